This is an optimization exercise on Yosys and OpenROAD, whose aim is small area and a short achievable clock period, not a production implementation. Function was checked by simulation only, so behaviour that the tests miss may differ from the original. The runs stand in the order in which they began. Some may have run side by side, so a run need not build on the results above it, and the first need not be the original design. Not every run is shown, and edits may drop behaviour that the tests do not exercise. Power is estimated from default activity; no workload was simulated.

[flow/design.v]
package deflect_port_alloc_pkg;
  localparam int CONTROL_W = 13;
  localparam int RMATRIX_W = 4;
  localparam int NPORT     = 4;
  localparam logic [3:0] AGE_MAX = 4'hF;
  localparam logic [1:0] DIR_N = 2'd0;
  localparam logic [1:0] DIR_S = 2'd1;
  localparam logic [1:0] DIR_E = 2'd2;
  localparam logic [1:0] DIR_W = 2'd3;
  typedef logic [CONTROL_W-1:0] control_t;
endpackage
import deflect_port_alloc_pkg::*;
module deflect_prio_rank
(
  input  logic [NPORT-1:0][3:0]       age,
  input  logic [NPORT-1:0]            vld,
  output logic [NPORT-1:0][NPORT-1:0] slot
);
  logic [NPORT-1:0][NPORT-1:0] ahead;    
  logic [NPORT-1:0][1:0]       rank;
  for (genvar i = 0; i < NPORT; i++) begin : g_i
    for (genvar j = 0; j < NPORT; j++) begin : g_j
      if (j < i)      assign ahead[i][j] = vld[j] && (age[j] >= age[i]);
      else if (j > i) assign ahead[i][j] = vld[j] && (age[j] > age[i]);
      else            assign ahead[i][j] = 1'b0;
    end
    assign rank[i] = 2'(ahead[i][0]) + 2'(ahead[i][1]) + 2'(ahead[i][2]) + 2'(ahead[i][3]);
    for (genvar k = 0; k < NPORT; k++) begin : g_k
      assign slot[k][i] = vld[i] && (rank[i] == 2'(k));
    end
  end
endmodule
import deflect_port_alloc_pkg::*;
module deflect_port_alloc
#(
  parameter int DATA_W     = 32,
  parameter int STARVE_LIM = 8
) (
  input  logic                             clk,
  input  logic                             rst,
  input  logic [NPORT-1:0][CONTROL_W-1:0]  in_control,
  input  logic [NPORT-1:0][DATA_W-1:0]     in_data,
  input  logic [NPORT-1:0][RMATRIX_W-1:0]  in_rmatrix,
  input  logic [NPORT-1:0]                 in_resource_go,
  input  logic                             inj_valid,
  input  logic [CONTROL_W-1:0]             inj_control,
  input  logic [DATA_W-1:0]                inj_data,
  input  logic [RMATRIX_W-1:0]             inj_rmatrix,
  output logic                             inj_ready,
  output logic [NPORT-1:0][CONTROL_W-1:0]  out_control,
  output logic [NPORT-1:0][DATA_W-1:0]     out_data,
  output logic                             eject_valid,
  output logic [CONTROL_W-1:0]             eject_control,
  output logic [DATA_W-1:0]                eject_data,
  output logic                             inj_starve
  ,
  output logic [15:0]                      deflect_count
);
  localparam int NSRC = NPORT + 1;               
  localparam int PW   = CONTROL_W - 1 + DATA_W;  
  function automatic logic [NPORT-1:0] pick(input logic [NPORT-1:0] busy,
                                            input logic [RMATRIX_W-1:0] rm);
    logic [NPORT-1:0] f, g;
    f = rm & ~busy;
    g = '0;
    if      (f[DIR_E]) g[DIR_E] = 1'b1;
    else if (f[DIR_W]) g[DIR_W] = 1'b1;
    else if (f[DIR_N]) g[DIR_N] = 1'b1;
    else if (f[DIR_S]) g[DIR_S] = 1'b1;
    else if (!busy[0]) g[0] = 1'b1;
    else if (!busy[1]) g[1] = 1'b1;
    else if (!busy[2]) g[2] = 1'b1;
    else               g[3] = 1'b1;
    pick = g;
  endfunction
  logic [NPORT-1:0]                vld, go;
  logic [NPORT-1:0][3:0]           age;
  logic [NPORT-1:0][NPORT-1:0]     slot;       
  logic [NPORT-1:0][RMATRIX_W-1:0] s_rm;
  logic [NPORT-1:0]                s_vld, s_go, s_ej, s_fwd, s_defl, s_seen;
  logic [NPORT:0][NPORT-1:0]       busy;
  logic [NPORT-1:0][NPORT-1:0]     s_gnt;      
  logic [NPORT-1:0]                i_gnt;
  logic                            i_defl, inj_ok, full;
  logic [NPORT-1:0][NSRC-1:0]      sel_d, sel_q;    
  logic [NPORT-1:0]                ej_d, ej_q;      
  logic [NSRC-1:0][PW-1:0]         flit_q;
  logic [2:0]                      starve_cnt_d, starve_cnt_q;
  logic                            inj_starve_d, inj_starve_q;
  logic [2:0]                      n_defl;
  logic [16:0]                     defl_sum;
  logic [15:0]                     deflect_count_d, deflect_count_q;
  for (genvar i = 0; i < NPORT; i++) begin : g_in
    assign vld[i] = in_control[i][12];
    assign age[i] = in_control[i][3:0];
    assign go[i]  = in_resource_go[i];
  end
  deflect_prio_rank u_rank (
    .age  (age),
    .vld  (vld),
    .slot (slot)
  );
  assign full      = &vld && !(|go);
  assign inj_ready = !rst && inj_valid && !full;
  assign inj_ok    = inj_valid && !full;
  assign busy[0] = '0;
  for (genvar k = 0; k < NPORT; k++) begin : g_slot
    assign s_vld[k] = |slot[k];
    assign s_go[k]  = |(slot[k] & go);
    assign s_rm[k]  = ({RMATRIX_W{slot[k][0]}} & in_rmatrix[0]) |
                      ({RMATRIX_W{slot[k][1]}} & in_rmatrix[1]) |
                      ({RMATRIX_W{slot[k][2]}} & in_rmatrix[2]) |
                      ({RMATRIX_W{slot[k][3]}} & in_rmatrix[3]);
    if (k == 0) begin : g_first
      assign s_ej[k]   = s_go[k];
      assign s_seen[k] = s_go[k];
    end else begin : g_rest
      assign s_ej[k]   = s_go[k] && !s_seen[k-1];
      assign s_seen[k] = s_go[k] || s_seen[k-1];
    end
    assign s_fwd[k]  = s_vld[k] && !s_ej[k];
    assign s_gnt[k]  = s_fwd[k] ? pick(busy[k], s_rm[k]) : '0;
    assign s_defl[k] = s_fwd[k] && !(|(s_rm[k] & ~busy[k]));
    assign busy[k+1] = busy[k] | s_gnt[k];
  end
  assign i_gnt  = inj_ok ? pick(busy[NPORT], inj_rmatrix) : '0;
  assign i_defl = inj_ok && !(|(inj_rmatrix & ~busy[NPORT]));
  for (genvar p = 0; p < NPORT; p++) begin : g_sel
    for (genvar i = 0; i < NPORT; i++) begin : g_src
      assign sel_d[p][i] = (slot[0][i] && s_gnt[0][p]) || (slot[1][i] && s_gnt[1][p]) ||
                           (slot[2][i] && s_gnt[2][p]) || (slot[3][i] && s_gnt[3][p]);
    end
    assign sel_d[p][NPORT] = i_gnt[p];
  end
  for (genvar i = 0; i < NPORT; i++) begin : g_ej
    assign ej_d[i] = (slot[0][i] && s_ej[0]) || (slot[1][i] && s_ej[1]) ||
                     (slot[2][i] && s_ej[2]) || (slot[3][i] && s_ej[3]);
  end
  always_comb begin
    if (inj_valid && full) begin
      starve_cnt_d = starve_cnt_q + 3'd1;
      inj_starve_d = inj_starve_q || (starve_cnt_q == 3'(STARVE_LIM - 1));
    end else begin
      starve_cnt_d = 3'd0;
      inj_starve_d = 1'b0;
    end
    n_defl          = 3'(s_defl[0]) + 3'(s_defl[1]) + 3'(s_defl[2]) + 3'(s_defl[3]) + 3'(i_defl);
    defl_sum        = {1'b0, deflect_count_q} + 17'(n_defl);
    deflect_count_d = defl_sum[16] ? 16'hFFFF : defl_sum[15:0];
  end
  always_ff @(posedge clk or posedge rst) begin
    if (rst) begin
      sel_q           <= '0;
      ej_q            <= '0;
      starve_cnt_q    <= 3'd0;
      inj_starve_q    <= 1'b0;
      deflect_count_q <= 16'd0;
    end else begin
      sel_q           <= sel_d;
      ej_q            <= ej_d;
      starve_cnt_q    <= starve_cnt_d;
      inj_starve_q    <= inj_starve_d;
      deflect_count_q <= deflect_count_d;
    end
  end
  always_ff @(posedge clk) begin
    flit_q <= {inj_control[11:0], inj_data,
               in_control[3][11:0], in_data[3], in_control[2][11:0], in_data[2],
               in_control[1][11:0], in_data[1], in_control[0][11:0], in_data[0]};
  end
  for (genvar p = 0; p < NPORT; p++) begin : g_out
    logic [PW-1:0] f;
    logic [3:0]    a;
    logic          v;
    assign f = ({PW{sel_q[p][0]}} & flit_q[0]) | ({PW{sel_q[p][1]}} & flit_q[1]) |
               ({PW{sel_q[p][2]}} & flit_q[2]) | ({PW{sel_q[p][3]}} & flit_q[3]) |
               ({PW{sel_q[p][4]}} & flit_q[4]);
    assign v = |sel_q[p];
    assign a = f[DATA_W +: 4];
    assign out_control[p] = {v, f[PW-1 -: 8], v ? ((a == AGE_MAX) ? AGE_MAX : a + 4'd1) : 4'd0};
    assign out_data[p]    = f[DATA_W-1:0];
  end
  logic [PW-1:0] ej_flit;
  assign ej_flit = ({PW{ej_q[0]}} & flit_q[0]) | ({PW{ej_q[1]}} & flit_q[1]) |
                   ({PW{ej_q[2]}} & flit_q[2]) | ({PW{ej_q[3]}} & flit_q[3]);
  assign eject_valid   = |ej_q;
  assign eject_control = {|ej_q, ej_flit[PW-1 -: CONTROL_W-1]};
  assign eject_data    = ej_flit[DATA_W-1:0];
  assign inj_starve    = inj_starve_q;
  assign deflect_count = deflect_count_q;
endmodule
[flow/run.sh]
#!/bin/bash
# synth_recipe.tcl (not shown) runs the flow's synth.tcl, then flattens the netlist and writes it again
# the make line also repeats each setting of config.mk as NAME=value (left out here)
make -C /OpenROAD-flow-scripts/flow DESIGN_CONFIG=/design/flow/config.mk WORK_HOME=/design/flow/orfs CLKGATE_MAP_FILE= SYNTH_SCRIPT=/design/flow/synth_recipe.tcl finish
[flow/constraint.sdc]
create_clock -name core_clock -period 40.0 [get_ports {clk}]
set_input_delay 8.0000 -clock core_clock [delete_from_list [all_inputs] [get_ports {clk}]]
set_output_delay 8.0000 -clock core_clock [all_outputs]
set_load 0.01 [all_outputs]
[flow/config.mk]
export PLATFORM = sky130hd
export DESIGN_NAME = deflect_port_alloc
export DESIGN_NICKNAME = deflect_port_alloc
export VERILOG_FILES = /design/flow/design.v
export SDC_FILE = /design/flow/constraint.sdc
export NUM_CORES = 4
export LEC_CHECK = 0
export CAP_MARGIN = 20
export CORE_MARGIN = 2
export CORE_UTILIZATION = 25
export PLACE_DENSITY = 0.35
export SLEW_MARGIN = 20
==> reports/qor.txt, run 1 <==
Seq/Total Area, Yosys = 38.5%
Pwr Total = 1.31 mW
CP peak stage delay = 0.96 ns
Static Leakage = 8.50 nW
CTS Buf Count = 37
CTS tree = done
RSZ-0062 raised after global routing = false
endpoints failing hold = 0
first-pass GRT wire length = 125 mm
initial antenna violation count = 19
wire length per cell = 31.6 um
Avg Cell Area, Syn = 8.85 um2
crit start category = primary input
die area = 59100 um2
core region area = 56500 um2
final core utilization = 37.3%
cts hold-fix bufs = 0
initial core utilization = 25.3%
post-placement cell count = 2739
GRT Overall Usage = 28.7%
setup_tns = 0 ns
vias in the first global route = 16400
maxcap violations = 0
CP top delay family = buffers and inverters
worst path cell trace = clkdlybuf4s50_1 -> inv_2 -> nor4_1 -> nand4_1 -> nand2_1 -> nor2_1 -> clkdlybuf4s50_1
minimum clock period = 18.69 ns
Slew Viols, Final = 0
ys flop type = dfxtp_1
Detailed Place HPWL = 56.8 mm
critical path launch point = in_control[12]
Nets = 2315
Post-CTS Resized = 0
share of layout cells above drive strength 1 = 6.93%
Post-synth ARST share = 16.7%
Die X = 243 um
row cnt = 87
area leader, netlist = dfxtp_1
DR vias = 16700
Synth-to-Final Area Change = 47.4%
clk buf depth = 3
Finish-stage setup viols = 0
IO buf count = 494
Synthesized Nets = 1908
Synth area leaders = dfxtp_1, a22oi_1, a222oi_1
fmax = 0.0535 GHz
status = complete, no violations
arrival time worst endpoint = 10.69 ns
Mapped Cells = 1615
remaining antenna violation count = 0
vias per cell = 5.91
Reg2Reg Launch Point = deflect_count_q[0]
Synth cell types = 80
min-delay src = starve_cnt_q[0]
PD cells = 62.0 nW/um2
chip height = 243 um
clock slew at reported path FFs = 0.04 ns
gr ovfl total = 0
total setup buffers inserted after CTS = 0
fin cells = 2817
Worst Path Required = 32.00 ns
IO Count = 496
DR iter-0 viols = 2585
Worst setup EP type = output pin
crit-path max FO = 14
Worst-Margin Slew = 0.953 ns
area share of the largest cell type after synthesis = 30.8%
Hold Crit Class = flop to flop
Final Wtd Congestion = 0.869
Post-Route WL = 89.0 mm
EDFF count, synth = 0
DRT Pass-1 Iters = 10
CTS root buf = clkbuf_16
Ys Warns = 1
Final period util = 46.7%
CP Class = primary input to output pin
Slowest cell on crit path = clkdlybuf4s50_1
post-synthesis register bit count = 264
DRC viols = 0
largest net degree at the start of global routing = 46
Worst Path Buf+Inv = 3
CP most frequent cell = clkdlybuf4s50_1
relative slew slack = 36.5%
Worst-Skew Late Latency = 0.55 ns
Peak VDD IR = 31.6 uV
fillcell total = 5653
H-tree lvl count = 2
Syn Std Cell Area = 14300 um2
Fin Clk Skew = 0.00127 ns
# clock sinks = 264
layout by cell type (no fill, tap or decap), types with 7 or more instances in the layout:
| cell | count |
|---|---|
| fa_1 | 7 |
| inv_1 | 43 |
| o211a_1 | 7 |
| dfrtp_2 | 17 |
| nand4_1 | 15 |
| nand2b_1 | 17 |
| clkbuf_16 | 39 |
| o22ai_1 | 17 |
| buf_4 | 25 |
| dfrtp_1 | 20 |
| a21oi_1 | 32 |
| ha_1 | 34 |
| a222oi_1 | 176 |
| clkdlybuf4s50_1 | 494 |
| a22oi_1 | 261 |
| a221oi_1 | 7 |
| and3_1 | 13 |
| o211ai_1 | 16 |
| nor2_1 | 43 |
| clkbuf_8 | 8 |
| o22a_1 | 7 |
| o21ai_0 | 26 |
| diode_2 | 12 |
| nand2_1 | 296 |
| nor2b_1 | 14 |
| nand4b_1 | 8 |
| dfxtp_1 | 220 |
| nand3_1 | 23 |
| dfrtp_4 | 7 |
| nor3_1 | 14 |
| clkbuf_1 | 7 |
kinds of logic (layout without fill, tap and decap cells):
kind of cell             after synthesis  count (layout)  synth area share [%]
AO/OA/AOI/OAI                        606             606                  34.6
XOR/XNOR                              10              10                 0.613
buffers and inverters                197             631                  5.44
other                                  0              12                     0
AND/OR/NAND/NOR                      484             484                  15.6
multiplexers                          13              13                  1.30
adder cells (fa/ha/maj)               41              41                  3.96
flip-flops                           264             264                  38.5
Yosys cell counts, types with 5 or more instances:
cell type / count
a22oi_1: 261
and3_1: 13
clkbuf_1: 129
o221ai_1: 5
a211oi_1: 5
dfrtp_1: 44
nand3_1: 23
or3_1: 6
a221oi_1: 7
o21ai_0: 26
nand2b_1: 17
nand2_1: 296
o211ai_1: 16
nand4_1: 15
nor2b_1: 14
fa_1: 7
nor3_1: 14
a222oi_1: 176
o22a_1: 7
o31ai_1: 5
xor2_1: 6
nand3b_1: 5
mux2_2: 5
nor2_1: 43
o22ai_1: 17
ha_1: 34
nand4b_1: 8
o211a_1: 7
inv_1: 44
buf_4: 6
buf_2: 12
or4_1: 5
dfxtp_1: 220
a21oi_1: 32
power breakdown:
part | total [mW] | internal [mW] | leakage [nW] | switching, mW
Combinational | 0.629 | 0.282 | 5.48 | 0.347
Clock | 0.334 | 0.200 | 0.605 | 0.134
Sequential | 0.343 | 0.284 | 2.41 | 0.0584
area by class of cell:
type                            instances  area [um2]  area share [%]
Tap cell                              756         946            4.49
Clock buffer                           54        1110            5.28
Inverter                               46         174           0.825
Clock inverter                         12         110           0.523
Antenna cell                           12        30.0           0.143
Multi-Input combinational cell       1154        8010            38.0
Sequential cell                       264        5550            26.4
Timing Repair Buffer                  519        5130            24.4
metrics by stage:
stage / hold WS, ns / setup slack, ns / instance area, um2
3_3_place_gp: 0.436 / 21.18 / 19800
4_1_cts: 0.443 / 21.18 / 21000
6_report: 0.445 / 21.31 / 21100
2_1_floorplan: 0.408 / 23.22 / 14300
3_5_place_dp: 0.437 / 21.19 / 19800
5_1_grt: 0.449 / 21.17 / 21100
worst paths after layout:
check,end,slack [ns],depth (start not counted)
max in group asynchronous,sel_q[5],31.44,2
max,inj_ready,21.31,7
min reg2reg,starve_cnt_q[0],0.45,1
min,starve_cnt_q[0],0.45,1
max reg2reg,deflect_count_q[0],37.02,9
min in group asynchronous,deflect_count_q[2],7.93,2
metal layers:
metal  GRT usage (%)  part of all wire, %  up-vias
met5               0                0.085        -
met4            10.3                  3.3       12
met3            7.80                  9.9      183
met2            48.2                   48     1039
met1            35.2                   39     8159
li1                -                    -     7266
registers in the layout, indices dropped and copies added, names as in the netlist:
name / flops
deflect_count_q: 16
ej_q: 4
flit_q: 220
inj_starve_q: 1
sel_q: 20
starve_cnt_q: 3
==> run 2: changes to the inputs <==
==> flow/design.v (replaced) <==
package deflect_port_alloc_pkg;
  localparam int CONTROL_W = 13;
  localparam int RMATRIX_W = 4;
  localparam int NPORT     = 4;
  localparam logic [3:0] AGE_MAX = 4'hF;
  localparam logic [1:0] DIR_N = 2'd0;
  localparam logic [1:0] DIR_S = 2'd1;
  localparam logic [1:0] DIR_E = 2'd2;
  localparam logic [1:0] DIR_W = 2'd3;
  typedef logic [CONTROL_W-1:0] control_t;
endpackage
import deflect_port_alloc_pkg::*;
module deflect_prio_rank
(
  input  logic [NPORT-1:0][3:0]       age,
  input  logic [NPORT-1:0]            vld,
  input  logic [NPORT-1:0]            go,
  output logic [NPORT-1:0]            ej,
  output logic [NPORT-1:0][NPORT-1:0] slot
);
  function automatic logic age_ge(input logic [3:0] a, input logic [3:0] b);
    logic c;
    c = a[0] | ~b[0];
    for (int n = 1; n < 4; n++)
      c = (a[n] & ~b[n]) | ((a[n] | ~b[n]) & c);
    age_ge = c;
  endfunction
  logic [NPORT-1:0][NPORT-1:0] bef;
  logic [NPORT-1:0]            eg, fwd;
  for (genvar a = 0; a < NPORT; a++) begin : g_a
    for (genvar b = a + 1; b < NPORT; b++) begin : g_b
      logic ge;
      assign ge     = age_ge(age[a], age[b]);
      assign bef[b][a] = ge;
      assign bef[a][b] = !ge;
    end
    assign bef[a][a] = 1'b0;
  end
  assign eg = vld & go;
  for (genvar i = 0; i < NPORT; i++) begin : g_i
    assign ej[i]  = eg[i] && !(|(eg & bef[i]));
    assign fwd[i] = vld[i] && !ej[i];
  end
  for (genvar i = 0; i < NPORT; i++) begin : g_r
    logic [NPORT-1:0] ah;
    logic [2:0]       o;         
    assign ah = fwd & bef[i];
    assign o  = (i == 0) ? ah[3:1] : (i == 1) ? {ah[3:2], ah[0]} :
                (i == 2) ? {ah[3], ah[1:0]} : ah[2:0];
    assign slot[0][i] = fwd[i] && !(|o);
    assign slot[1][i] = fwd[i] && ((o[0] && !o[1] && !o[2]) || (!o[0] && o[1] && !o[2]) ||
                                   (!o[0] && !o[1] && o[2]));
    assign slot[2][i] = fwd[i] && ((o[0] && o[1] && !o[2]) || (o[0] && !o[1] && o[2]) ||
                                   (!o[0] && o[1] && o[2]));
    assign slot[3][i] = fwd[i] && (&o);
  end
endmodule
import deflect_port_alloc_pkg::*;
module deflect_port_alloc
#(
  parameter int DATA_W     = 32,
  parameter int STARVE_LIM = 8
) (
  input  logic                             clk,
  input  logic                             rst,
  input  logic [NPORT-1:0][CONTROL_W-1:0]  in_control,
  input  logic [NPORT-1:0][DATA_W-1:0]     in_data,
  input  logic [NPORT-1:0][RMATRIX_W-1:0]  in_rmatrix,
  input  logic [NPORT-1:0]                 in_resource_go,
  input  logic                             inj_valid,
  input  logic [CONTROL_W-1:0]             inj_control,
  input  logic [DATA_W-1:0]                inj_data,
  input  logic [RMATRIX_W-1:0]             inj_rmatrix,
  output logic                             inj_ready,
  output logic [NPORT-1:0][CONTROL_W-1:0]  out_control,
  output logic [NPORT-1:0][DATA_W-1:0]     out_data,
  output logic                             eject_valid,
  output logic [CONTROL_W-1:0]             eject_control,
  output logic [DATA_W-1:0]                eject_data,
  output logic                             inj_starve
  ,
  output logic [15:0]                      deflect_count
);
  localparam int NSRC = NPORT + 1;               
  localparam int PW   = CONTROL_W - 1 + DATA_W;  
  logic                            full;
  logic [NPORT-1:0][NSRC-1:0]      sel_d, sel_q;    
  logic [NPORT-1:0]                ej_d, ej_q;      
  logic [NSRC-1:0][PW-1:0]         flit_q;
  logic [2:0]                      starve_cnt_d, starve_cnt_q;
  logic                            inj_starve_d, inj_starve_q;
  logic [2:0]                      n_defl;
  logic [16:0]                     defl_sum;
  logic [15:0]                     deflect_count_d, deflect_count_q;
  deflect_alloc_core u_alloc (
    .in_control     (in_control),
    .in_rmatrix     (in_rmatrix),
    .in_resource_go (in_resource_go),
    .inj_valid      (inj_valid),
    .inj_rmatrix    (inj_rmatrix),
    .full           (full),
    .sel_d          (sel_d),
    .ej_d           (ej_d),
    .n_defl         (n_defl)
  );
  assign inj_ready = !rst && inj_valid && !full;
  always_comb begin
    if (inj_valid && full) begin
      starve_cnt_d = starve_cnt_q + 3'd1;
      inj_starve_d = inj_starve_q || (starve_cnt_q == 3'(STARVE_LIM - 1));
    end else begin
      starve_cnt_d = 3'd0;
      inj_starve_d = 1'b0;
    end
    defl_sum        = {1'b0, deflect_count_q} + 17'(n_defl);
    deflect_count_d = defl_sum[16] ? 16'hFFFF : defl_sum[15:0];
  end
  always_ff @(posedge clk or posedge rst) begin
    if (rst) begin
      sel_q           <= '0;
      ej_q            <= '0;
      starve_cnt_q    <= 3'd0;
      inj_starve_q    <= 1'b0;
      deflect_count_q <= 16'd0;
    end else begin
      sel_q           <= sel_d;
      ej_q            <= ej_d;
      starve_cnt_q    <= starve_cnt_d;
      inj_starve_q    <= inj_starve_d;
      deflect_count_q <= deflect_count_d;
    end
  end
  always_ff @(posedge clk) begin
    flit_q <= {inj_control[11:0], inj_data,
               in_control[3][11:0], in_data[3], in_control[2][11:0], in_data[2],
               in_control[1][11:0], in_data[1], in_control[0][11:0], in_data[0]};
  end
  for (genvar p = 0; p < NPORT; p++) begin : g_out
    logic [PW-1:0] f;
    logic [3:0]    a;
    logic          v;
    assign f = ({PW{sel_q[p][0]}} & flit_q[0]) | ({PW{sel_q[p][1]}} & flit_q[1]) |
               ({PW{sel_q[p][2]}} & flit_q[2]) | ({PW{sel_q[p][3]}} & flit_q[3]) |
               ({PW{sel_q[p][4]}} & flit_q[4]);
    assign v = |sel_q[p];
    assign a = f[DATA_W +: 4];
    assign out_control[p] = {v, f[PW-1 -: 8], v ? ((a == AGE_MAX) ? AGE_MAX : a + 4'd1) : 4'd0};
    assign out_data[p]    = f[DATA_W-1:0];
  end
  logic [PW-1:0] ej_flit;
  assign ej_flit = ({PW{ej_q[0]}} & flit_q[0]) | ({PW{ej_q[1]}} & flit_q[1]) |
                   ({PW{ej_q[2]}} & flit_q[2]) | ({PW{ej_q[3]}} & flit_q[3]);
  assign eject_valid   = |ej_q;
  assign eject_control = {|ej_q, ej_flit[PW-1 -: CONTROL_W-1]};
  assign eject_data    = ej_flit[DATA_W-1:0];
  assign inj_starve    = inj_starve_q;
  assign deflect_count = deflect_count_q;
endmodule
module deflect_alloc_core
(
  input  logic [NPORT-1:0][CONTROL_W-1:0]  in_control,
  input  logic [NPORT-1:0][RMATRIX_W-1:0]  in_rmatrix,
  input  logic [NPORT-1:0]                 in_resource_go,
  input  logic                             inj_valid,
  input  logic [RMATRIX_W-1:0]             inj_rmatrix,
  output logic                             full,
  output logic [NPORT-1:0][NPORT:0]        sel_d,
  output logic [NPORT-1:0]                 ej_d,
  output logic [2:0]                       n_defl
);
  function automatic logic [NPORT-1:0] pick(input logic [NPORT-1:0] busy,
                                            input logic [RMATRIX_W-1:0] rm);
    logic [NPORT-1:0] f, g;
    f = rm & ~busy;
    g = '0;
    if      (f[DIR_E]) g[DIR_E] = 1'b1;
    else if (f[DIR_W]) g[DIR_W] = 1'b1;
    else if (f[DIR_N]) g[DIR_N] = 1'b1;
    else if (f[DIR_S]) g[DIR_S] = 1'b1;
    else if (!busy[0]) g[0] = 1'b1;
    else if (!busy[1]) g[1] = 1'b1;
    else if (!busy[2]) g[2] = 1'b1;
    else               g[3] = 1'b1;
    pick = g;
  endfunction
  logic [NPORT-1:0]                vld, go;
  logic [NPORT-1:0][3:0]           age;
  logic [NPORT-1:0][NPORT-1:0]     slot;       
  logic [NPORT-1:0][RMATRIX_W-1:0] s_rm;
  logic [NPORT-1:0]                s_fwd, s_defl;
  logic [NPORT:0][NPORT-1:0]       busy;
  logic [NPORT-1:0][NPORT-1:0]     s_gnt;      
  logic [NPORT-1:0]                i_gnt;
  logic                            i_defl, inj_ok;
  for (genvar i = 0; i < NPORT; i++) begin : g_in
    assign vld[i] = in_control[i][12];
    assign age[i] = in_control[i][3:0];
    assign go[i]  = in_resource_go[i];
  end
  deflect_prio_rank u_rank (
    .age  (age),
    .vld  (vld),
    .go   (go),
    .ej   (ej_d),
    .slot (slot)
  );
  assign full   = &vld && !(|go);
  assign inj_ok = inj_valid && !full;
  assign busy[0] = '0;
  for (genvar k = 0; k < NPORT; k++) begin : g_slot
    logic [NPORT-1:0] f, d, g;
    assign s_fwd[k] = |slot[k];
    assign s_rm[k]  = ({RMATRIX_W{slot[k][0]}} & in_rmatrix[0]) |
                      ({RMATRIX_W{slot[k][1]}} & in_rmatrix[1]) |
                      ({RMATRIX_W{slot[k][2]}} & in_rmatrix[2]) |
                      ({RMATRIX_W{slot[k][3]}} & in_rmatrix[3]);
    assign f = s_rm[k] & ~busy[k];
    if (k == 0) begin : g_d0
      assign d = 4'b0001;
    end else if (k == 1) begin : g_d1
      assign d = {2'b00, busy[k][0], !busy[k][0]};
    end else if (k == 2) begin : g_d2
      assign d = {1'b0, busy[k][0] & busy[k][1], busy[k][0] & !busy[k][1], !busy[k][0]};
    end else begin : g_d3
      assign d = ~busy[k];
    end
    if (k == NPORT - 1) begin : g_last
      assign g = ~busy[k];
    end else begin : g_pick
      assign g[DIR_E] = f[DIR_E] | (!(|f) & d[DIR_E]);
      assign g[DIR_W] = (f[DIR_W] & !f[DIR_E]) | (!(|f) & d[DIR_W]);
      assign g[DIR_N] = (f[DIR_N] & !f[DIR_E] & !f[DIR_W]) | (!(|f) & d[DIR_N]);
      assign g[DIR_S] = (f[DIR_S] & !f[DIR_N] & !f[DIR_E] & !f[DIR_W]) | (!(|f) & d[DIR_S]);
    end
    assign s_gnt[k]  = {NPORT{s_fwd[k]}} & g;
    assign s_defl[k] = s_fwd[k] && !(|f);
    assign busy[k+1] = busy[k] | s_gnt[k];
  end
  assign i_gnt  = inj_ok ? pick(busy[NPORT], inj_rmatrix) : '0;
  assign i_defl = inj_ok && !(|(inj_rmatrix & ~busy[NPORT]));
  for (genvar p = 0; p < NPORT; p++) begin : g_sel
    for (genvar i = 0; i < NPORT; i++) begin : g_src
      assign sel_d[p][i] = (slot[0][i] && s_gnt[0][p]) || (slot[1][i] && s_gnt[1][p]) ||
                           (slot[2][i] && s_gnt[2][p]) || (slot[3][i] && s_gnt[3][p]);
    end
    assign sel_d[p][NPORT] = i_gnt[p];
  end
  assign n_defl = 3'(s_defl[0]) + 3'(s_defl[1]) + 3'(s_defl[2]) + 3'(s_defl[3]) + 3'(i_defl);
endmodule
==> flow/flow/run.sh (new file) <==
#!/bin/bash
set -euo pipefail
HERE=$(pwd)
export BUFFER_PORTS_ARGS="-buffer_cell sky130_fd_sc_hd__buf_1"
export POST_RESIZE_TCL="$HERE/flow/post_resize.tcl"
bash standard.sh > standard_flow.log 2>&1
==> flow/flow/post_resize.tcl (new file) <==
# Runs inside ORFS's resize step, after repair_design. For this step only,
# inj_ready's output delay is raised so that repair_timing works on the
# input-to-inj_ready path (the design's only combinational path, and its
# critical one) until it can improve it no further. The constraint is put
# back before the step ends; later steps read the SDC file, unchanged.
set inj_port [get_ports inj_ready]
set_output_delay 31.5 -clock core_clock $inj_port
estimate_parasitics -placement
report_checks -through $inj_port -format end
repair_timing -setup -verbose
report_checks -through $inj_port
set_output_delay 8.0 -clock core_clock $inj_port
report_design_area
==> flow/standard.sh (new file) <==
#!/bin/bash
# synth_recipe.tcl (not shown) runs the flow's synth.tcl, then flattens the netlist and writes it again
# the make line also repeats each setting of config.mk as NAME=value (left out here)
make -C /OpenROAD-flow-scripts/flow DESIGN_CONFIG=/design/flow/config.mk WORK_HOME=/design/flow/orfs CLKGATE_MAP_FILE= SYNTH_SCRIPT=/design/flow/synth_recipe.tcl "${@:-finish}"
--- a/flow/config.mk
+++ b/flow/config.mk
@@ -9,4 +9,5 @@
 export CORE_MARGIN = 2
-export CORE_UTILIZATION = 25
-export PLACE_DENSITY = 0.35
+export CORE_UTILIZATION = 35
+export CTS_BUF_LIST = sky130_fd_sc_hd__clkbuf_8
+export PLACE_DENSITY = 0.45
 export SLEW_MARGIN = 20
removed: flow/run.sh
==> reports/qor.txt, run 2 <==
cts hold-fix bufs = 0 (unchanged)
internal power = 0.539 mW (-30%)
IO buf count = 494 (unchanged)
GRT Overall Usage = 33.0% (+4.3 points)
Static Leakage = 6.95 nW (-18%)
area leader, netlist = dfxtp_1
EDFF count, synth = 0 (unchanged)
chip height = 204 um (-16%)
DR vias = 16500 (-0.88%)
DR iter-0 viols = 2483 (-3.9%)
Detailed Place HPWL = 46.3 mm (-18%)
DRC viols = 0 (unchanged)
row cnt = 73 (-16%)
gr ovfl total = 0 (unchanged)
Die X = 204 um (-16%)
Finish-stage setup viols = 0 (unchanged)
CP Class = primary input to output pin
minimum clock period = 16.96 ns (-1.73 ns)
Worst-Margin Slew = 0.890 ns (-0.0627 ns)
H-tree lvl count = 2 (unchanged)
max reg flops = 220 (unchanged)
Pwr Total = 0.917 mW (-30%)
Post-synth ARST share = 16.7% (unchanged)
clock share of power = 29.9% (+4.3 points)
share of layout cells above drive strength 1 = 8.65% (+1.7 points)
crit-path max FO = 2 (-12)
Ys Warns = 3 (+2)
maxcap violations = 0 (unchanged)
sw frac = 41.2% (-0.056 points)
remaining antenna violation count = 0 (unchanged)
arrival time worst endpoint = 8.96 ns (-1.73 ns)
Seq/Total Area, Yosys = 39.3% (+0.81 points)
Syn Std Cell Area = 14000 um2 (-2.0%)
endpoints failing hold = 0 (unchanged)
initial antenna violation count = 9 (-10)
largest net degree at the start of global routing = 46 (unchanged)
Worst Reg-to-Reg Cells = 11 (+2)
CTS root buf = clkbuf_8
biggest regs = flit_q: 220 flops, sel_q: 20 flops, deflect_count_q: 16 flops
Worst Path Required = 32.00 ns (about the same)
ys flop type = dfxtp_1
IO Count = 496 (unchanged)
CTS Buf Count = 49 (+32%)
Synth-to-Final Area Change = 23.8%
Nets = 2262 (-2.3%)
Final period util = 42.4% (-4.3 points)
# clock sinks = 264 (unchanged)
vias per cell = 6.43 (+8.8%)
Peak VDD IR = 28.9 uV (-8.5%)
Hold Crit Class = flop to flop
Post-CTS Resized = 0 (unchanged)
flop2flop setup slack = 37.42 ns (+0.40 ns)
most frequent cells in the layout = buf_1, a22oi_1, nand2_1, dfxtp_1, a222oi_1
RR Endpoint = deflect_count_q[11]
CTS tree = done
crit start category = primary input
Post-Route WL = 72.0 mm (-19%)
Reg with most FFs = flit_q
DRT Pass-1 Iters = 13 (+3)
Fin Clk Skew = 0.00665 ns (+0.00538 ns)
Worst setup EP type = output pin
Final Wtd Congestion = 0.897 (+3.3%)
crit path capture = inj_ready
Synth top cells by count = a22oi_1, nand2_1, dfxtp_1
Psw = 0.378 mW (-30%)
clk buf depth = 3 (unchanged)
Synth cell types = 95 (+19%)
Reg2Reg Launch Point = deflect_count_q[0]
post-synthesis register bit count = 264 (unchanged)
wire length per cell = 28.1 um (-11%)
vias in the first global route = 15800 (-3.7%)
Logic pwr share = 35.9% (-12 points)
relative slew slack = 39.1% (+2.6 points)
Avg Cell Area, Syn = 8.99 um2 (+1.6%)
Mapped Cells = 1557 (-3.6%)
die area = 41600 um2 (-30%)
initial core utilization = 35.3% (+10 points)
setup_tns = 0 ns (unchanged)
sequential share of power = 34.2% (+7.9 points)
total setup buffers inserted after CTS = 0 (unchanged)
Synthesized Nets = 1823 (-4.5%)
PD cells = 52.9 nW/um2 (-15%)
area share of the largest cell type after synthesis = 31.5% (+0.64 points)
status = complete, no violations
clock slew at reported path FFs = 0.05 ns (about the same)
RSZ-0062 raised after global routing = false
commonest non-fill, non-tap cell in the layout = buf_1
first-pass GRT wire length = 103 mm (-17%)
Slew Viols, Final = 0 (unchanged)
critical path launch point = in_control[38]
core region area = 39600 um2 (-30%)
fmax = 0.0589 GHz (+10%)
Synth area leaders = dfxtp_1, a22oi_1, a222oi_1
Worst-Skew Late Latency = 0.61 ns (+0.06 ns)
count leader, synth = a22oi_1
-- run 2: changes by cell type after synthesis, sizes merged, moves of 9 or more --
cell    before  now
o22ai       17    3
buf         22   11
ha          34   11
nand2      298  266
and2         4   14
a22oi      261  274
o221ai       5   14
o211ai      17    5
-- run 2: how the worst min path moves through the flow --
stage | slack, ns | cells past startpoint | from | end
after floorplan | 0.41 | 1 | starve_cnt_q[0] | starve_cnt_q[0]
after global placement | 0.43 | 1 | starve_cnt_q[0] | starve_cnt_q[0]
after detailed placement | 0.43 | 1 | starve_cnt_q[0] | starve_cnt_q[0]
after CTS | 0.44 | 1 | starve_cnt_q[0] | starve_cnt_q[0]
after global routing | 0.46 | 1 | starve_cnt_q[0] | starve_cnt_q[0]
final | 0.44 | 1 | starve_cnt_q[0] | starve_cnt_q[0]
-- run 2: critical path, cell delays in order --
cell     delay (ns)
buf_8          0.08
inv_6          0.03
nor4b_4        0.26
nand4_1        0.20
nand2_2        0.19
nor2_1         0.06
buf_2          0.13
-- run 2: metal layers --
layer	share of wire, %	GRT usage, %	wire [um]
met5	0.068	0	49
met2	45	51.2	32200
met3	12	8.98	8380
met4	3.5	13.9	2560
met1	40	43.2	28800
-- run 2: final cells by class --
| type | count | area (um2) |
|---|---|---|
| Antenna cell | 6 | 15.0 |
| Clock buffer | 69 | 950 |
| Clock inverter | 21 | 88.8 |
| Fill cell | 4051 | 22300 |
| Inverter | 40 | 155 |
| Multi-Input combinational cell | 1118 | 7840 |
| Sequential cell | 264 | 5540 |
| Tap cell | 525 | 657 |
| Timing Repair Buffer | 523 | 2090 |
-- run 2: power by group through the flow --
stage	combinational, mW	clock (mW)	sequential [mW]
6_report	0.329	0.274	0.314
5_1_grt	0.352	0.292	0.316
4_1_cts	0.324	0.280	0.312
3_5_place_dp	0.322	0	0.318
3_3_place_gp	0.321	0	0.317
2_1_floorplan	0.195	0	0.304
-- run 2: logic make-up after synthesis --
| family | share of synthesized area [%] |
|---|---|
| compound gates | 37.9 |
| simple gates | 15.2 |
| flops | 39.3 |
| buf+inv | 4.92 |
| fa+ha+maj | 1.71 |
| xor+xnor | 0.751 |
| mux | 0.223 |
-- run 2: stage by stage --
stage,instances,cell area (um2),setup slack [ns],hold WS [ns],utilization [%]
3_5_place_dp,2470,16300,23.02,0.430,41.0
4_1_cts,2560,17300,23.01,0.437,43.6
5_1_grt,2565,17300,22.97,0.461,43.7
2_1_floorplan,1557,14000,23.39,0.408,-
3_3_place_gp,2466,16200,22.64,0.433,40.8
6_report,2566,17300,23.04,0.436,43.7
==> run 3: changes to the inputs <==
--- a/flow/design.v
+++ b/flow/design.v
@@ -105,3 +105,9 @@
   );
-  assign inj_ready = !rst && inj_valid && !full;
+  deflect_inj_ready u_ready (
+    .rst        (rst),
+    .inj_valid  (inj_valid),
+    .vld        ({in_control[3][12], in_control[2][12], in_control[1][12], in_control[0][12]}),
+    .go         (in_resource_go),
+    .inj_ready  (inj_ready)
+  );
   always_comb begin
@@ -249 +255,11 @@
 endmodule
+module deflect_inj_ready
+(
+  input  logic             rst,
+  input  logic             inj_valid,
+  input  logic [NPORT-1:0] vld,
+  input  logic [NPORT-1:0] go,
+  output logic             inj_ready
+);
+  assign inj_ready = !((&vld && !(|go)) || rst || !inj_valid);
+endmodule
--- a/flow/config.mk
+++ b/flow/config.mk
@@ -13 +13,3 @@
 export SLEW_MARGIN = 20
+export SYNTH_HIERARCHICAL = 1
+export SYNTH_MINIMUM_KEEP_SIZE = 0
==> reports/qor.txt, run 3 <==
status = complete, no violations
sequential share of power = 34.9% (+0.7 points)
Synth-to-Final Area Change = 23.7% (about the same)
vias per cell = 6.42 (-0.19%)
fin cells = 2546 (-0.78%)
CP peak stage delay = 0.27 ns (about the same)
Ys Warns = 9 (+6)
Mapped Cells = 1539 (-1.2%)
Peak VDD IR = 31.3 uV (+8.2%)
internal power = 0.530 mW (-1.6%)
RR Endpoint = deflect_count_q[13]
wire length per cell = 28.7 um (+2.1%)
crit path capture = inj_ready
initial antenna violation count = 13 (+4)
most frequent cells in the layout = buf_1, nand2_1, a22oi_1, dfxtp_1, a222oi_1
arrival time worst endpoint = 8.62 ns (-0.34 ns)
clk buf depth = 3 (unchanged)
Synth cell types = 103 (+8.4%)
PD cells = 51.8 nW/um2 (-2.2%)
Post-synth ARST share = 16.7% (unchanged)
CP top delay family = simple AND/OR/NAND/NOR gates
Finish-stage setup viols = 0 (unchanged)
initial core utilization = 35.3% (-0.054 points)
Hold Crit Class = flop to flop
share of layout cells above drive strength 1 = 10.1% (+1.4 points)
clock slew at reported path FFs = 0.06 ns (about the same)
Psw = 0.362 mW (-4.1%)
GRT Overall Usage = 33.5% (+0.44 points)
CTS root buf = clkbuf_8
minimum clock period = 16.62 ns (-0.340 ns)
Synth top cells by count = nand2_1, a22oi_1, dfxtp_1
# clock sinks = 264 (unchanged)
Worst-Skew Late Latency = 0.62 ns (about the same)
final core utilization = 43.6% (-0.10 points)
fmax = 0.0602 GHz (+2.0%)
Synthesized Nets = 1804 (-1.0%)
ys flop type = dfxtp_1
EDFF count, synth = 0 (unchanged)
clock share of power = 29.7% (-0.2 points)
Synth area leaders = dfxtp_1, a22oi_1, a222oi_1
vias in the first global route = 15800 (-0.41%)
Nets = 2238 (-1.1%)
Logic pwr share = 35.3% (-0.6 points)
CP Class = primary input to output pin
Final period util = 41.6% (-0.85 points)
maxcap violations = 0 (unchanged)
Worst Path Required = 32.00 ns (about the same)
CTS Buf Count = 48 (-2.0%)
Worst-Margin Slew = 1.13 ns (+0.244 ns)
Syn Std Cell Area = 13900 um2 (-0.38%)
remaining antenna violation count = 0 (unchanged)
area leader, netlist = dfxtp_1
max reg flops = 220 (unchanged)
Final Wtd Congestion = 0.914 (+1.8%)
IO buf count = 494 (unchanged)
crit start category = primary input
post-placement cell count = 2448 (-0.89%)
H-tree lvl count = 2 (unchanged)
biggest regs = flit_q: 220 flops, sel_q: 20 flops, deflect_count_q: 16 flops
total setup buffers inserted after CTS = 0 (unchanged)
first-pass GRT wire length = 104 mm (+0.40%)
worst hold slack = 0.433 ns (-0.00250 ns)
Detailed Place HPWL = 46.1 mm (-0.61%)
IO Count = 496 (unchanged)
Worst setup EP type = output pin
number of cells on the critical path = 4 (-3)
post-synthesis register bit count = 264 (unchanged)
commonest non-fill, non-tap cell in the layout = buf_1
Pwr Total = 0.893 mW (-2.6%)
DR iter-0 viols = 2589 (+4.3%)
core region area = 39500 um2 (-0.23%)
largest net degree at the start of global routing = 47 (+2.2%)
Static Leakage = 7.12 nW (+2.4%)
endpoints failing hold = 0 (unchanged)
Worst Reg-to-Reg Cells = 5 (-6)
Fin Clk Skew = 0.00828 ns (+0.00163 ns)
Avg Cell Area, Syn = 9.06 um2 (+0.78%)
Seq/Total Area, Yosys = 39.5% (+0.15 points)
RSZ-0062 raised after global routing = false
DR vias = 16400 (-0.97%)
Post-Route WL = 73.0 mm (+1.3%)
row cnt = 73 (unchanged)
Slowest cell on crit path = and4bb_1
CTS tree = done
setup_tns = 0 ns (unchanged)
Worst Path Buf+Inv = 2 (-1)
die area = 41500 um2 (-0.38%)
DRT Pass-1 Iters = 12 (-1)
worst path cell trace = buf_8 -> and4bb_1 -> a41oi_2 -> buf_2
relative slew slack = 24.4% (-15 points)
DRC viols = 0 (unchanged)
flop2flop setup slack = 37.78 ns (+0.36 ns)
crit-path max FO = 2 (unchanged)
count leader, synth = nand2_1
critical path launch point = in_resource_go[1]
Post-CTS Resized = 0 (unchanged)
Slew Viols, Final = 0 (unchanged)
gr ovfl total = 0 (unchanged)
area share of the largest cell type after synthesis = 31.6% (+0.12 points)
sw frac = 40.6% (-0.64 points)
Reg with most FFs = flit_q
Die X = 204 um (-0.19%)
chip height = 204 um (-0.19%)
Reg2Reg Launch Point = deflect_count_q[1]
cts hold-fix bufs = 0 (unchanged)
## run 3: cell count changes after synthesis, moves of 10 or more
| cell | before | now |
|---|---|---|
| inv_1 | 40 | 27 |
| nor2b_1 | 16 | 6 |
| nand2_1 | 266 | 295 |
| a22o_1 | 2 | 12 |
| o221ai_1 | 14 | 2 |
| a21oi_1 | 34 | 20 |
| nand3_1 | 30 | 20 |
## run 3: power by group through the flow
stage | logic, mW | registers, mW | clock network (mW)
after floorplan | 0.187 | 0.303 | 0
after global placement | 0.308 | 0.315 | 0
after detailed placement | 0.310 | 0.316 | 0
after CTS | 0.311 | 0.311 | 0.270
after global routing | 0.338 | 0.314 | 0.282
final | 0.315 | 0.312 | 0.266
## run 3: cell type report
type                       instances  area (um2)
timing repair buffer             530        2170
tap                              525         657
inverter                          29         109
multi-input combinational       1100        7760
sequential                       264        5540
fill                            4102       22300
clock inverter                    26         133
clock buffer                      63         867
antenna                            9        22.5
## run 3: metrics by stage
step	setup slack, ns	area (um2)
floorplan	23.57	13900
global placement	23.14	16200
detailed placement	23.37	16200
CTS	23.37	17200
global route	23.36	17200
finish	23.38	17200
## run 3: per-layer routing
metal / part of all wire [%] / global-route usage (%) / wire length, um / vias to the layer above
met1: 39 / 42.6 / 28100 / 7892
met5: 0.078 / 0 / 57 / -
li1: - / - / - / 7103
met2: 46 / 52.3 / 33500 / 1155
met3: 12 / 8.98 / 8410 / 194
met4: 4.0 / 16.3 / 2890 / 8
## run 3: how the worst min path moves through the flow
stage	start	to	slack, ns	cells after the start
2_1_floorplan	starve_cnt_q[0]	starve_cnt_q[0]	0.41	1
6_report	starve_cnt_q[0]	starve_cnt_q[0]	0.43	1
3_3_place_gp	starve_cnt_q[0]	starve_cnt_q[0]	0.43	1
5_1_grt	starve_cnt_q[0]	starve_cnt_q[0]	0.47	1
3_5_place_dp	starve_cnt_q[0]	starve_cnt_q[0]	0.43	1
4_1_cts	starve_cnt_q[0]	starve_cnt_q[0]	0.44	1
## run 3: kinds of logic (layout without fill, tap and decap cells)
| logic type | Yosys count | after routing | synth area share, % |
|---|---|---|---|
| multiplexers | 7 | 7 | 0.529 |
| flip-flops | 264 | 264 | 39.5 |
| AND/OR/NAND/NOR | 458 | 458 | 15.6 |
| adder cells (fa/ha/maj) | 17 | 17 | 1.65 |
| other | 0 | 9 | 0 |
| AO/OA/AOI/OAI | 609 | 609 | 37.1 |
| XOR/XNOR | 9 | 9 | 0.565 |
| buffers and inverters | 175 | 648 | 5.06 |
## run 3: Yosys stat by module, one instance, submodules excluded
module,copies in the design,cells inside
deflect_prio_rank,1,159
deflect_alloc_core,1,198
deflect_port_alloc,1,1178
deflect_inj_ready,1,4
==> run 4: changes to the inputs <==
--- a/flow/flow/run.sh
+++ b/flow/flow/run.sh
@@ -5,2 +5,3 @@
 export POST_RESIZE_TCL="$HERE/flow/post_resize.tcl"
+export CTS_ARGS="-sink_clustering_enable -repair_clock_nets -buf_list sky130_fd_sc_hd__clkbuf_16 -sink_clustering_size 30 -sink_clustering_max_diameter 100 -dont_use_dummy_load"
 bash standard.sh > standard_flow.log 2>&1
--- a/flow/config.mk
+++ b/flow/config.mk
@@ -9,5 +9,4 @@
 export CORE_MARGIN = 2
-export CORE_UTILIZATION = 35
-export CTS_BUF_LIST = sky130_fd_sc_hd__clkbuf_8
-export PLACE_DENSITY = 0.45
+export CORE_UTILIZATION = 45
+export PLACE_DENSITY = 0.55
 export SLEW_MARGIN = 20
==> reports/qor.txt, run 4 <==
status = complete, no violations
Post-Route WL = 64.1 mm (-12%)
Die X = 180 um (-12%)
commonest non-fill, non-tap cell in the layout = buf_1
fillcell total = 2985 (-27%)
Finish-stage setup viols = 0 (unchanged)
biggest regs = flit_q: 220 flops, sel_q: 20 flops, deflect_count_q: 16 flops
DR iter-0 viols = 2955 (+14%)
Syn Std Cell Area = 13900 um2 (unchanged)
Reg with most FFs = flit_q
crit start category = primary input
RSZ-0062 raised after global routing = false
Synth cell types = 103 (unchanged)
hold endpoint = starve_cnt_q[0]
row cnt = 64 (-12%)
IO Count = 496 (unchanged)
Synth top cells by count = nand2_1, a22oi_1, dfxtp_1
remaining antenna violation count = 0 (unchanged)
count leader, synth = nand2_1
initial antenna violation count = 4 (-9)
complex-gate fraction of the synthesized area = 37.1% (unchanged)
minimum clock period = 16.63 ns (+0.00180 ns)
Reg area = 5540 um2 (about the same)
Nets = 2201 (-1.7%)
max reg flops = 220 (unchanged)
post-synthesis xor/xnor area fraction = 0.565% (unchanged)
IO buf count = 494 (unchanged)
DRT Pass-1 Iters = 12 (unchanged)
adder-cell area share of the yosys netlist = 1.65% (unchanged)
Avg Cell Area, Syn = 9.06 um2 (unchanged)
multi-input logic area = 7760 um2 (unchanged)
most frequent cells in the layout = buf_1, nand2_1, a22oi_1, dfxtp_1, a222oi_1
cts hold-fix bufs = 0 (unchanged)
mux cell area share after synthesis = 0.529% (unchanged)
RR Endpoint = deflect_count_q[13]
GRT Overall Usage = 37.3% (+3.8 points)
Post-synth ARST share = 16.7% (unchanged)
vias per cell = 6.92 (+7.8%)
Synth-to-Final Area Change = 17.6%
min-delay src = starve_cnt_q[0]
Post-CTS Resized = 0 (unchanged)
gr ovfl total = 0 (unchanged)
clk buf depth = 3 (unchanged)
die area = 32400 um2 (-22%)
chip height = 180 um (-12%)
Peak VDD IR = 30.4 uV (-3.0%)
arrival time worst endpoint = 8.63 ns (about the same)
post-placement cell count = 2316 (-5.4%)
fmax = 0.0601 GHz (about the same)
CTS Buf Count = 14 (-71%)
area leader, netlist = dfxtp_1
maxcap violations = 0 (unchanged)
vias in the first global route = 15200 (-3.7%)
setup_tns = 0 ns (unchanged)
Hold Path Cell Cnt = 1 (unchanged)
Detailed Place HPWL = 40.9 mm (-11%)
core region area = 30600 um2 (-23%)
clock slew at reported path FFs = 0.06 ns (about the same)
Mapped Cells = 1539 (unchanged)
DR vias = 16200 (-1.2%)
Seq/Total Area, Yosys = 39.5% (unchanged)
PD cells = 46.7 nW/um2 (-9.8%)
Hold Crit Class = flop to flop
Slew Viols, Final = 0 (unchanged)
Pwr Total = 0.767 mW (-14%)
initial core utilization = 45.6% (+10 points)
Static Leakage = 6.68 nW (-6.2%)
fin cells = 2335 (-8.3%)
Final Wtd Congestion = 0.963 (+5.4%)
post-synthesis register bit count = 264 (unchanged)
Worst setup EP type = output pin
EDFF count, synth = 0 (unchanged)
largest net degree at the start of global routing = 47 (unchanged)
Ys Warns = 9 (unchanged)
Reg2Reg Launch Point = deflect_count_q[1]
ys flop type = dfxtp_1
flop2flop setup slack = 37.85 ns (+0.07 ns)
Worst-Margin Slew = 1.24 ns (+0.108 ns)
Worst Path Required = 32.00 ns (about the same)
Fin Clk Skew = 0.00519 ns (-0.00309 ns)
CTS root buf = clkbuf_16
crit-path max FO = 2 (unchanged)
CTS tree = done
area share of and/or/nand/nor cells after synthesis = 15.6% (unchanged)
largest family of logic cells by synthesized area = compound AO/OA/AOI/OAI gates
first-pass GRT wire length = 95.0 mm (-8.5%)
area share of the largest cell type after synthesis = 31.6% (unchanged)
CP Class = primary input to output pin
share of layout cells above drive strength 1 = 7.45% (-2.6 points)
wire length per cell = 27.4 um (-4.3%)
Worst Reg-to-Reg Cells = 5 (unchanged)
DRC viols = 0 (unchanged)
# clock sinks = 264 (unchanged)
relative slew slack = 17.0% (-7.4 points)
H-tree lvl count = 1 (-1)
Synthesized Nets = 1804 (unchanged)
total setup buffers inserted after CTS = 0 (unchanged)
endpoints failing hold = 0 (unchanged)
Final period util = 41.6% (about the same)
Worst-Skew Late Latency = 0.49 ns (-0.13 ns)
Synth area leaders = dfxtp_1, a22oi_1, a222oi_1
## run 4: where the power goes
part           internal (mW)  switching [mW]
clock network         0.0633          0.0867
registers              0.282          0.0300
logic                  0.101           0.204
## run 4: metrics by stage
stage / worst slack (ns) / cell area [um2] / utilization [%] / hold WS, ns
floorplan: 23.57 / 13900 / - / 0.408
global placement: 23.16 / 16000 / 52.2 / 0.425
detailed placement: 23.37 / 16000 / 52.4 / 0.449
CTS: 23.37 / 16400 / 53.5 / 0.457
global route: 23.31 / 16400 / 53.6 / 0.479
finish: 23.37 / 16400 / 53.6 / 0.456
## run 4: cell families (layout without fill, tap and decap cells)
family	count (synthesis)	in the layout
flops	264	264
compound gates	609	609
xor+xnor	9	9
simple gates	458	458
other cells	0	5
fa+ha+maj	17	17
mux	7	7
buf+inv	175	570
## run 4: area by class of cell
type                            count  area share (%)
Multi-Input combinational cell   1100            47.3
Sequential cell                   264            33.8
Timing Repair Buffer              527            13.1
Tap cell                          396            3.02
Clock buffer                       14            2.14
Inverter                           29           0.663
Antenna cell                        5          0.0763
## run 4: how the worst max path moves through the flow
stage,start,endpoint,cells after the start
2_1_floorplan,in_resource_go[0],inj_ready,2
3_3_place_gp,in_resource_go[1],inj_ready,4
3_5_place_dp,in_resource_go[1],inj_ready,4
5_1_grt,inj_valid,inj_ready,4
4_1_cts,in_resource_go[1],inj_ready,4
6_report,in_resource_go[1],inj_ready,4
## run 4: worst max-delay path: stages
cell and delay [ns]:
buf_8 0.09, and4bb_1 0.26, a41oi_2 0.11, buf_2 0.16
## run 4: routing by layer
layer,wire length (um),track usage (%),vias up
met5,0,0,-
met4,3130,17.5,0
met3,8170,8.23,217
met2,29000,59.0,1344
met1,23800,48.6,7613
li1,-,-,6989
## run 4: Yosys stat by module (local to each module, per instance)
module | flops+latches | cell area, um2 | copies in the design | cells
deflect_prio_rank | 0 | 1110 | 1 | 159
deflect_alloc_core | 0 | 1380 | 1 | 198
deflect_inj_ready | 0 | 38.8 | 1 | 4
deflect_port_alloc | 264 | 11400 | 1 | 1178
==> run 5: changes to the inputs <==
==> flow/flow/run.sh (replaced) <==
#!/bin/bash
# The standard layout with these changes to how it is made:
#  - synthesis is the standard flow's, except that ABC maps the logic with flow/area.abc
#    (flow/synth_area.tcl); registers are mapped before ABC, unchanged;
#  - every input and output port is buffered by a sky130_fd_sc_hd__buf_1
#    instead of the buffer buffer_ports picks by itself;
#  - after placement resizing, post_resize.tcl repairs setup timing against
#    tighter targets (see that file);
set -euo pipefail
HERE=$(pwd)
export FLOW_SYNTH_TCL="$HERE/synth_recipe.tcl"
export AREA_ABC_SCRIPT="$HERE/flow/area.abc"
export BUFFER_PORTS_ARGS="-buffer_cell sky130_fd_sc_hd__buf_1"
export POST_RESIZE_TCL="$HERE/flow/post_resize.tcl"
export CTS_ARGS="-sink_clustering_enable -repair_clock_nets -buf_list sky130_fd_sc_hd__clkbuf_16 -sink_clustering_size 30 -sink_clustering_max_diameter 100 -dont_use_dummy_load"
sed "s#SYNTH_SCRIPT=[^ ]*#SYNTH_SCRIPT=$HERE/flow/synth_area.tcl#" standard.sh > standard_area.sh
grep -q "SYNTH_SCRIPT=$HERE/flow/synth_area.tcl" standard_area.sh
bash standard_area.sh > standard_flow.log 2>&1
==> flow/flow/area.abc (new file) <==
&get -n
&st
&dch
&nf -R 1000 -p
&put
topo
stime -c
dnsize -c
==> flow/flow/post_resize.tcl (replaced) <==
# Runs inside ORFS's resize step, after repair_design. Two setup repairs
# against tighter targets than the constraints, for this step only:
#  1. inj_ready's output delay is raised so that repair_timing works on the
#     input-to-inj_ready path (the only combinational path) until it can
#     improve it no further; the output delay is then put back;
#  2. every path is repaired to a setup slack of at least 23 ns.
# Later steps read the SDC file, unchanged.
set inj_port [get_ports inj_ready]
set_output_delay 31.5 -clock core_clock $inj_port
estimate_parasitics -placement
report_checks -through $inj_port -format end
repair_timing -setup -verbose
report_checks -through $inj_port
set_output_delay 8.0 -clock core_clock $inj_port
report_checks -group_path_count 5 -format end
repair_timing -setup -setup_margin 23.0 -verbose
report_checks -group_path_count 5 -format end
report_design_area
==> flow/flow/synth_area.tcl (new file) <==
# The standard flow's synthesis script (synth_recipe.tcl, sourced below) with one change:
# ABC maps the combinational logic with flow/area.abc, an area-recovering
# script, instead of ORFS's speed script. Registers are mapped before ABC
# runs, so they are exactly the standard synthesis's.
proc abc {args} {
  set i [lsearch -exact $args -script]
  if {$i >= 0} { lset args [expr {$i + 1}] $::env(AREA_ABC_SCRIPT) }
  yosys abc {*}$args
}
source $::env(FLOW_SYNTH_TCL)
==> reports/qor.txt, run 5 <==
total setup buffers inserted after CTS = 0 (unchanged)
wire length per cell = 27.9 um (+1.6%)
Final Wtd Congestion = 0.954 (-0.88%)
post-placement cell count = 2200 (-5.0%)
fin area = 15400 um2 (-6.1%)
share of layout cells above drive strength 1 = 4.49% (-3.0 points)
Post-DP Area = 15000 um2 (-6.2%)
Synth area leaders = dfxtp_1, a222oi_1, a22oi_1
remaining antenna violation count = 0 (unchanged)
Ys Warns = 9 (unchanged)
vias per cell = 7.02 (+1.4%)
Post-Route WL = 62.2 mm (-3.0%)
Avg Cell Area, Syn = 9.34 um2 (+3.1%)
CP top delay family = simple AND/OR/NAND/NOR gates
PD cells = 50.4 nW/um2 (+7.9%)
Worst Path Required = 32.00 ns (about the same)
number of cells on the critical path = 5 (+1)
Post-CTS Resized = 0 (unchanged)
metal3 WL = 8.59 mm (+5.2%)
core region area = 27000 um2 (-12%)
met1 WL = 21.6 mm (-9.5%)
post-synthesis register bit count = 264 (unchanged)
Synth-to-Final Area Change = 23.9%
sw frac = 42.7% (+0.82 points)
gr ovfl total = 0 (unchanged)
crit-path max FO = 2 (unchanged)
clock slew at reported path FFs = 0.09 ns (+0.03 ns)
critical path launch point = in_resource_go[2]
die area = 29000 um2 (-11%)
largest net degree at the start of global routing = 46 (-2.1%)
internal power = 0.445 mW (-0.16%)
count leader, synth = nand2_1
relative slew slack = 44.1% (+27 points)
CP Class = primary input to output pin
Synth top cells by count = nand2_1, a222oi_1, dfxtp_1
WL met2 = 27.7 mm (-4.3%)
Worst Path Buf+Inv = 2 (unchanged)
status = complete, no violations
Reg2Reg Launch Point = deflect_count_q[0]
initial core utilization = 46.0% (+0.40 points)
Worst Reg-to-Reg Cells = 9 (+4)
crit start category = primary input
DRT Pass-1 Iters = 14 (+2)
Worst-Margin Slew = 0.832 ns (-0.410 ns)
DRC viols = 0 (unchanged)
CTS tree = done
fin cells = 2229 (-4.5%)
Slowest cell on crit path = or4_1
Syn Std Cell Area = 12400 um2 (-11%)
Synthesized Nets = 1596 (-12%)
setup_tns = 0 ns (unchanged)
Slew Viols, Final = 0 (unchanged)
DR iter-0 viols = 3076 (+4.1%)
Die X = 170 um (-5.5%)
GRT Overall Usage = 40.2% (+2.9 points)
EDFF count, synth = 0 (unchanged)
RSZ-0062 raised after global routing = false
# clock sinks = 264 (unchanged)
minimum clock period = 16.94 ns (+0.313 ns)
initial antenna violation count = 12 (+8)
ys flop type = dfxtp_1
clock share of power = 18.7% (-0.9 points)
Worst-Skew Late Latency = 0.49 ns (about the same)
Seq/Total Area, Yosys = 44.3% (+4.8 points)
first-pass GRT wire length = 88.8 mm (-6.5%)
Fin Clk Skew = 0.00228 ns (-0.00290 ns)
Highest Signal Layer = met5
maxcap violations = 0 (unchanged)
endpoints failing hold = 0 (unchanged)
Hold Crit Class = flop to flop
sequential share of power = 40.3% (-0.4 points)
pre-CTS worst setup slack = 22.86 ns (-0.512 ns)
Static Leakage = 6.22 nW (-6.8%)
RR Endpoint = deflect_count_q[15]
crit path capture = inj_ready
cts hold-fix bufs = 0 (unchanged)
area share of the largest cell type after synthesis = 35.4% (+3.9 points)
Synth cell types = 44 (-57%)
Nets = 2139 (-2.8%)
Finish-stage setup viols = 0 (unchanged)
Psw = 0.331 mW (+3.3%)
clk buf depth = 3 (unchanged)
Final period util = 42.3% (+0.78 points)
flop2flop setup slack = 37.75 ns (-0.10 ns)
Peak VDD IR = 39.1 uV (+29%)
chip height = 170 um (-5.5%)
CTS Buf Count = 13 (-1)
area leader, netlist = dfxtp_1
arrival time worst endpoint = 8.94 ns (+0.31 ns)
fmax = 0.0590 GHz (-1.8%)
Post-synth ARST share = 16.7% (unchanged)
vias in the first global route = 14500 (-4.7%)
Reg with most FFs = flit_q
max reg flops = 220 (unchanged)
Logic pwr share = 40.9% (+1.1 points)
worst hold slack = 0.441 ns (-0.0156 ns)
commonest non-fill, non-tap cell in the layout = buf_1
worst path cell trace = buf_1 -> or4_1 -> nor2_1 -> nor3b_1 -> buf_2
Detailed Place HPWL = 40.1 mm (-1.9%)
H-tree lvl count = 1 (unchanged)
fillcell total = 2633 (-12%)
CP peak stage delay = 0.51 ns (+0.25 ns)
Final WS setup = 23.06 ns (-0.313 ns)
DR vias = 15600 (-3.2%)
IO Count = 496 (unchanged)
biggest regs = flit_q: 220 flops, sel_q: 20 flops, deflect_count_q: 16 flops
most frequent cells in the layout = buf_1, nand2_1, a222oi_1, dfxtp_1, a22oi_1
CTS root buf = clkbuf_16
IO buf count = 494 (unchanged)
Mapped Cells = 1331 (-14%)
row cnt = 60 (-6.3%)
Worst setup EP type = output pin
## run 5: cell count changes after synthesis, sizes merged, moves of 7 or more
cell	change
a22oi	-100
a221oi	-8
o211ai	-8
inv	-29
a221o	-8
nand2	+59
and3	-7
a22o	-13
a222oi	+64
clkinv	+27
clkbuf	-126
buf	-15
## run 5: modules after synthesis, one instance, submodules excluded
module	flops+latches	area, um2	times used	cells inside
deflect_port_alloc	264	10800	1	1050
deflect_inj_ready	0	25.0	1	4
deflect_prio_rank	0	608	1	110
deflect_alloc_core	0	997	1	167
## run 5: logic make-up after synthesis
family,synth area share (%)
adder cells (fa/ha/maj),2.29
XOR/XNOR,1.13
AO/OA/AOI/OAI,34.2
buffers and inverters,1.12
flip-flops,44.3
AND/OR/NAND/NOR,17.0
## run 5: worst register-to-register path: cells and delay by family (launching register included)
kind | cells | cell delay [ns]
simple gates | 4 | 0.55
compound gates | 3 | 0.55
flops | 1 | 0.42
fa+ha+maj | 2 | 0.63
## run 5: area by class of cell
cell class	instances	area, um2	area share, %
clock buffers	13	325	2.11
repair buffers	533	2160	14.0
multi-input cells	1035	6810	44.2
inverters	27	101	0.658
diodes	16	40.0	0.260
flip-flops and latches	264	5540	35.9
well taps	341	427	2.77
## run 5: power by group through the flow
stage,clock network [mW],registers [mW],logic (mW)
after detailed placement,0,0.317,0.307
after floorplan,0,0.327,0.157
after global routing,0.155,0.315,0.337
after CTS,0.147,0.311,0.309
after global placement,0,0.316,0.305
final,0.145,0.313,0.318
## run 5: worst min-delay path by stage
stage,startpoint,cells past startpoint,endpoint,slack (ns)
final,starve_cnt_q[0],1,starve_cnt_q[0],0.44
after global routing,starve_cnt_q[0],1,starve_cnt_q[0],0.45
after CTS,starve_cnt_q[0],1,starve_cnt_q[0],0.45
after detailed placement,starve_cnt_q[0],1,starve_cnt_q[0],0.43
after global placement,starve_cnt_q[0],1,starve_cnt_q[0],0.43
after floorplan,starve_cnt_q[0],1,starve_cnt_q[0],0.41
## run 5: routing by layer
| metal | vias up | GRT usage (%) |
|---|---|---|
| li1 | 6680 | - |
| met4 | 2 | 27.3 |
| met3 | 296 | 10.7 |
| met1 | 7257 | 49.4 |
| met5 | - | 0 |
| met2 | 1409 | 61.6 |
## run 5: stage by stage
stage / total power, mW / utilization [%]
finish: 0.776 / 57.0
global route: 0.807 / 56.9
detailed placement: 0.624 / 55.6
CTS: 0.767 / 56.8
global placement: 0.621 / 55.5
floorplan: 0.484 / -
==> run 6: changes to the inputs <==
--- a/flow/design.v
+++ b/flow/design.v
@@ -94,2 +94,3 @@
   logic [15:0]                     deflect_count_d, deflect_count_q;
+  logic [2:0]                      n_defl_q;    
   deflect_alloc_core u_alloc (
@@ -120,3 +121,3 @@
     end
-    defl_sum        = {1'b0, deflect_count_q} + 17'(n_defl);
+    defl_sum        = {1'b0, deflect_count_q} + 17'(n_defl_q);
     deflect_count_d = defl_sum[16] ? 16'hFFFF : defl_sum[15:0];
@@ -130,2 +131,3 @@
       deflect_count_q <= 16'd0;
+      n_defl_q        <= 3'd0;
     end else begin
@@ -136,2 +138,3 @@
       deflect_count_q <= deflect_count_d;
+      n_defl_q        <= n_defl;
     end
@@ -162,3 +165,3 @@
   assign inj_starve    = inj_starve_q;
-  assign deflect_count = deflect_count_q;
+  assign deflect_count = deflect_count_d;
 endmodule
--- a/flow/flow/run.sh
+++ b/flow/flow/run.sh
@@ -14,3 +14,3 @@
 export POST_RESIZE_TCL="$HERE/flow/post_resize.tcl"
-export CTS_ARGS="-sink_clustering_enable -repair_clock_nets -buf_list sky130_fd_sc_hd__clkbuf_16 -sink_clustering_size 30 -sink_clustering_max_diameter 100 -dont_use_dummy_load"
+export CTS_ARGS="-sink_clustering_enable -repair_clock_nets -buf_list sky130_fd_sc_hd__clkbuf_16 -sink_clustering_size 20 -sink_clustering_max_diameter 70 -dont_use_dummy_load"
 sed "s#SYNTH_SCRIPT=[^ ]*#SYNTH_SCRIPT=$HERE/flow/synth_area.tcl#" standard.sh > standard_area.sh
--- a/flow/flow/post_resize.tcl
+++ b/flow/flow/post_resize.tcl
@@ -15,3 +15,3 @@
 report_checks -group_path_count 5 -format end
-repair_timing -setup -setup_margin 23.0 -verbose
+repair_timing -setup -setup_margin 23.3 -verbose
 report_checks -group_path_count 5 -format end
--- a/flow/config.mk
+++ b/flow/config.mk
@@ -9,3 +9,3 @@
 export CORE_MARGIN = 2
-export CORE_UTILIZATION = 45
+export CORE_UTILIZATION = 40
 export PLACE_DENSITY = 0.55
==> reports/qor.txt, run 6 <==
Reg area = 5610 um2 (+1.4%)
gr ovfl total = 0 (unchanged)
crit start category = primary input
crit-path max FO = 4 (+2)
clk buf depth = 3 (unchanged)
minimum clock period = 16.89 ns (-0.0479 ns)
Post-CTS Resized = 0 (unchanged)
Synth top cells by count = nand2_1, a222oi_1, dfxtp_1
Pwr Total = 0.839 mW (+8.0%)
Fin Clk Skew = 0.0467 ns (+0.0444 ns)
Reg2Reg Launch Point = deflect_count_q[0]
fmax = 0.0592 GHz (+0.28%)
Post-synth ARST share = 17.6% (+0.94 points)
flop2flop setup slack = 37.71 ns (-0.04 ns)
Ys Warns = 9 (unchanged)
DRT Pass-1 Iters = 14 (unchanged)
post-synthesis register bit count = 267 (+1.1%)
IO Count = 496 (unchanged)
Final Wtd Congestion = 0.939 (-1.7%)
wire length per cell = 28.3 um (+1.6%)
Synth-to-Final Area Change = 26.2%
largest net degree at the start of global routing = 48 (+4.3%)
DR iter-0 viols = 2980 (-3.1%)
Worst-Skew Late Latency = 0.56 ns (+0.07 ns)
CTS root buf = clkbuf_16
worst hold slack = 0.427 ns (-0.0139 ns)
EDFF count, synth = 0 (unchanged)
critical path launch point = in_resource_go[3]
biggest regs = flit_q: 220 flops, sel_q: 20 flops, deflect_count_q: 16 flops
Synth cell types = 44 (unchanged)
row cnt = 64 (+6.7%)
Static Leakage = 6.40 nW (+2.9%)
min-delay src = starve_cnt_q[0]
PD cells = 53.2 nW/um2 (+5.4%)
Seq/Total Area, Yosys = 44.6% (+0.33 points)
cts hold-fix bufs = 0 (unchanged)
multi-input logic area = 6790 um2 (-0.37%)
Worst-Margin Slew = 0.811 ns (-0.0209 ns)
Finish-stage setup viols = 0 (unchanged)
vias in the first global route = 14500 (-0.090%)
worst path cell trace = buf_1 -> or4_1 -> nor2_1 -> nor3b_1 -> buf_2
max reg flops = 220 (unchanged)
vias per cell = 6.77 (-3.5%)
Reg with most FFs = flit_q
final core utilization = 51.4% (-5.5 points)
initial core utilization = 40.8% (-5.2 points)
clock slew at reported path FFs = 0.06 ns (-0.03 ns)
share of layout cells above drive strength 1 = 4.77% (+0.28 points)
CP Class = primary input to output pin
core region area = 30700 um2 (+13%)
fillcell total = 3053 (+16%)
relative slew slack = 45.9% (+1.8 points)
RSZ-0062 raised after global routing = false
Synth area leaders = dfxtp_1, a222oi_1, a22oi_1
Die X = 181 um (+6.2%)
ys flop type = dfxtp_1
most frequent cells in the layout = buf_1, nand2_1, a222oi_1, dfxtp_1, a22oi_1
first-pass GRT wire length = 93.8 mm (+5.6%)
remaining antenna violation count = 0 (unchanged)
Hold Crit Class = flop to flop
arrival time worst endpoint = 8.89 ns (-0.05 ns)
commonest non-fill, non-tap cell in the layout = buf_1
Mapped Cells = 1334 (+0.23%)
Post-Route WL = 64.9 mm (+4.4%)
total setup buffers inserted after CTS = 0 (unchanged)
Worst Path Required = 32.00 ns (about the same)
Slew Viols, Final = 0 (unchanged)
Detailed Place HPWL = 42.7 mm (+6.3%)
die area = 32700 um2 (+13%)
Slowest cell on crit path = or4_1
Final WS setup = 23.11 ns (+0.0479 ns)
GRT Overall Usage = 37.3% (-2.9 points)
chip height = 181 um (+6.2%)
H-tree lvl count = 1 (unchanged)
Nets = 2153 (+0.65%)
CTS tree = done
Syn Std Cell Area = 12500 um2 (+0.60%)
CP peak stage delay = 0.47 ns (-0.04 ns)
Worst setup EP type = output pin
IO buf count = 494 (unchanged)
setup_tns = 0 ns (unchanged)
DR vias = 15500 (-0.85%)
Synthesized Nets = 1599 (+0.19%)
pre-CTS worst setup slack = 23.10 ns (+0.244 ns)
endpoints failing hold = 0 (unchanged)
DRC viols = 0 (unchanged)
# clock sinks = 267 (+1.1%)
maxcap violations = 0 (unchanged)
CTS Buf Count = 24 (+11)
Peak VDD IR = 48.0 uV (+23%)
status = complete, no violations
count leader, synth = nand2_1
area leader, netlist = dfxtp_1
Final period util = 42.2% (-0.12 points)
initial antenna violation count = 10 (-2)
area share of the largest cell type after synthesis = 35.2% (-0.21 points)
Avg Cell Area, Syn = 9.37 um2 (+0.38%)
[run 6: changes by cell type in the layout (fill, tap and decap cells not counted), moves of 3 or more]
cell	previous run	this run
clkbuf_16	13	24
dfrtp_1	20	23
diode_2	16	9
nor2_1	39	42
nor2_2	3	0
[run 6: worst paths after layout]
check	to	cells past startpoint
setup / recovery	inj_ready	5
hold / removal	starve_cnt_q[0]	1
setup reg to reg	deflect_count_q[15]	9
hold reg to reg	starve_cnt_q[0]	1
max in group asynchronous	sel_q[12]	3
min in group asynchronous	deflect_count_q[0]	3
[run 6: metal layers]
layer / vias to the layer above / routed length, um / global-route usage (%) / part of all wire, %
met5: - / 23 / 0 / 0.035
met2: 1330 / 29100 / 57.8 / 45
li1: 6692 / - / - / -
met3: 213 / 9330 / 10.0 / 14
met4: 4 / 3310 / 18.1 / 5.1
met1: 7272 / 23200 / 48.1 / 36
[run 6: modules after synthesis (local to each module, per instance)]
module / cell area (um2) / cells inside / copies in the design / flops+latches
deflect_alloc_core: 997 / 167 / 1 / 0
deflect_inj_ready: 25.0 / 4 / 1 / 0
deflect_port_alloc: 10900 / 1053 / 1 / 267
deflect_prio_rank: 608 / 110 / 1 / 0
[run 6: power breakdown]
part           leakage [nW]  switching [mW]  internal (mW)
Clock                 0.296           0.100          0.105
Sequential             2.45          0.0328          0.286
Combinational          3.65           0.212          0.103
[run 6: worst max-delay path: cells and delay by family]
kind	cells	cell delay, ns
buffers and inverters	2	0.26
and+or+nand+nor	3	0.62
[run 6: stage by stage]
step / std cells / cell area, um2
2_1_floorplan: 1334 / 12500
3_3_place_gp: 2255 / 15100
3_5_place_dp: 2258 / 15200
4_1_cts: 2282 / 15800
5_1_grt: 2288 / 15800
6_report: 2291 / 15800
[run 6: layout make-up]
type,instances,area share [%]
Multi-Input combinational cell,1035,43.0
Sequential cell,267,35.6
Timing Repair Buffer,533,13.7
Clock buffer,24,3.81
Tap cell,396,3.14
Inverter,27,0.642
Antenna cell,9,0.143
[run 6: cell families (layout without fill, tap and decap cells)]
group                    Yosys count  in the layout  share of synthesized area (%)
other                              0              9                              0
flip-flops                       267            267                           44.6
XOR/XNOR                          16             16                           1.12
AO/OA/AOI/OAI                    497            497                           34.0
buffers and inverters             32            584                           1.11
AND/OR/NAND/NOR                  499            499                           16.9
adder cells (fa/ha/maj)           23             23                           2.28
==> run 7: changes to the inputs <==
--- a/flow/flow/run.sh
+++ b/flow/flow/run.sh
@@ -14,3 +14,3 @@
 export POST_RESIZE_TCL="$HERE/flow/post_resize.tcl"
-export CTS_ARGS="-sink_clustering_enable -repair_clock_nets -buf_list sky130_fd_sc_hd__clkbuf_16 -sink_clustering_size 20 -sink_clustering_max_diameter 70 -dont_use_dummy_load"
+export CTS_ARGS="-sink_clustering_enable -repair_clock_nets -buf_list sky130_fd_sc_hd__clkbuf_16 -sink_clustering_size 28 -sink_clustering_max_diameter 90 -dont_use_dummy_load"
 sed "s#SYNTH_SCRIPT=[^ ]*#SYNTH_SCRIPT=$HERE/flow/synth_area.tcl#" standard.sh > standard_area.sh
==> flow/flow/synth_area.tcl (replaced) <==
# The standard flow's synthesis script (synth_recipe.tcl, sourced below) with one change
# to how ABC maps the combinational logic: the small deflect_inj_ready
# module (inj_ready, the only combinational output) keeps ORFS's speed
# script; all other logic is mapped with flow/area.abc, an area-recovering
# script. Registers are mapped before ABC runs, so they are exactly the
# standard synthesis's.
proc abc {args} {
  set i [lsearch -exact $args -script]
  if {$i >= 0} {
    if {[catch {yosys abc {*}$args deflect_inj_ready} err]} {
      puts "speed mapping of deflect_inj_ready skipped: $err"
    }
    lset args [expr {$i + 1}] $::env(AREA_ABC_SCRIPT)
  }
  yosys abc {*}$args
}
source $::env(FLOW_SYNTH_TCL)
==> reports/qor.txt, run 7 <==
maxcap violations = 0 (unchanged)
largest net degree at the start of global routing = 46 (-4.2%)
Post-DP Area = 15200 um2 (+0.33%)
minimum clock period = 16.62 ns (-0.268 ns)
vias in the first global route = 14600 (+1.3%)
Final period util = 41.6% (-0.67 points)
row cnt = 64 (unchanged)
Syn Std Cell Area = 12500 um2 (+0.11%)
CTS Buf Count = 15 (-38%)
fin area = 15600 um2 (-1.1%)
min-delay src = starve_cnt_q[0]
clock share of power = 19.9% (-4.6 points)
GRT Overall Usage = 37.4% (+0.066 points)
RR Endpoint = deflect_count_q[15]
met2 Use GR = 60.5% (+2.6 points)
fillcell total = 3063 (+0.33%)
area leader, netlist = dfxtp_1
relative slew slack = 45.6% (-0.36 points)
Nets = 2143 (-0.46%)
crit-path max FO = 2 (-2)
hold endpoint = starve_cnt_q[0]
Worst Path Buf+Inv = 2 (unchanged)
DR vias = 15500 (+0.090%)
core region area = 30700 um2 (unchanged)
Synth-to-Final Area Change = 24.6%
Post-Route WL = 64.9 mm (about the same)
Reg area = 5610 um2 (unchanged)
IO buf count = 494 (unchanged)
setup_tns = 0 ns (unchanged)
max reg flops = 220 (unchanged)
DRC viols = 0 (unchanged)
PD cells = 50.9 nW/um2 (-4.3%)
# clock sinks = 267 (unchanged)
Hold Path Cell Cnt = 1 (unchanged)
most frequent cells in the layout = buf_1, nand2_1, a222oi_1, dfxtp_1, a22oi_1
CP top delay family = simple AND/OR/NAND/NOR gates
Synth cell types = 46 (+4.5%)
Synth area leaders = dfxtp_1, a222oi_1, a22oi_1
Die X = 181 um (about the same)
chip height = 181 um (about the same)
met3 GRT Util = 9.31% (-0.73 points)
Fin Clk Skew = 0.00316 ns (-0.0436 ns)
initial antenna violation count = 12 (+2)
crit start category = primary input
Slowest cell on crit path = and4bb_1
clock slew at reported path FFs = 0.07 ns (about the same)
H-tree lvl count = 1 (unchanged)
Worst-Skew Late Latency = 0.50 ns (-0.06 ns)
CTS root buf = clkbuf_16
Worst Reg-to-Reg Cells = 9 (unchanged)
initial core utilization = 40.8% (+0.045 points)
post-placement cell count = 2257 (-0.044%)
Post-CTS Resized = 0 (unchanged)
EDFF count, synth = 0 (unchanged)
Worst Path Required = 32.00 ns (about the same)
post-synthesis register bit count = 267 (unchanged)
Worst-Margin Slew = 0.813 ns (+0.00246 ns)
largest family of logic cells by synthesized area = compound AO/OA/AOI/OAI gates
Avg Cell Area, Syn = 9.38 um2 (+0.11%)
status = complete, no violations
DR iter-0 viols = 3575 (+20%)
wire length per cell = 28.4 um (+0.34%)
count leader, synth = nand2_1
arrival time worst endpoint = 8.62 ns (-0.27 ns)
first-pass GRT wire length = 94.0 mm (+0.28%)
Synthesized Nets = 1599 (unchanged)
Reg with most FFs = flit_q
ys flop type = dfxtp_1
adder-cell area share of the yosys netlist = 2.28% (-0.0025 points)
Hold Crit Class = flop to flop
Psw = 0.337 mW (-2.2%)
worst hold slack = 0.438 ns (+0.0118 ns)
sw frac = 42.5% (+1.4 points)
Synth top cells by count = nand2_1, a222oi_1, dfxtp_1
Slew Viols, Final = 0 (unchanged)
Peak VDD IR = 37.0 uV (-23%)
met1 GRT Util = 47.1% (-1.0 points)
Seq/Total Area, Yosys = 44.6% (-0.049 points)
mux cell area share after synthesis = 0% (unchanged)
area share of and/or/nand/nor cells after synthesis = 16.8% (-0.039 points)
CP peak stage delay = 0.27 ns (-0.20 ns)
Detailed Place HPWL = 41.7 mm (-2.2%)
remaining antenna violation count = 0 (unchanged)
Worst setup EP type = output pin
CP Class = primary input to output pin
vias per cell = 6.80 (+0.49%)
endpoints failing hold = 0 (unchanged)
internal power = 0.457 mW (-7.6%)
commonest non-fill, non-tap cell in the layout = buf_1
DRT Pass-1 Iters = 14 (unchanged)
Post-synth ARST share = 17.6% (unchanged)
fmax = 0.0602 GHz (+1.6%)
flop2flop setup slack = 37.66 ns (-0.05 ns)
clk buf depth = 3 (unchanged)
IO Count = 496 (unchanged)
sequential share of power = 40.0% (+2.0 points)
cts hold-fix bufs = 0 (unchanged)
complex-gate fraction of the synthesized area = 34.1% (+0.093 points)
Reg2Reg Launch Point = deflect_count_q[0]
Finish-stage setup viols = 0 (unchanged)
area share of the largest cell type after synthesis = 35.2% (-0.039 points)
biggest regs = flit_q: 220 flops, sel_q: 20 flops, deflect_count_q: 16 flops
post-synthesis xor/xnor area fraction = 1.12% (-0.0012 points)
Mapped Cells = 1334 (unchanged)
Ys Warns = 9 (unchanged)
worst path cell trace = buf_8 -> and4bb_1 -> a41oi_2 -> buf_2
share of layout cells above drive strength 1 = 4.53% (-0.24 points)
gr ovfl total = 0 (unchanged)
fin cells = 2282 (-0.39%)
RSZ-0062 raised after global routing = false
Final Wtd Congestion = 0.899 (-4.2%)
multi-input logic area = 6810 um2 (+0.29%)
Logic pwr share = 40.1% (+2.6 points)
die area = 32700 um2 (+0.11%)
total setup buffers inserted after CTS = 0 (unchanged)
Static Leakage = 6.32 nW (-1.3%)
most used routing layer = met2
CTS tree = done
-- run 7: cell count changes after synthesis, sizes merged --
| cell | delta |
|---|---|
| a41oi | +1 |
| and4bb | +1 |
| nand2b | +1 |
| nand4 | -1 |
| nor3b | -1 |
| or4 | -1 |
-- run 7: layer usage --
metal  up-vias  wire length (um)
met2      1320             29400
met4         6              3160
li1       6666                 -
met3       219              9360
met5         -                36
met1      7314             22900
-- run 7: stage by stage --
stage / power, mW / utilization, % / worst slack [ns]
after floorplan: 0.488 / - / 23.57
after global placement: 0.629 / 49.4 / 23.26
after detailed placement: 0.632 / 49.6 / 23.38
after CTS: 0.788 / 50.8 / 23.37
after global routing: 0.827 / 50.8 / 23.35
final: 0.794 / 50.9 / 23.38
-- run 7: per-module statistics from Yosys (local to each module, per instance) --
module,flip-flops and latches,copies in the design
deflect_inj_ready,0,1
deflect_alloc_core,0,1
deflect_prio_rank,0,1
deflect_port_alloc,267,1
-- run 7: area by class of cell --
type | instances | share of cell area, %
tap | 396 | 3.18
antenna | 10 | 0.160
multi-input combinational | 1035 | 43.6
inverter | 27 | 0.649
clock buffer | 15 | 2.41
sequential | 267 | 36.0
timing repair buffer | 532 | 14.0
-- run 7: how the worst max path moves through the flow --
stage                      start   endpoint  slack (ns)  cells after the start
6_report       in_resource_go[0]  inj_ready       23.38                      4
5_1_grt           in_control[25]  inj_ready       23.35                      4
4_1_cts        in_resource_go[0]  inj_ready       23.37                      4
3_5_place_dp   in_resource_go[0]  inj_ready       23.38                      4
3_3_place_gp   in_resource_go[0]  inj_ready       23.26                      4
2_1_floorplan  in_resource_go[0]  inj_ready       23.57                      2
-- run 7: cell families after synthesis --
logic type | Yosys count
and+or+nand+nor | 498
adders and majority gates | 23
AOI/OAI and AO/OA | 498
DFF | 267
xor gates and xnor gates | 16
buffers and inverters | 32
-- run 7: power by group through the flow --
stage / logic (mW) / registers [mW] / clock network [mW]
2_1_floorplan: 0.159 / 0.328 / 0
3_3_place_gp: 0.308 / 0.321 / 0
3_5_place_dp: 0.310 / 0.322 / 0
4_1_cts: 0.311 / 0.316 / 0.161
5_1_grt: 0.339 / 0.320 / 0.168
6_report: 0.318 / 0.318 / 0.158
-- run 7: worst reg2reg max path, delay by kind of cell (launching register included) --
kind | cells | cell delay (ns)
compound gates | 3 | 0.63
fa+ha+maj | 2 | 0.63
simple gates | 4 | 0.55
flops | 1 | 0.38
==> run 8: changes to the inputs <==
--- a/flow/design.v
+++ b/flow/design.v
@@ -198,3 +198,3 @@
   logic [NPORT-1:0][RMATRIX_W-1:0] s_rm;
-  logic [NPORT-1:0]                s_fwd, s_defl;
+  logic [NPORT-1:0]                s_fwd;
   logic [NPORT:0][NPORT-1:0]       busy;
@@ -244,3 +244,2 @@
     assign s_gnt[k]  = {NPORT{s_fwd[k]}} & g;
-    assign s_defl[k] = s_fwd[k] && !(|f);
     assign busy[k+1] = busy[k] | s_gnt[k];
@@ -256,3 +255,9 @@
   end
-  assign n_defl = 3'(s_defl[0]) + 3'(s_defl[1]) + 3'(s_defl[2]) + 3'(s_defl[3]) + 3'(i_defl);
+  logic [NPORT-1:0] in_defl;
+  for (genvar i = 0; i < NPORT; i++) begin : g_defl
+    logic [NPORT-1:0] gp;
+    assign gp = {sel_d[3][i], sel_d[2][i], sel_d[1][i], sel_d[0][i]};
+    assign in_defl[i] = (|gp) && !(|(gp & in_rmatrix[i]));
+  end
+  assign n_defl = 3'(in_defl[0]) + 3'(in_defl[1]) + 3'(in_defl[2]) + 3'(in_defl[3]) + 3'(i_defl);
 endmodule
--- a/flow/config.mk
+++ b/flow/config.mk
@@ -9,3 +9,3 @@
 export CORE_MARGIN = 2
-export CORE_UTILIZATION = 40
+export CORE_UTILIZATION = 45
 export PLACE_DENSITY = 0.55
==> reports/qor.txt, run 8 <==
status = complete, no violations
post-synthesis register bit count = 267 (unchanged)
CP top delay family = buffers and inverters
commonest non-fill, non-tap cell in the layout = buf_1
Psw = 0.339 mW (+0.71%)
minimum clock period = 16.63 ns (+0.00190 ns)
Worst setup EP type = output pin
CP Class = primary input to output pin
multi-input logic area = 6790 um2 (-0.24%)
core region area = 27600 um2 (-10%)
Syn Std Cell Area = 12500 um2 (-0.14%)
setup_tns = 0 ns (unchanged)
DR iter-0 viols = 3189 (-11%)
chip height = 171 um (-5.7%)
final core utilization = 56.2% (+5.3 points)
endpoints failing hold = 0 (unchanged)
worst path cell trace = buf_6 -> and4bb_1 -> a41oi_2 -> buf_2
Static Leakage = 6.27 nW (-0.69%)
ys flop type = dfxtp_1
Worst Path Buf+Inv = 2 (unchanged)
share of layout cells above drive strength 1 = 4.17% (-0.36 points)
Final period util = 41.6% (about the same)
Seq/Total Area, Yosys = 44.6% (+0.062 points)
Finish-stage setup viols = 0 (unchanged)
CTS root buf = clkbuf_16
IO Count = 496 (unchanged)
max reg flops = 220 (unchanged)
first-pass GRT wire length = 88.8 mm (-5.5%)
fin area = 15500 um2 (-0.78%)
gr ovfl total = 0 (unchanged)
arrival time worst endpoint = 8.63 ns (about the same)
CTS tree = done
Synth area leaders = dfxtp_1, a222oi_1, a22oi_1
Avg Cell Area, Syn = 9.36 um2 (-0.29%)
Logic pwr share = 40.6% (+0.5 points)
Nets = 2139 (-0.19%)
CP peak stage delay = 0.20 ns (-0.07 ns)
Reg with most FFs = flit_q
Ys Warns = 9 (unchanged)
fmax = 0.0601 GHz (about the same)
Reg area = 5610 um2 (unchanged)
clock slew at reported path FFs = 0.09 ns (+0.02 ns)
sw frac = 42.6% (+0.16 points)
Synthesized Nets = 1601 (+0.13%)
Post-DP Area = 15100 um2 (-0.66%)
CTS Buf Count = 14 (-1)
Peak VDD IR = 40.4 uV (+9.5%)
area share of the largest cell type after synthesis = 35.2% (+0.049 points)
crit-path max FO = 7 (+5)
GRT Overall Usage = 40.5% (+3.1 points)
Slew Viols, Final = 0 (unchanged)
biggest regs = flit_q: 220 flops, sel_q: 20 flops, deflect_count_q: 16 flops
Worst-Skew Late Latency = 0.50 ns (about the same)
internal power = 0.457 mW (about the same)
largest net degree at the start of global routing = 48 (+4.3%)
wire length per cell = 28.0 um (-1.6%)
DRC viols = 0 (unchanged)
Post-synth ARST share = 17.6% (unchanged)
total setup buffers inserted after CTS = 0 (unchanged)
Post-Route WL = 63.3 mm (-2.5%)
area leader, netlist = dfxtp_1
most frequent cells in the layout = buf_1, nand2_1, a222oi_1, dfxtp_1, a22oi_1
clk buf depth = 3 (unchanged)
fillcell total = 2637 (-14%)
crit start category = primary input
Final Wtd Congestion = 0.999 (+11%)
count leader, synth = nand2_1
Synth-to-Final Area Change = 23.8%
initial antenna violation count = 12 (unchanged)
remaining antenna violation count = 0 (unchanged)
DRT Pass-1 Iters = 12 (-2)
PD cells = 51.4 nW/um2 (+1.1%)
sequential share of power = 40.4% (+0.4 points)
relative slew slack = 22.9% (-23 points)
clock share of power = 19.0% (-0.9 points)
Detailed Place HPWL = 40.8 mm (-2.1%)
vias in the first global route = 14300 (-2.1%)
Slowest cell on crit path = and4bb_1
# clock sinks = 267 (unchanged)
die area = 29100 um2 (-11%)
Fin Clk Skew = 0.0163 ns (+0.0131 ns)
Synth cell types = 41 (-11%)
Worst-Margin Slew = 1.15 ns (+0.334 ns)
row cnt = 61 (-4.7%)
DR vias = 15600 (+0.56%)
cts hold-fix bufs = 0 (unchanged)
Mapped Cells = 1336 (+0.15%)
Hold Crit Class = flop to flop
RSZ-0062 raised after global routing = false
Post-CTS Resized = 0 (unchanged)
H-tree lvl count = 1 (unchanged)
Die X = 171 um (-5.7%)
EDFF count, synth = 0 (unchanged)
initial core utilization = 45.4% (+4.6 points)
Worst Path Required = 32.00 ns (about the same)
maxcap violations = 0 (unchanged)
Synth top cells by count = nand2_1, a222oi_1, dfxtp_1
vias per cell = 6.90 (+1.5%)
IO buf count = 494 (unchanged)
==> run 8: cell count changes after synthesis, sizes merged, moves of 3 or more <==
cell	change
a21oi	+4
nand3	-4
nand4	+5
nor2	+6
o21ai	+3
==> run 8: layout make-up <==
class | count | share of cell area [%]
inverter | 25 | 0.614
sequential | 267 | 36.2
tap | 378 | 3.05
timing repair buffer | 527 | 13.8
multi-input combinational | 1039 | 43.9
antenna | 11 | 0.178
clock buffer | 14 | 2.26
==> run 8: metrics by stage <==
stage	cells	hold WS, ns	setup slack, ns	total power [mW]
final	2261	0.442	23.37	0.796
after global routing	2258	0.473	23.35	0.828
after CTS	2250	0.444	23.37	0.787
after detailed placement	2236	0.432	23.37	0.638
after global placement	2235	0.426	23.25	0.636
after floorplan	1336	0.408	23.57	0.495
==> run 8: path summary, 6_finish.rpt <==
path                                 startpoint             endpoint  slack, ns  cells after the start
worst max-delay path             in_control[25]            inj_ready      23.37                      4
worst min-delay path            starve_cnt_q[0]      starve_cnt_q[0]       0.44                      1
worst max register to register      n_defl_q[0]  deflect_count_q[11]      37.35                      8
worst min register to register  starve_cnt_q[0]      starve_cnt_q[0]       0.44                      1
max in group asynchronous                   rst             sel_q[9]      31.80                      2
min in group asynchronous                   rst            sel_q[15]       7.62                      2
==> run 8: modules after synthesis (local to each module, per instance) <==
module,area [um2],cells,flops+latches,times used
deflect_inj_ready,38.8,4,0,1
deflect_alloc_core,968,168,0,1
deflect_port_alloc,10900,1054,267,1
deflect_prio_rank,608,110,0,1
==> run 8: metal layers <==
metal	track usage [%]	share of wire (%)	vias to the layer above
met2	60.5	44	1361
met3	11.7	14	277
met4	25.6	6.4	6
li1	-	-	6662
met1	51.2	36	7306
met5	0	0.057	-
==> run 8: cells by family (layout without fill, tap and decap cells) <==
kind of cell	after synthesis	count (layout)	share of synthesized area [%]
buffers and inverters	30	566	1.05
flip-flops	267	267	44.6
AO/OA/AOI/OAI	496	496	33.9
XOR/XNOR	17	17	1.19
AND/OR/NAND/NOR	503	503	17.0
adder cells (fa/ha/maj)	23	23	2.28
other	0	11	0
==> run 8: power groups by stage <==
stage	Clock (mW)	Combinational, mW	Sequential [mW]
floorplan	0	0.166	0.329
global placement	0	0.312	0.324
detailed placement	0	0.313	0.325
CTS	0.153	0.315	0.319
global route	0.162	0.343	0.323
finish	0.151	0.324	0.321

==> afterwards: timing with drivers on the ports <==
The results above use ideal ports. As a check the final layouts listed here were re-extracted and re-timed, cells and wires unchanged. Step 1 (the two cells are an assumption about what drives the block):
set clk [get_ports {clk}]
set_driving_cell -lib_cell sky130_fd_sc_hd__clkbuf_16 $clk
set_driving_cell -lib_cell sky130_fd_sc_hd__buf_2 [delete_from_list [all_inputs] $clk]
Step 2 times the ports against the registers' clock, not the clock port: input delays grow and output delays shrink by t, the midpoint of the rising clock arrivals with the driver on. a / b / c = no drivers / after step 1 / after step 2; a / b = the first two.
run	t (ns)	setup WS [ns]	worst slew at a driven data input, ns	cell pins on the clock port's net
run 1	0.601	21.309 / 21.281 / 21.281	0.17	1
run 2	0.671	23.036 / 22.984 / 22.984	0.12	1
run 3	0.672	23.375 / 23.337 / 23.337	0.11	1
run 4	0.542	23.373 / 23.330 / 23.330	0.12	1
run 5	0.543	23.061 / 23.026 / 22.712	0.13	1
run 6	0.591	23.108 / 23.088 / 23.088	0.13	1
run 7	0.548	23.377 / 23.338 / 23.338	0.12	1
run 8	0.552	23.375 / 23.336 / 23.336	0.14	1
After both steps setup and hold are still met in every run listed. For run 5, which loses most, drivers alone change the setup slack by -0.035 ns; drivers and shift together by -0.349 ns.
